This is an optimization exercise on Yosys and OpenROAD, whose aim is small area, a short achievable clock period and few clock cycles per item, not a production implementation.
Only simulation tests tie the RTL to the original design; equivalence was not proved.
Runs are listed by start time; runs that overlapped did not see each other's results, and the first one shown may already differ from the original design.
The series may have gaps, and a smaller design here may also do less where the tests do not look.
Power figures rest on the tool's default switching activity, not on a simulated workload.

### design/flow/design.v
package ttb_pkg;
    localparam int POS_W_DEF = 32;
    localparam int TEX_W_DEF = 24;
    localparam int OUT_W     = 32;
    localparam int FRAC_SHIFT = 16;
endpackage
module ttb_mul
#(
    parameter int AW = 33,
    parameter int BW = 25,
    parameter int SW = 58
)
(
    input  logic                 clk,
    input  logic                 en,
    input  logic                 clr,
    input  logic signed [AW-1:0] a,
    input  logic signed [BW-1:0] b,
    output logic signed [SW-1:0] acc
);
    always_ff @(posedge clk)
    begin
        if (en)
        begin
            acc <= (clr ? SW'(0) : acc) + SW'(a) * SW'(b);
        end
    end
endmodule
module ttb_div
#(
    parameter int DW = 49,           
    parameter int XW = 32,           
    parameter int K  = 2,
    parameter int CW = 5
)
(
    input  logic          clk,
    input  logic          rst_n,
    input  logic          load,
    input  logic [CW-1:0] cnt_in,
    input  logic [DW-1:0] rem_in,
    input  logic [XW-1:0] x_in,
    input  logic [DW-1:0] den,
    input  logic          take,
    output logic          pend,
    output logic          busy,
    output logic [XW-1:0] x
);
    logic [DW-1:0] rem;
    logic [CW-1:0] cnt;
    logic [DW-1:0] r_n [K+1];
    logic [XW-1:0] x_n [K+1];
    logic [DW:0]   sh  [K];
    logic [DW+1:0] df  [K];
    assign busy = pend && (cnt != '0);
    always_comb
    begin
        r_n[0] = rem;
        x_n[0] = x;
        for (int i = 0; i < K; i++)
        begin
            sh[i] = {r_n[i], x_n[i][XW-1]};
            df[i] = {1'b0, sh[i]} - {2'b00, den};
            if (!df[i][DW+1])
            begin
                r_n[i+1] = df[i][DW-1:0];
                x_n[i+1] = {x_n[i][XW-2:0], 1'b1};
            end
            else
            begin
                r_n[i+1] = sh[i][DW-1:0];
                x_n[i+1] = {x_n[i][XW-2:0], 1'b0};
            end
        end
    end
    always_ff @(posedge clk or negedge rst_n)
    begin
        if (!rst_n)
        begin
            pend <= 1'b0;
        end
        else if (load)
        begin
            pend <= 1'b1;
        end
        else if (take)
        begin
            pend <= 1'b0;
        end
    end
    always_ff @(posedge clk)
    begin
        if (load)
        begin
            rem <= rem_in;
            x   <= x_in;
            cnt <= cnt_in;
        end
        else if (busy)
        begin
            rem <= r_n[K];
            x   <= x_n[K];
            cnt <= cnt - 1'b1;
        end
    end
endmodule
module triangle_tangent_bitangent
#(
    parameter int POSITION_WIDTH = ttb_pkg::POS_W_DEF,
    parameter int TEXCOORD_WIDTH = ttb_pkg::TEX_W_DEF
)
(
    input  logic                             clk,
    input  logic                             rst_n,
    input  logic                             in_valid,
    output logic                             in_ready,
    input  logic signed [POSITION_WIDTH-1:0] pos_x,
    input  logic signed [POSITION_WIDTH-1:0] pos_y,
    input  logic signed [POSITION_WIDTH-1:0] pos_z,
    input  logic signed [TEXCOORD_WIDTH-1:0] tex_u,
    input  logic signed [TEXCOORD_WIDTH-1:0] tex_v,
    output logic                             out_valid,
    input  logic                             out_ready,
    output logic signed [ttb_pkg::OUT_W-1:0] tangent_x,
    output logic signed [ttb_pkg::OUT_W-1:0] tangent_y,
    output logic signed [ttb_pkg::OUT_W-1:0] tangent_z,
    output logic signed [ttb_pkg::OUT_W-1:0] bitangent_x,
    output logic signed [ttb_pkg::OUT_W-1:0] bitangent_y,
    output logic signed [ttb_pkg::OUT_W-1:0] bitangent_z,
    output logic                             degenerate,
    output logic                             saturated
);
    localparam int OUT_W      = ttb_pkg::OUT_W;
    localparam int FRAC_SHIFT = ttb_pkg::FRAC_SHIFT;
    localparam int PW  = POSITION_WIDTH + 1;         
    localparam int TW  = TEXCOORD_WIDTH + 1;         
    localparam int AW  = (PW > TW) ? PW : TW;        
    localparam int SW  = AW + TW;                    
    localparam int NMW = SW - 1;                     
    localparam int DMW = 2 * TW - 1;                 
    localparam int NW  = NMW + FRAC_SHIFT;           
    localparam int K   = 2;                          
    localparam int NC  = (OUT_W + K - 1) / K;        
    localparam int XW  = NC * K;                     
    localparam int RW  = NW - XW;                    
    localparam int CW  = $clog2(NC + 1);
    logic stall;
    logic en;
    assign en = !stall;
    logic [1:0] cnt_reg;
    logic signed [POSITION_WIDTH-1:0] p0_reg [3];
    logic signed [TEXCOORD_WIDTH-1:0] t0_reg [2];
    logic signed [PW-1:0] nd1_reg [3];               
    logic signed [TW-1:0] du1_reg, dv1_reg;
    always_ff @(posedge clk)
    begin
        if (in_valid && in_ready && cnt_reg == 2'd0)
        begin
            p0_reg[0] <= pos_x;
            p0_reg[1] <= pos_y;
            p0_reg[2] <= pos_z;
            t0_reg[0] <= tex_u;
            t0_reg[1] <= tex_v;
        end
        if (in_valid && in_ready && cnt_reg == 2'd1)
        begin
            nd1_reg[0] <= PW'(p0_reg[0]) - PW'(pos_x);
            nd1_reg[1] <= PW'(p0_reg[1]) - PW'(pos_y);
            nd1_reg[2] <= PW'(p0_reg[2]) - PW'(pos_z);
            du1_reg    <= TW'(tex_u) - TW'(t0_reg[0]);
            dv1_reg    <= TW'(tex_v) - TW'(t0_reg[1]);
        end
    end
    logic       mrun_reg;
    logic [3:0] cyc_reg;
    logic       tpar_reg;
    logic       act;
    logic [3:0] s;
    assign act = en && (mrun_reg || (cnt_reg == 2'd2 && in_valid));
    assign s   = mrun_reg ? cyc_reg : 4'd0;
    assign in_ready = (cnt_reg != 2'd2) || (act && s == 4'd13);
    always_ff @(posedge clk or negedge rst_n)
    begin
        if (!rst_n)
        begin
            cnt_reg  <= 2'd0;
            mrun_reg <= 1'b0;
        end
        else
        begin
            if (in_valid && in_ready)
            begin
                cnt_reg <= (cnt_reg == 2'd2) ? 2'd0 : cnt_reg + 2'd1;
            end
            if (act)
            begin
                mrun_reg <= (s != 4'd13);
            end
        end
    end
    always_ff @(posedge clk)
    begin
        if (act)
        begin
            cyc_reg <= s + 4'd1;
            if (s == 4'd0)
            begin
                tpar_reg <= !tpar_reg;
            end
        end
    end
    logic [1:0] comp;
    logic [1:0] ph;
    logic signed [PW-1:0] dp2;
    logic signed [TW-1:0] dt2;
    logic signed [AW-1:0] ma;
    logic signed [TW-1:0] mb;
    assign comp = (s < 4'd6) ? 2'd0 : (s < 4'd10) ? 2'd1 : 2'd2;
    assign ph   = 2'(s - 4'd2);
    always_comb
    begin
        case (comp)
            2'd0:    dp2 = PW'(pos_x) - PW'(p0_reg[0]);
            2'd1:    dp2 = PW'(pos_y) - PW'(p0_reg[1]);
            default: dp2 = PW'(pos_z) - PW'(p0_reg[2]);
        endcase
        if (s == 4'd0 || ph == 2'd0)
            dt2 = TW'(tex_v) - TW'(t0_reg[1]);
        else
            dt2 = TW'(tex_u) - TW'(t0_reg[0]);
        if (s == 4'd0)
        begin
            ma = AW'(du1_reg);
            mb = dt2;
        end
        else if (s == 4'd1)
        begin
            ma = AW'(-dv1_reg);
            mb = dt2;
        end
        else
        begin
            case (ph)
                2'd0:    begin ma = nd1_reg[comp]; mb = dt2;     end
                2'd1:    begin ma = dp2;           mb = dv1_reg; end
                2'd2:    begin ma = dp2;           mb = du1_reg; end
                default: begin ma = nd1_reg[comp]; mb = dt2;     end
            endcase
        end
    end
    logic signed [AW-1:0] ma_reg;
    logic signed [TW-1:0] mb_reg;
    logic                 s1_v;
    logic [3:0]           s1_idx;
    logic                 s1_par;
    logic signed [SW-1:0] acc;
    logic                 s2_v;
    logic [3:0]           s2_idx;
    logic                 s2_par;
    always_ff @(posedge clk or negedge rst_n)
    begin
        if (!rst_n)
        begin
            s1_v <= 1'b0;
            s2_v <= 1'b0;
        end
        else if (en)
        begin
            s1_v <= act;
            s2_v <= s1_v;
        end
    end
    always_ff @(posedge clk)
    begin
        if (en)
        begin
            ma_reg <= ma;
            mb_reg <= mb;
            s1_idx <= s;
            s1_par <= (s == 4'd0) ? !tpar_reg : tpar_reg;
            s2_idx <= s1_idx;
            s2_par <= s1_par;
        end
    end
    ttb_mul #(.AW(AW), .BW(TW), .SW(SW)) u_mul
    (
        .clk (clk),
        .en  (en),
        .clr (!s1_idx[0]),
        .a   (ma_reg),
        .b   (mb_reg),
        .acc (acc)
    );
    logic           fire_a;
    logic [2:0]     ja;
    logic [NMW-1:0] nabs;
    logic           nsign;
    logic           stall_a;
    assign fire_a = s2_v && s2_idx[0];
    assign ja     = s2_idx[3:1];
    assign nsign  = acc[SW-1];
    assign nabs   = nsign ? NMW'(-acc) : NMW'(acc);
    logic [DMW-1:0] dm_reg [2];
    logic [1:0]     dsg_reg;
    logic [1:0]     dz_reg;
    always_ff @(posedge clk)
    begin
        if (en && fire_a && ja == 3'd0)
        begin
            dm_reg[s2_par]  <= DMW'(nabs);
            dsg_reg[s2_par] <= nsign;
            dz_reg[s2_par]  <= (acc == '0);
        end
    end
    logic           l1_v;
    logic [NMW-1:0] l1_nabs;
    logic           l1_sign;
    logic [2:0]     l1_j;
    logic           l1_par;
    always_ff @(posedge clk or negedge rst_n)
    begin
        if (!rst_n)
        begin
            l1_v <= 1'b0;
        end
        else if (en)
        begin
            l1_v <= fire_a && ja != 3'd0;
        end
    end
    always_ff @(posedge clk)
    begin
        if (en)
        begin
            l1_nabs <= nabs;
            l1_sign <= nsign;
            l1_j    <= ja;
            l1_par  <= s2_par;
        end
    end
    logic [2:0]     db;
    logic [DMW-1:0] dsel;
    logic           bneg;
    logic [NW-1:0]  nfull;
    logic [NW:0]    nmd;
    logic           negeff;
    logic [NW-1:0]  nsel;
    logic           bovf;
    logic           bdz;
    logic           stall_b;
    assign db     = l1_j - 3'd1;
    assign dsel   = dm_reg[l1_par];
    assign bdz    = dz_reg[l1_par];
    assign bneg   = l1_sign ^ dsg_reg[l1_par] ^ !db[0];
    assign nfull  = {l1_nabs, {FRAC_SHIFT{1'b0}}};
    assign nmd    = {1'b0, nfull} - (NW+1)'(dsel);
    assign negeff = bneg && !nmd[NW];
    assign nsel   = negeff ? nmd[NW-1:0] : nfull;
    assign bovf   = NW'(nsel[NW-1:OUT_W]) >= NW'(dsel);
    logic [5:0]       pend, busy, take, free, par_d;
    logic [5:0]       neg_d, ovf_d;
    logic             deg5;
    logic [XW-1:0]    xq [6];
    logic [5:0]       full_reg;
    logic [5:0]       sat_reg;
    logic [OUT_W-1:0] res_reg [6];
    logic             deg_reg;
    logic             xfer;
    assign out_valid = &full_reg;
    assign xfer      = out_valid && out_ready;
    for (genvar d = 0; d < 6; d++)
    begin : g_div
        logic load;
        logic sat;
        logic [OUT_W-1:0] cv;
        assign take[d] = pend[d] && !busy[d] && !full_reg[d];
        assign free[d] = !pend[d] || take[d];
        assign load    = en && l1_v && db == 3'(d);
        ttb_div #(.DW(DMW), .XW(XW), .K(K), .CW(CW)) u_div
        (
            .clk    (clk),
            .rst_n  (rst_n),
            .load   (load),
            .cnt_in (bdz ? CW'(0) : CW'(NC)),
            .rem_in (DMW'(nsel[NW-1:XW])),
            .x_in   (bdz ? XW'(0) : nsel[XW-1:0]),
            .den    (dm_reg[par_d[d]]),
            .take   (take[d]),
            .pend   (pend[d]),
            .busy   (busy[d]),
            .x      (xq[d])
        );
        always_ff @(posedge clk)
        begin
            if (load)
            begin
                par_d[d] <= l1_par;
                neg_d[d] <= !bdz && negeff;
                ovf_d[d] <= !bdz && bovf;
            end
        end
        assign sat = ovf_d[d] || xq[d][OUT_W-1];
        assign cv  = sat ? {neg_d[d], {(OUT_W-1){!neg_d[d]}}}
                         : (xq[d][OUT_W-1:0] ^ {OUT_W{neg_d[d]}});
        always_ff @(posedge clk)
        begin
            if (take[d])
            begin
                res_reg[d] <= cv;
                sat_reg[d] <= sat;
            end
        end
    end
    logic load5;
    assign load5 = en && l1_v && db == 3'd5;
    always_ff @(posedge clk)
    begin
        if (load5)
        begin
            deg5 <= bdz;
        end
        if (take[5])
        begin
            deg_reg <= deg5;
        end
    end
    always_ff @(posedge clk or negedge rst_n)
    begin
        if (!rst_n)
        begin
            full_reg <= '0;
        end
        else
        begin
            full_reg <= xfer ? '0 : (full_reg | take);
        end
    end
    logic [5:0] par_hit;
    for (genvar d = 0; d < 6; d++)
    begin : g_hit
        assign par_hit[d] = busy[d] && (par_d[d] == s2_par);
    end
    assign stall_b = l1_v && !free[db];
    assign stall_a = fire_a && ja == 3'd0 && (|par_hit);
    assign stall   = stall_a || stall_b;
    assign tangent_x   = res_reg[0];
    assign bitangent_x = res_reg[1];
    assign tangent_y   = res_reg[2];
    assign bitangent_y = res_reg[3];
    assign tangent_z   = res_reg[4];
    assign bitangent_z = res_reg[5];
    assign degenerate  = deg_reg;
    assign saturated   = |sat_reg;
endmodule
### design/flow/run.sh
#!/bin/bash
# synth_recipe.tcl (not shown) runs the flow's synth.tcl, then flattens the netlist and writes it again
# the make line also repeats each setting of config.mk as NAME=value (left out here)
make -C /OpenROAD-flow-scripts/flow DESIGN_CONFIG=/design/flow/config.mk WORK_HOME=/design/flow/orfs CLKGATE_MAP_FILE= SYNTH_SCRIPT=/design/flow/synth_recipe.tcl finish
### design/flow/config.mk
export PLATFORM = sky130hd
export DESIGN_NAME = triangle_tangent_bitangent
export DESIGN_NICKNAME = triangle_tangent_bitangent
export VERILOG_FILES = /design/flow/design.v
export SDC_FILE = /design/flow/constraint.sdc
export NUM_CORES = 4
export LEC_CHECK = 0
export CAP_MARGIN = 20
export CORE_MARGIN = 2
export CORE_UTILIZATION = 40
export SLEW_MARGIN = 20
### design/flow/constraint.sdc
create_clock -name core_clock -period 11.0 [get_ports {clk}]
set_input_delay 2.2000 -clock core_clock [delete_from_list [all_inputs] [get_ports {clk}]]
set_output_delay 2.2000 -clock core_clock [all_outputs]
set_load 0.01 [all_outputs]
==> run_results.csv, run 1 <==
group,metric,value,unit
setup_path,critical_path_required,11.61,ns
setup_path,startpoint_type,"flip-flop",
sta,timing.final.crit_share,0.886,
sta,final_hold_viol_count,0,
clocking,numCtsBuffers,172,
synth,synth_area,0.142,mm^2
drt,via_per_inst,5.67,
drt,wl,489000,um
placement,gp_congestion,0.988,
placement,io_buffers,343,
synth,synthFlopType,"edfxtp_1",
grt,grt_use_met2,0.431,
sta,max_freq,103,MHz
sta,skew,0.128,ns
status,status,"timing/DRC/antenna clean",
setup_path,slowest_stage,"nor2_1",
cells_and_area,stdcell_count,20651,
drt,wl_per_cell,23.7,um
cells_and_area,largest_reg_flops,294,
die,num_io_pins,344,
synth,yosys_warnings,16,
synth,yosysSeqAreaShare,0.280,
grt,grt_pass1_vias,114120,
setup_path,critical_path_class,"flip-flop to flip-flop",
grt,gr-usage-met3,0.0394,
setup_path,crit_fanout,27,
clocking,post_cts_buffers,0,
grt,grt-ovfl-total,0,
clocking,cts_sinks,1347,
clocking,cts-root-buf,"clkbuf_16",
sta,rsz0062_at_grt,"no",
clocking,ctsResizeCount,0,
synth,yosys-top-cells-area,"edfxtp_1, fa_1, ha_1, xnor2_1, nand2_1",
grt,grt.total_usage,0.267,
clocking,cts_tree,"done",
setup_path,crit_arrival,10.35,ns
placement,placed_area,0.151,mm^2
cells_and_area,drive_gt1_frac,0.0523,
cells_and_area,syn_to_final_growth,10.4,%
grt,grt_max_degree,80,
die,core-area,0.353,mm^2
synth,ys_ff_latch,1347,
grt,grt_use_met1,0.348,
clocking,clock_latency,0.91,ns
sta,relSlewSlack,0.162,
grt,grt_pass1_wl,731000,um
drt,firstDrtPassIters,6,
synth,synthCells,15718,
clocking,clk_pin_slew,0.07,ns
sta,setup_violations,0,
synth,ys_types,98,
drt,num_vias,117071,
die,rows,218,
cells_and_area,nFillCells,34399,
clocking,cts_hold_buf,0,
die,start_util,0.402,
die,die_h,600,um
synth,synth_nets,17910,
sta,drv_slew,0,
grt,antenna_found_initial,18,
synth,netlist.area_leader.share,0.269,
job,cap_violations,0,
die,dieArea,0.360,mm^2
clocking,clockBufferDepth,4,
drt,ant_nets,0,
synth,synth_edf_count,1274,
sta,tightest_slew,1.25,ns
cells_and_area,design_area,0.157,mm^2
clocking,h-tree-depth,4,
cells_and_area,fin_nets,17967,
drt,dr.first_iter.drc_count,10798,
synth,async_flop_share,0.0134,
grt,top_usage_layer,"met2",
die,die-width,600,um
synth,yosysTopAreaCell,"edfxtp_1",
min_path,hp-class,"flip-flop to flip-flop",
setup_path,max_stage_delay,0.65,ns
placement,place_inst,20325,
sta,finalSetupTns,0,ns
placement,place.detailed.hpwl,384000,um
synth,avgSynthCellArea,9.04,um^2
drt,drc_errors,0,
setup_path,endpoint_kind,"flip-flop",
sta,period_minus_slack,9.74,ns
==> cells by family after synthesis <==
family	count (synthesis)	synth area share
AO/OA/AOI/OAI	3864	0.170
buffers and inverters	2286	0.0604
XOR/XNOR	1090	0.0672
AND/OR/NAND/NOR	4433	0.145
multiplexers	654	0.0471
flip-flops	1347	0.280
adder cells (fa/ha/maj)	2044	0.229
==> cell usage after synthesis, drive strengths merged (89+ instances only) <==
library cell and instances:
clkbuf 650, nor2b 135, a31oi 140, edfxtp 1274, mux2 108, a21o 459, nand3 223, o31ai 107
nand2b 145, mux2i 545, nor3 195, o21a 153, nand4 109, ha 1110, a211oi 156, inv 1544
xnor2 801, nor2 1097, o21bai 108, and3 101, xor2 289, and2 462, fa 934, o21ai 938
nand2 1661, a21oi 1186, buf 89
==> path summary, 6_finish.rpt <==
path / from / to / slack (ns) / cells past startpoint
setup reg to reg: flip-flop / g_div[1].u_div.rem[1]$_DFFE_PP_ / 1.26 / 27
hold reg to reg: deg5$_DFFE_PP_ / deg_reg$_DFFE_PP_ / 0.42 / 0
hold / removal: deg5$_DFFE_PP_ / deg_reg$_DFFE_PP_ / 0.42 / 0
min in group asynchronous: rst_n / full_reg[1]$_DFF_PN0_ / 1.47 / 1
max in group asynchronous: rst_n / full_reg[0]$_DFF_PN0_ / 8.89 / 1
setup / recovery: flip-flop / g_div[1].u_div.rem[1]$_DFFE_PP_ / 1.26 / 27
==> worst max-delay path, delay by kind of cell, from the launching register on <==
family | cells | cell delay [ns]
mux | 4 | 0.90
compound gates | 15 | 4.72
simple gates | 3 | 1.32
buf+inv | 3 | 1.08
fa+ha+maj | 2 | 0.85
flops | 1 | 0.47
==> per-layer routing <==
metal | wire length [um] | part of all wire
met1 | 205000 | 0.42
met5 | 21 | 0.000043
met4 | 29100 | 0.060
met3 | 34200 | 0.070
met2 | 221000 | 0.45
==> stage by stage <==
step           worst slack [ns]  hold WS [ns]  utilization
6_report                   1.26         0.425        0.444
5_1_grt                   0.760         0.432        0.444
4_1_cts                    1.56         0.425        0.444
3_5_place_dp               1.63         0.411        0.428
3_3_place_gp               1.60         0.400        0.428
2_1_floorplan              2.43         0.400            -
==> layout make-up <==
cell class,instances,area (um^2),area share
inverters,1547,5810,0.0371
clock buffers,206,4540,0.0289
diodes,10,25.0,0.000160
clock inverters,104,1060,0.00673
repair buffers,622,5670,0.0361
flip-flops and latches,1347,39800,0.254
well taps,4730,5920,0.0377
multi-input cells,12085,94000,0.599
==> cells in the final DEF (no fill, tap or decap), types with 152 or more instances in the layout <==
master           count
and2_1             458
clkbuf_16          175
nor2_1            1088
nand2_1           1649
edfxtp_1          1274
a211oi_1           155
mux2i_1            542
o21ai_0            842
a21o_1             458
clkdlybuf4s50_1    342
xnor2_1            799
xor2_1             289
a21oi_1           1181
nor3_1             192
fa_1               934
ha_1              1110
o21a_1             152
buf_4              267
inv_1             1539
nand3_1            221
Testbench counts, summed over its fixed seeds: cycles 6,662, items 384.
Power of run 1 is left out: the tool's default activity adds up to more than one toggle a clock period on the data nets, which glitch-free logic cannot reach.
==> run 2, diff against run 1 <==
--- a/design/flow/config.mk
+++ b/design/flow/config.mk
@@ -10,2 +10,3 @@
 export CORE_UTILIZATION = 40
+export SETUP_SLACK_MARGIN = 3
 export SLEW_MARGIN = 20
==> run 2 against run 1 <==
  * Now fails the layout checks on capacitance limit, slew limit
  * Worst hold slack worse by 0.0089 ns
  * Worst setup slack better by 1.7 ns
  * Flip-flop and latch count stayed put
  * Final cell count is 0.54% higher
  * Core utilization is 0.74 points higher
  * Largest cell class unchanged
==> run_results.csv, run 2 <==
group,metric,value,unit
synth,yosys-top-cells-area,"edfxtp_1, fa_1, ha_1, xnor2_1, nand2_1",
clocking,clockBufferDepth,4,
drt,firstDrtPassIters,6,
synth,ys_types,98,
setup_path,crit_arrival,8.70,ns
synth,synthCells,15718,
synth,synth_nets,17910,
sta,drv_slew,4,
synth,avgSynthCellArea,9.04,um^2
drt,drc_errors,0,
cells_and_area,drive_gt1_frac,0.0691,
grt,grt-ovfl-total,0,
drt,dr.first_iter.drc_count,10760,
setup_path,ff2ff_setup_slack,2.97,ns
setup_path,worst-path-stages,26,
status,status,"finished with violations",
drt,wl,480000,um
min_path,holdPathStages,0,
die,die-width,600,um
setup_path,ff2ff_path_depth,26,
drt,via_per_inst,5.65,
clocking,clk_pin_slew,0.06,ns
setup_path,critical_path_required,11.68,ns
setup_path,slowest_stage,"a21oi_1",
grt,antenna_found_initial,10,
synth,synth_most_common_cell,"nand2_1",
placement,placed_area,0.151,mm^2
drt,wl_met3,34300,um
sta,finalSetupTns,0,ns
placement,io_buffers,343,
synth,ys_ff_latch,1347,
sta,setup_ws,2.97,ns
clocking,cts_sinks,1347,
synth,synth_edf_count,1274,
drt,ant_nets,0,
cells_and_area,largest_reg_flops,294,
clocking,numCtsBuffers,169,
min_path,hp-class,"flip-flop to flip-flop",
synth,yosysSeqAreaShare,0.280,
cells_and_area,final_common_cell,"nand2_1",
setup_path,critical_path_class,"flip-flop to flip-flop",
synth,synthXorXnorAreaFrac,0.0672,
setup_path,startpoint_type,"flip-flop",
setup_path,crit_fanout,41,
setup_path,endpoint_kind,"flip-flop",
synth,synth_comb_area_leader,"adder cells",
sta,period_minus_slack,8.03,ns
grt,grt_max_degree,128,
clocking,h-tree-depth,4,
drt,wl_per_cell,23.1,um
job,cap_violations,1,
die,rows,218,
synth,async_flop_share,0.0134,
drt,num_vias,117342,
synth,yosysTopAreaCell,"edfxtp_1",
sta,rsz0062_at_grt,"no",
sta,skew,0.118,ns
synth,synth_area,0.142,mm^2
grt,grt.total_usage,0.258,
drt,met2_length,215000,um
placement,place_inst,20315,
setup_path,max_stage_delay,0.56,ns
die,dieArea,0.360,mm^2
die,start_util,0.402,
synth,synthMuxAreaShare,0.0471,
status,so.violations,"capacitance limit, slew limit",
drt,drt-met1-wl,201000,um
clocking,clock_latency,0.93,ns
synth,synth_compound_area_frac,0.170,
clocking,cts-root-buf,"clkbuf_16",
synth,netlist.area_leader.share,0.269,
setup_path,crit_family,"compound AO/OA/AOI/OAI gates",
die,core-area,0.353,mm^2
synth,synth_common_cells,"nand2_1, inv_1, edfxtp_1",
sta,max_freq,125,MHz
sta,timing.final.crit_share,0.730,
synth,synth_fa_ha_area_frac,0.229,
clocking,cts_hold_buf,0,
die,die_h,600,um
cells_and_area,stdcell_count,20762,
die,num_io_pins,344,
clocking,cts_tree,"done",
placement,gp_congestion,1.00,
synth,yosys_warnings,16,
cells_and_area,layout_common_cells,"nand2_1, inv_1, edfxtp_1, a21oi_1, ha_1",
cells_and_area,fin_nets,18085,
sta,tightest_slew,1.98,ns
cells_and_area,design_area,0.159,mm^2
placement,dp_slack,1.17,ns
setup_path,path_buf_inv,5,
cells_and_area,syn_to_final_growth,12.3,%
sta,relSlewSlack,-0.336,
grt,grt_pass1_wl,712000,um
drt,top_layer,"met4",
sta,final_hold_viol_count,0,
grt,grt_pass1_vias,113202,
sta,setup_violations,0,
synth,synthSimpleGateAreaFrac,0.145,
synth,synthFlopType,"edfxtp_1",
placement,place.detailed.hpwl,370000,um
run 2: cell types whose count changed in the layout (fill, tap and decap cells not counted), moves of 11 or more:
cell,before,now
a211oi_1,155,143
a21oi_1,1181,1163
buf_8,3,14
buf_6,0,27
a21oi_2,4,19
mux2i_1,542,491
o21ai_0,842,824
mux2i_2,2,44
a211oi_2,0,11
o21ai_1,90,102
buf_4,267,309
buf_12,8,30
run 2: path summary, 6_finish.rpt:
check	start	end
max	flip-flop	ovf_d[0]$_DFFE_PP_
min	s1_idx[3]$_DFFE_PN_	s2_idx[3]$_DFFE_PN_
max reg2reg	flip-flop	ovf_d[0]$_DFFE_PP_
min reg2reg	s1_idx[3]$_DFFE_PN_	s2_idx[3]$_DFFE_PN_
max in group asynchronous	rst_n	s2_v$_DFFE_PN0N_
min in group asynchronous	rst_n	g_div[2].u_div.pend$_DFFE_PN0P_
run 2: layer usage:
metal | global-route usage | up-vias
li1 | - | 55113
met1 | 0.336 | 56702
met2 | 0.417 | 4527
met3 | 0.0369 | 1000
met4 | 0.135 | 0
met5 | 0 | -
run 2: stage by stage:
step,hold slack (ns),util
2_1_floorplan,0.400,-
3_3_place_gp,0.403,0.428
3_5_place_dp,0.405,0.428
4_1_cts,0.418,0.448
5_1_grt,0.438,0.452
6_report,0.416,0.452
run 2: repair_timing:
item / CTS / global route
hold endpoints to repair: 0 / 0
gates cloned: 6 / 10
resized for setup: 136 / 171
setup endpoints to repair: 321 / 313
setup buffers: 59 / 59
pin swaps: 14 / 26
run 2: final cells by class:
| type | instances | area (um^2) |
|---|---|---|
| clock inverters | 98 | 1120 |
| flip-flops and latches | 1347 | 39800 |
| well taps | 4730 | 5920 |
| repair buffers | 733 | 7080 |
| inverters | 1547 | 5820 |
| clock buffers | 209 | 4490 |
| diodes | 3 | 7.51 |
| fillers | 34432 | 193000 |
| multi-input cells | 12095 | 95200 |
run 2: kinds of logic after synthesis:
| kind of cell | Yosys count |
|---|---|
| flip-flops | 1347 |
| AO/OA/AOI/OAI | 3864 |
| multiplexers | 654 |
| AND/OR/NAND/NOR | 4433 |
| buffers and inverters | 2286 |
| XOR/XNOR | 1090 |
| adder cells (fa/ha/maj) | 2044 |
Power of run 2 is left out for the same reason.
==> run 3, diff against run 2 <==
--- a/design/flow/design.v
+++ b/design/flow/design.v
@@ -8,4 +8,4 @@
 #(
-    parameter int AW = 33,
-    parameter int BW = 25,
+    parameter int AW = 20,
+    parameter int BW = 17,
     parameter int SW = 58
@@ -16,6 +16,59 @@
     input  logic                 clr,
+    input  logic [1:0]           shc,
     input  logic signed [AW-1:0] a,
     input  logic signed [BW-1:0] b,
+    input  logic signed [AW-1:0] c,
+    input  logic signed [BW-1:0] d,
     output logic signed [SW-1:0] acc
 );
+    logic signed [SW-1:0] acc_sel, acc_hi, sum, acc_next;
+    localparam logic [SW:0] KC0 = ((SW+1)'(1) << SW) + ((SW+1)'(1) << (AW - 1))
+                                + ((SW+1)'(1) << (BW - 1)) - ((SW+1)'(1) << (AW + BW - 1));
+    localparam logic [SW-1:0] KC = KC0[SW-1:0];
+    logic [SW-1:0] rows [2*BW];
+    always_comb
+    begin
+        for (int i = 0; i < BW; i++)
+        begin
+            logic [AW-1:0] r, t;
+            for (int k = 0; k < AW; k++)
+            begin
+                r[k] = a[k] & b[i];
+                t[k] = c[k] & d[i];
+            end
+            if (i < BW - 1)
+            begin
+                r[AW-1] = !r[AW-1];
+                t[AW-1] = !t[AW-1];
+            end
+            else
+            begin
+                r[AW-2:0] = ~r[AW-2:0];
+                t[AW-2:0] = ~t[AW-2:0];
+            end
+            rows[i]      = SW'(r) << i;
+            rows[BW + i] = SW'(t) << i;
+        end
+    end
+    always_comb
+    begin
+        acc_sel = clr ? SW'(0) : acc;
+        case (shc)
+            2'd0:    acc_hi = acc_sel;
+            2'd1:    acc_hi = acc_sel >>> 16;
+            2'd2:    acc_hi = acc_sel >>> 19;
+            default: acc_hi = acc_sel >>> 35;
+        endcase
+        sum = acc_hi + KC + KC;
+        for (int i = 0; i < 2 * BW; i++)
+        begin
+            sum = sum + rows[i];
+        end
+        case (shc)
+            2'd0:    acc_next = sum;
+            2'd1:    acc_next = {sum[SW-17:0], acc_sel[15:0]};
+            2'd2:    acc_next = {sum[SW-20:0], acc_sel[18:0]};
+            default: acc_next = {sum[SW-36:0], acc_sel[34:0]};
+        endcase
+    end
     always_ff @(posedge clk)
@@ -24,3 +77,3 @@
         begin
-            acc <= (clr ? SW'(0) : acc) + SW'(a) * SW'(b);
+            acc <= acc_next;
         end
@@ -92,5 +145,8 @@
     begin
+        rem <= load ? rem_in : r_n[K];
+    end
+    always_ff @(posedge clk)
+    begin
         if (load)
         begin
-            rem <= rem_in;
             x   <= x_in;
@@ -100,3 +156,2 @@
         begin
-            rem <= r_n[K];
             x   <= x_n[K];
@@ -146,2 +201,6 @@
     localparam int CW  = $clog2(NC + 1);
+    localparam int MAW = 20;                         
+    localparam int MBW = 17;
+    localparam int ALW = MAW - 1;                    
+    localparam int BLW = MBW - 1;
     logic stall;
@@ -152,7 +211,19 @@
     logic signed [TEXCOORD_WIDTH-1:0] t0_reg [2];
-    logic signed [PW-1:0] nd1_reg [3];               
-    logic signed [TW-1:0] du1_reg, dv1_reg;
+    logic signed [PW-1:0] a1_reg [3];                
+    logic signed [PW-1:0] a2_reg [3];                
+    logic signed [TW-1:0] u1_reg, v1_reg;            
+    logic signed [TW-1:0] u2_reg, v2_reg;            
+    logic signed [PW-1:0] pd [3];
+    logic signed [TW-1:0] u1_in, v1_in, u2_in, v2_in;
+    logic take0, take1, take2;
+    assign pd[0] = PW'(p0_reg[0]) - PW'(pos_x);
+    assign pd[1] = PW'(p0_reg[1]) - PW'(pos_y);
+    assign pd[2] = PW'(p0_reg[2]) - PW'(pos_z);
+    assign u1_in = TW'(t0_reg[0]) - TW'(tex_u);
+    assign v1_in = TW'(t0_reg[1]) - TW'(tex_v);
+    assign u2_in = TW'(tex_u) - TW'(t0_reg[0]);
+    assign v2_in = TW'(tex_v) - TW'(t0_reg[1]);
     always_ff @(posedge clk)
     begin
-        if (in_valid && in_ready && cnt_reg == 2'd0)
+        if (take0)
         begin
@@ -164,9 +235,17 @@
         end
-        if (in_valid && in_ready && cnt_reg == 2'd1)
+        if (take1)
         begin
-            nd1_reg[0] <= PW'(p0_reg[0]) - PW'(pos_x);
-            nd1_reg[1] <= PW'(p0_reg[1]) - PW'(pos_y);
-            nd1_reg[2] <= PW'(p0_reg[2]) - PW'(pos_z);
-            du1_reg    <= TW'(tex_u) - TW'(t0_reg[0]);
-            dv1_reg    <= TW'(tex_v) - TW'(t0_reg[1]);
+            a1_reg[0] <= pd[0];
+            a1_reg[1] <= pd[1];
+            a1_reg[2] <= pd[2];
+            u1_reg <= u1_in;
+            v1_reg <= v1_in;
+        end
+        if (take2)
+        begin
+            a2_reg[0] <= pd[0];
+            a2_reg[1] <= pd[1];
+            a2_reg[2] <= pd[2];
+            u2_reg <= u2_in;
+            v2_reg <= v2_in;
         end
@@ -175,2 +254,3 @@
     logic [3:0] cyc_reg;
+    logic [1:0] pass_reg;
     logic       tpar_reg;
@@ -178,5 +258,14 @@
     logic [3:0] s;
-    assign act = en && (mrun_reg || (cnt_reg == 2'd2 && in_valid));
-    assign s   = mrun_reg ? cyc_reg : 4'd0;
-    assign in_ready = (cnt_reg != 2'd2) || (act && s == 4'd13);
+    logic [1:0] p;
+    logic       last;
+    logic       fin;
+    assign act   = en && (mrun_reg || (cnt_reg == 2'd2 && in_valid));
+    assign s     = mrun_reg ? cyc_reg : 4'd0;
+    assign p     = mrun_reg ? pass_reg : 2'd0;
+    assign fin   = act && s == 4'd6 && last;
+    assign take0 = in_valid && cnt_reg == 2'd0;
+    assign take1 = in_valid && cnt_reg == 2'd1 && (!mrun_reg || fin);
+    assign take2 = act && !mrun_reg;
+    assign in_ready = (cnt_reg == 2'd0) || (cnt_reg == 2'd1 && (!mrun_reg || fin))
+                   || (cnt_reg == 2'd2 && en && !mrun_reg);
     always_ff @(posedge clk or negedge rst_n)
@@ -196,3 +285,3 @@
             begin
-                mrun_reg <= (s != 4'd13);
+                mrun_reg <= !fin;
             end
@@ -204,4 +293,5 @@
         begin
-            cyc_reg <= s + 4'd1;
-            if (s == 4'd0)
+            cyc_reg  <= last ? s + 4'd1 : s;
+            pass_reg <= last ? 2'd0 : p + 2'd1;
+            if (s == 4'd0 && p == 2'd0)
             begin
@@ -212,29 +302,20 @@
     logic [1:0] comp;
-    logic [1:0] ph;
-    logic signed [PW-1:0] dp2;
-    logic signed [TW-1:0] dt2;
-    logic signed [AW-1:0] ma;
-    logic signed [TW-1:0] mb;
-    assign comp = (s < 4'd6) ? 2'd0 : (s < 4'd10) ? 2'd1 : 2'd2;
-    assign ph   = 2'(s - 4'd2);
+    logic signed [AW-1:0] ma, mc;
+    logic signed [TW-1:0] mb, md;
+    assign comp = (s < 4'd3) ? 2'd0 : (s < 4'd5) ? 2'd1 : 2'd2;
     always_comb
     begin
-        case (comp)
-            2'd0:    dp2 = PW'(pos_x) - PW'(p0_reg[0]);
-            2'd1:    dp2 = PW'(pos_y) - PW'(p0_reg[1]);
-            default: dp2 = PW'(pos_z) - PW'(p0_reg[2]);
-        endcase
-        if (s == 4'd0 || ph == 2'd0)
-            dt2 = TW'(tex_v) - TW'(t0_reg[1]);
-        else
-            dt2 = TW'(tex_u) - TW'(t0_reg[0]);
         if (s == 4'd0)
         begin
-            ma = AW'(du1_reg);
-            mb = dt2;
-        end
-        else if (s == 4'd1)
-        begin
-            ma = AW'(-dv1_reg);
-            mb = dt2;
+            ma = AW'(u1_reg);
+            mb = mrun_reg ? v2_reg : v2_in;
+            mc = AW'(-v1_reg);
+            md = mrun_reg ? u2_reg : u2_in;
+        end
+        else if (s[0])
+        begin
+            ma = a1_reg[comp];
+            mb = v2_reg;
+            mc = a2_reg[comp];
+            md = v1_reg;
         end
@@ -242,14 +323,33 @@
         begin
-            case (ph)
-                2'd0:    begin ma = nd1_reg[comp]; mb = dt2;     end
-                2'd1:    begin ma = dp2;           mb = dv1_reg; end
-                2'd2:    begin ma = dp2;           mb = du1_reg; end
-                default: begin ma = nd1_reg[comp]; mb = dt2;     end
-            endcase
-        end
-    end
-    logic signed [AW-1:0] ma_reg;
-    logic signed [TW-1:0] mb_reg;
+            ma = a2_reg[comp];
+            mb = u1_reg;
+            mc = a1_reg[comp];
+            md = u2_reg;
+        end
+    end
+    logic fit_a, fit_b, pa, pb;
+    logic signed [MAW-1:0] ca, cc;
+    logic signed [MBW-1:0] cb, cd;
+    logic [1:0] shc;
+    assign fit_a = ((ma[AW-1:ALW] == '0) || (ma[AW-1:ALW] == '1))
+                && ((mc[AW-1:ALW] == '0) || (mc[AW-1:ALW] == '1));
+    assign fit_b = ((mb[TW-1:BLW] == '0) || (mb[TW-1:BLW] == '1))
+                && ((md[TW-1:BLW] == '0) || (md[TW-1:BLW] == '1));
+    assign pa    = !fit_a && p[0];
+    assign pb    = !fit_b && (fit_a ? p[0] : p[1]);
+    assign last  = fit_a ? (fit_b || p[0]) : (fit_b ? p[0] : (p == 2'd3));
+    assign ca    = fit_a ? ma[MAW-1:0] : (pa ? {{(MAW-AW+ALW){ma[AW-1]}}, ma[AW-1:ALW]} : {1'b0, ma[ALW-1:0]});
+    assign cc    = fit_a ? mc[MAW-1:0] : (pa ? {{(MAW-AW+ALW){mc[AW-1]}}, mc[AW-1:ALW]} : {1'b0, mc[ALW-1:0]});
+    assign cb    = fit_b ? mb[MBW-1:0] : (pb ? {{(MBW-TW+BLW){mb[TW-1]}}, mb[TW-1:BLW]} : {1'b0, mb[BLW-1:0]});
+    assign cd    = fit_b ? md[MBW-1:0] : (pb ? {{(MBW-TW+BLW){md[TW-1]}}, md[TW-1:BLW]} : {1'b0, md[BLW-1:0]});
+    assign shc   = {pa, pb};
+    logic signed [MAW-1:0] ma_reg;
+    logic signed [MBW-1:0] mb_reg;
+    logic signed [MAW-1:0] mc_reg;
+    logic signed [MBW-1:0] md_reg;
+    logic [1:0]           shc_reg;
+    logic                 clr_reg;
     logic                 s1_v;
     logic [3:0]           s1_idx;
+    logic                 s1_last;
     logic                 s1_par;
@@ -258,2 +358,3 @@
     logic [3:0]           s2_idx;
+    logic                 s2_last;
     logic                 s2_par;
@@ -276,11 +377,17 @@
         begin
-            ma_reg <= ma;
-            mb_reg <= mb;
-            s1_idx <= s;
-            s1_par <= (s == 4'd0) ? !tpar_reg : tpar_reg;
-            s2_idx <= s1_idx;
-            s2_par <= s1_par;
+            ma_reg  <= ca;
+            mb_reg  <= cb;
+            mc_reg  <= cc;
+            md_reg  <= cd;
+            shc_reg <= shc;
+            clr_reg <= p == 2'd0;
+            s1_idx  <= s;
+            s1_last <= last;
+            s1_par  <= (s == 4'd0 && p == 2'd0) ? !tpar_reg : tpar_reg;
+            s2_idx  <= s1_idx;
+            s2_last <= s1_last;
+            s2_par  <= s1_par;
         end
     end
-    ttb_mul #(.AW(AW), .BW(TW), .SW(SW)) u_mul
+    ttb_mul #(.AW(MAW), .BW(MBW), .SW(SW)) u_mul
     (
@@ -288,5 +395,8 @@
         .en  (en),
-        .clr (!s1_idx[0]),
+        .clr (clr_reg),
+        .shc (shc_reg),
         .a   (ma_reg),
         .b   (mb_reg),
+        .c   (mc_reg),
+        .d   (md_reg),
         .acc (acc)
@@ -298,6 +408,20 @@
     logic           stall_a;
-    assign fire_a = s2_v && s2_idx[0];
-    assign ja     = s2_idx[3:1];
+    assign fire_a = s2_v && s2_last;
+    assign ja     = s2_idx[2:0];
     assign nsign  = acc[SW-1];
     assign nabs   = nsign ? NMW'(-acc) : NMW'(acc);
+    logic [5:0] nmsb;
+    logic       nzero;
+    always_comb
+    begin
+        nmsb = '0;
+        for (int i = 0; i < NMW; i++)
+        begin
+            if (nabs[i])
+            begin
+                nmsb = 6'(i);
+            end
+        end
+    end
+    assign nzero = (nabs == '0);
     logic [DMW-1:0] dm_reg [2];
@@ -305,2 +429,3 @@
     logic [1:0]     dz_reg;
+    logic [5:0]     dmsb_reg [2];
     always_ff @(posedge clk)
@@ -311,3 +436,4 @@
             dsg_reg[s2_par] <= nsign;
-            dz_reg[s2_par]  <= (acc == '0);
+            dz_reg[s2_par]  <= nzero;
+            dmsb_reg[s2_par] <= nmsb;
         end
@@ -319,2 +445,4 @@
     logic           l1_par;
+    logic [5:0]     l1_msb;
+    logic           l1_zero;
     always_ff @(posedge clk or negedge rst_n)
@@ -338,2 +466,4 @@
             l1_par  <= s2_par;
+            l1_msb  <= nmsb;
+            l1_zero <= nzero;
         end
@@ -350,2 +480,6 @@
     logic           stall_b;
+    logic signed [7:0] qb;                           
+    logic [4:0]     hq;                              
+    logic [4:0]     hsh;
+    logic [DMW+XW-1:0] wide;
     assign db     = l1_j - 3'd1;
@@ -353,8 +487,20 @@
     assign bdz    = dz_reg[l1_par];
-    assign bneg   = l1_sign ^ dsg_reg[l1_par] ^ !db[0];
+    assign bneg   = l1_sign ^ dsg_reg[l1_par] ^ db[0];
     assign nfull  = {l1_nabs, {FRAC_SHIFT{1'b0}}};
     assign nmd    = {1'b0, nfull} - (NW+1)'(dsel);
-    assign negeff = bneg && !nmd[NW];
+    assign negeff = bneg && !nmd[NW] && !bdz;
     assign nsel   = negeff ? nmd[NW-1:0] : nfull;
-    assign bovf   = NW'(nsel[NW-1:OUT_W]) >= NW'(dsel);
+    assign bovf   = !bdz && (NW'(nsel[NW-1:OUT_W-1]) >= NW'(dsel));
+    assign qb     = 8'(l1_msb) + 8'(FRAC_SHIFT + 1) - 8'(dmsb_reg[l1_par]);
+    always_comb
+    begin
+        if (bdz || l1_zero || qb <= 8'sd0)
+            hq = 5'd0;
+        else if (qb >= 8'sd32)
+            hq = 5'd16;
+        else
+            hq = 5'((qb + 8'sd1) >>> 1);
+    end
+    assign hsh  = 5'd16 - hq;
+    assign wide = (DMW+XW)'({{(DMW+XW-NW){1'b0}}, nsel} << {hsh, 1'b0});
     logic [5:0]       pend, busy, take, free, par_d;
@@ -383,5 +529,5 @@
             .load   (load),
-            .cnt_in (bdz ? CW'(0) : CW'(NC)),
-            .rem_in (DMW'(nsel[NW-1:XW])),
-            .x_in   (bdz ? XW'(0) : nsel[XW-1:0]),
+            .cnt_in (CW'(hq)),
+            .rem_in (wide[DMW+XW-1:XW]),
+            .x_in   (wide[XW-1:0]),
             .den    (dm_reg[par_d[d]]),
@@ -397,7 +543,7 @@
                 par_d[d] <= l1_par;
-                neg_d[d] <= !bdz && negeff;
-                ovf_d[d] <= !bdz && bovf;
+                neg_d[d] <= negeff;
+                ovf_d[d] <= bovf;
             end
         end
-        assign sat = ovf_d[d] || xq[d][OUT_W-1];
+        assign sat = ovf_d[d];
         assign cv  = sat ? {neg_d[d], {(OUT_W-1){!neg_d[d]}}}
==> run 3 against run 2 <==
  * Via count increased by 6.2%
  * Final area grew 9.2%
  * Area after synthesis decreased by 1.1%
  * Synthesized cell count is 1.3% lower
  * The run now finishes clean
  * Core utilization increased by 4.6 points
==> run_results.csv, run 3 <==
group,metric,value,unit
clocking,cts_sinks,1536,
setup_path,slowest_stage,"fa_2",
die,dieArea,0.356,mm^2
drt,num_vias,124653,
power_and_ir_drop,clkPwrFrac,0.350,
placement,place.detailed.hpwl,396000,um
synth,synth_area,0.140,mm^2
setup_path,path_common_cell,"fa_1",
synth,yosys_warnings,21,
synth,synth_most_common_cell,"nand2_1",
cells_and_area,largest_reg_flops,294,
setup_path,endpoint_kind,"flip-flop",
sta,period_minus_slack,9.08,ns
power_and_ir_drop,leakagePower,71.5,nW
setup_path,setup.worst_path.end,"u_mul.acc[48]$_DFFE_PN_",
sta,skew,0.142,ns
clocking,h-tree-depth,4,
status,status,"timing/DRC/antenna clean",
grt,grt_pass1_vias,118210,
synth,netlist.area_leader.share,0.260,
setup_path,crit_family,"adder cells",
drt,wl,548000,um
clocking,numCtsBuffers,188,
setup_path,ff2ff_path_depth,32,
grt,grt_pass1_wl,784000,um
synth,synthXorXnorAreaFrac,0.0628,
power_and_ir_drop,cellInternalPower,13.1,mW
synth,synth_nets,17499,
drt,dr.first_iter.drc_count,12450,
sta,timing.final.crit_share,0.825,
synth,synth_compound_area_frac,0.173,
sta,finalSetupTns,0,ns
clocking,clock_latency,0.98,ns
grt,grt.total_usage,0.293,
synth,yosys-top-cells-area,"edfxtp_1, ha_1, fa_1, nand2_1, xnor2_1",
drt,drc_errors,0,
min_path,hp-class,"flip-flop to flip-flop",
setup_path,max_stage_delay,0.56,ns
drt,via_per_inst,5.86,
setup_path,crit_start,"shc_reg[0]$_DFFE_PN_",
power_and_ir_drop,p_comb_frac,0.304,
die,num_io_pins,344,
setup_path,startpoint_type,"flip-flop",
synth,synth_edf_count,1217,
synth,synthMuxAreaShare,0.0603,
job,cap_violations,0,
cells_and_area,syn_to_final_growth,23.9,%
grt,grt-ovfl-total,0,
placement,io_buffers,343,
setup_path,ff2ff_setup_slack,1.92,ns
setup_path,path_buf_inv,7,
power_and_ir_drop,powerDensity,110,mW/mm^2
synth,synth_comb_area_leader,"adder cells",
setup_path,r2r_start,"shc_reg[0]$_DFFE_PN_",
cells_and_area,final_common_cell,"nand2_1",
clocking,clk_pin_slew,0.06,ns
clocking,cts-root-buf,"clkbuf_16",
die,start_util,0.402,
synth,synthCells,15514,
setup_path,crit_fanout,5,
placement,gp_congestion,1.03,
sta,setup_violations,0,
sta,relSlewSlack,0.0975,
cells_and_area,layout_common_cells,"nand2_1, edfxtp_1, nor2_1, inv_1, ha_1",
setup_path,worst-path-stages,32,
synth,async_flop_share,0.0117,
drt,firstDrtPassIters,8,
power_and_ir_drop,peakVddDrop,0.195,mV
synth,synthFlopType,"edfxtp_1",
synth,synth_common_cells,"nand2_1, nor2_1, edfxtp_1",
sta,final_hold_viol_count,0,
sta,tightest_slew,1.35,ns
synth,yosysTopAreaCell,"edfxtp_1",
cells_and_area,drive_gt1_frac,0.181,
setup_path,crit_arrival,9.70,ns
sta,rsz0062_at_grt,"yes",
cells_and_area,final_core_util,0.498,
power_and_ir_drop,p_seq_frac,0.346,
setup_path,critical_path_required,11.62,ns
die,core-area,0.349,mm^2
die,rows,217,
synth,ys_types,113,
power_and_ir_drop,p_sw,6.02,mW
power_and_ir_drop,swShare,0.314,
synth,yosysSeqAreaShare,0.306,
clocking,cts_tree,"done",
synth,synth_fa_ha_area_frac,0.199,
sta,max_freq,110,MHz
synth,synthSimpleGateAreaFrac,0.148,
synth,ys_ff_latch,1536,
drt,wl_per_cell,25.8,um
die,die_h,597,um
synth,avgSynthCellArea,9.05,um^2
setup_path,rr_endpoint,"u_mul.acc[48]$_DFFE_PN_",
setup_path,critical_path_class,"flip-flop to flip-flop",
clocking,clockBufferDepth,4,
grt,antenna_found_initial,37,
cells_and_area,fin_nets,18483,
grt,grt_max_degree,150,
sta,drv_slew,0,
die,die-width,597,um
drt,ant_nets,0,
## run 3: stage by stage
stage	instance area, um^2	instances	power (mW)	hold WS, ns	worst slack, ns
final	174000	21270	19.1	0.424	1.92
after global routing	174000	21264	19.8	0.423	1.69
after CTS	168000	20956	18.5	0.423	1.98
after detailed placement	150000	19963	10.7	0.408	0.576
after global placement	150000	19959	10.7	0.402	0.671
after floorplan	141000	15514	9.84	0.400	2.27
## run 3: repair_timing
| item | CTS | global route |
|---|---|---|
| hold buffers | 0 | 0 |
| setup buffers | 590 | 264 |
| gates resized for setup | 1120 | 791 |
| endpoints found under the setup margin | 396 | 346 |
| gates cloned | 56 | 28 |
| pin swaps | 443 | 494 |
## run 3: power groups by stage
| stage | registers (mW) | logic, mW | clock network (mW) |
|---|---|---|---|
| global route | 6.64 | 6.25 | 6.96 |
| detailed placement | 6.74 | 3.97 | 0 |
| floorplan | 6.71 | 3.13 | 0 |
| finish | 6.62 | 5.81 | 6.70 |
| global placement | 6.74 | 3.94 | 0 |
| CTS | 6.62 | 5.15 | 6.76 |
## run 3: how the worst min path moves through the flow
| stage | to | cells after the start | startpoint | slack (ns) |
|---|---|---|---|---|
| CTS | s2_par$_DFFE_PN_ | 0 | s1_par$_DFFE_PN_ | 0.42 |
| floorplan | deg_reg$_DFFE_PP_ | 0 | deg5$_DFFE_PP_ | 0.40 |
| global placement | s2_idx[2]$_DFFE_PN_ | 0 | s1_idx[2]$_DFFE_PN_ | 0.40 |
| finish | s2_idx[1]$_DFFE_PN_ | 0 | s1_idx[1]$_DFFE_PN_ | 0.42 |
| global route | s2_par$_DFFE_PN_ | 0 | s1_par$_DFFE_PN_ | 0.42 |
| detailed placement | s2_par$_DFFE_PN_ | 0 | s1_par$_DFFE_PN_ | 0.41 |
## run 3: layout make-up
cell class / instances / area, um^2
Fill cell: 31844 / 175000
Multi-Input combinational cell: 12140 / 98600
Sequential cell: 1536 / 43000
Timing Repair Buffer: 1502 / 15800
Tap cell: 4599 / 5750
Clock buffer: 230 / 5030
Inverter: 1130 / 4280
Clock inverter: 117 / 1460
Antenna cell: 16 / 40.0
## run 3: cell families after synthesis
| logic type | count (synthesis) |
|---|---|
| AND/OR/NAND/NOR | 4612 |
| AO/OA/AOI/OAI | 3890 |
| buffers and inverters | 1855 |
| adder cells (fa/ha/maj) | 1837 |
| flip-flops | 1536 |
| XOR/XNOR | 1007 |
| multiplexers | 777 |
## run 3: layer usage
metal	GRT usage	wire, um	up-vias
li1	-	-	56792
met1	0.364	212000	60583
met2	0.466	243000	5650
met3	0.0502	45700	1612
met4	0.200	46800	16
met5	0	107	-
Testbench counts for the RTL of run 3, summed over its fixed seeds: cycles 4,395, items 384.
==> run 4, diff against run 3 <==
--- a/design/flow/design.v
+++ b/design/flow/design.v
@@ -23,7 +23,9 @@
 );
-    logic signed [SW-1:0] acc_sel, acc_hi, sum, acc_next;
-    localparam logic [SW:0] KC0 = ((SW+1)'(1) << SW) + ((SW+1)'(1) << (AW - 1))
-                                + ((SW+1)'(1) << (BW - 1)) - ((SW+1)'(1) << (AW + BW - 1));
-    localparam logic [SW-1:0] KC = KC0[SW-1:0];
-    logic [SW-1:0] rows [2*BW];
+    localparam int PW = AW + BW;
+    localparam logic [PW:0] KC0 = ((PW+1)'(1) << PW) + ((PW+1)'(1) << (AW - 1))
+                                + ((PW+1)'(1) << (BW - 1)) - ((PW+1)'(1) << (AW + BW - 1));
+    localparam logic [PW-1:0] KC = KC0[PW-1:0];
+    logic [PW-1:0] rows_a [BW];
+    logic [PW-1:0] rows_c [BW];
+    logic [PW-1:0] pa_n, pc_n;
     always_comb
@@ -48,10 +50,31 @@
             end
-            rows[i]      = SW'(r) << i;
-            rows[BW + i] = SW'(t) << i;
+            rows_a[i] = PW'(r) << i;
+            rows_c[i] = PW'(t) << i;
+        end
+        pa_n = KC;
+        pc_n = KC;
+        for (int i = 0; i < BW; i++)
+        begin
+            pa_n = pa_n + rows_a[i];
+            pc_n = pc_n + rows_c[i];
+        end
+    end
+    logic signed [PW-1:0] pa, pc;
+    logic                 clr_d;
+    logic [1:0]           shc_d;
+    always_ff @(posedge clk)
+    begin
+        if (en)
+        begin
+            pa    <= pa_n;
+            pc    <= pc_n;
+            clr_d <= clr;
+            shc_d <= shc;
         end
     end
+    logic signed [SW-1:0] acc_sel, acc_hi, sum, acc_next;
     always_comb
     begin
-        acc_sel = clr ? SW'(0) : acc;
-        case (shc)
+        acc_sel = clr_d ? SW'(0) : acc;
+        case (shc_d)
             2'd0:    acc_hi = acc_sel;
@@ -61,8 +84,4 @@
         endcase
-        sum = acc_hi + KC + KC;
-        for (int i = 0; i < 2 * BW; i++)
-        begin
-            sum = sum + rows[i];
-        end
-        case (shc)
+        sum = acc_hi + SW'(pa) + SW'(pc);
+        case (shc_d)
             2'd0:    acc_next = sum;
@@ -197,3 +216,3 @@
     localparam int K   = 2;                          
-    localparam int NC  = (OUT_W + K - 1) / K;        
+    localparam int NC  = 16;                         
     localparam int XW  = NC * K;                     
@@ -205,5 +224,5 @@
     localparam int BLW = MBW - 1;
-    logic stall;
+    logic [1:0] qcnt_reg;
     logic en;
-    assign en = !stall;
+    assign en = !qcnt_reg[1];
     logic [1:0] cnt_reg;
@@ -218,2 +237,12 @@
     logic take0, take1, take2;
+    logic [2:0] a1f_reg, a2f_reg;
+    logic       u1f_reg, v1f_reg, u2f_reg, v2f_reg;
+    logic [2:0] pdf;
+    logic       u1f_in, v1f_in, u2f_in, v2f_in;
+    function automatic logic pfits(input logic [PW-1:0] v);
+        pfits = (v[PW-1:ALW] == '0) || (v[PW-1:ALW] == '1);
+    endfunction
+    function automatic logic tfits(input logic [TW-1:0] v);
+        tfits = (v[TW-1:BLW] == '0 && v[BLW-1:0] != '1) || (v[TW-1:BLW] == '1 && v[BLW-1:0] != '0);
+    endfunction
     assign pd[0] = PW'(p0_reg[0]) - PW'(pos_x);
@@ -225,2 +254,9 @@
     assign v2_in = TW'(tex_v) - TW'(t0_reg[1]);
+    assign pdf[0] = pfits(pd[0]);
+    assign pdf[1] = pfits(pd[1]);
+    assign pdf[2] = pfits(pd[2]);
+    assign u1f_in = tfits(u1_in);
+    assign v1f_in = tfits(v1_in);
+    assign u2f_in = tfits(u2_in);
+    assign v2f_in = tfits(v2_in);
     always_ff @(posedge clk)
@@ -242,2 +278,5 @@
             v1_reg <= v1_in;
+            a1f_reg <= pdf;
+            u1f_reg <= u1f_in;
+            v1f_reg <= v1f_in;
         end
@@ -250,2 +289,5 @@
             v2_reg <= v2_in;
+            a2f_reg <= pdf;
+            u2f_reg <= u2f_in;
+            v2f_reg <= v2f_in;
         end
@@ -261,2 +303,3 @@
     logic       fin;
+    logic       last6;
     assign act   = en && (mrun_reg || (cnt_reg == 2'd2 && in_valid));
@@ -264,3 +307,3 @@
     assign p     = mrun_reg ? pass_reg : 2'd0;
-    assign fin   = act && s == 4'd6 && last;
+    assign fin   = act && s == 4'd6 && last6;
     assign take0 = in_valid && cnt_reg == 2'd0;
@@ -333,6 +376,19 @@
     logic [1:0] shc;
-    assign fit_a = ((ma[AW-1:ALW] == '0) || (ma[AW-1:ALW] == '1))
-                && ((mc[AW-1:ALW] == '0) || (mc[AW-1:ALW] == '1));
-    assign fit_b = ((mb[TW-1:BLW] == '0) || (mb[TW-1:BLW] == '1))
-                && ((md[TW-1:BLW] == '0) || (md[TW-1:BLW] == '1));
+    always_comb
+    begin
+        if (s == 4'd0)
+        begin
+            fit_a = u1f_reg && v1f_reg;
+            fit_b = mrun_reg ? (v2f_reg && u2f_reg) : (v2f_in && u2f_in);
+        end
+        else
+        begin
+            fit_a = a1f_reg[comp] && a2f_reg[comp];
+            fit_b = s[0] ? (v2f_reg && v1f_reg) : (u1f_reg && u2f_reg);
+        end
+    end
+    logic fit6_a, fit6_b;
+    assign fit6_a = a1f_reg[2] && a2f_reg[2];
+    assign fit6_b = u1f_reg && u2f_reg;
+    assign last6  = fit6_a ? (fit6_b || p[0]) : (fit6_b ? p[0] : (p == 2'd3));
     assign pa    = !fit_a && p[0];
@@ -356,6 +412,6 @@
     logic signed [SW-1:0] acc;
-    logic                 s2_v;
-    logic [3:0]           s2_idx;
-    logic                 s2_last;
-    logic                 s2_par;
+    logic                 s2_v, s3_v;
+    logic [3:0]           s2_idx, s3_idx;
+    logic                 s2_last, s3_last;
+    logic                 s2_par, s3_par;
     always_ff @(posedge clk or negedge rst_n)
@@ -366,2 +422,3 @@
             s2_v <= 1'b0;
+            s3_v <= 1'b0;
         end
@@ -371,2 +428,3 @@
             s2_v <= s1_v;
+            s3_v <= s2_v;
         end
@@ -389,2 +447,5 @@
             s2_par  <= s1_par;
+            s3_idx  <= s2_idx;
+            s3_last <= s2_last;
+            s3_par  <= s2_par;
         end
@@ -407,5 +468,4 @@
     logic           nsign;
-    logic           stall_a;
-    assign fire_a = s2_v && s2_last;
-    assign ja     = s2_idx[2:0];
+    assign fire_a = s3_v && s3_last;
+    assign ja     = s3_idx[2:0];
     assign nsign  = acc[SW-1];
@@ -426,14 +486,31 @@
     assign nzero = (nabs == '0);
-    logic [DMW-1:0] dm_reg [2];
-    logic [1:0]     dsg_reg;
-    logic [1:0]     dz_reg;
-    logic [5:0]     dmsb_reg [2];
+    localparam int QW = NMW + 12;
+    logic [QW-1:0] q0_reg, q1_reg, qin;
+    logic          push, pop;
+    assign push = en && fire_a;
+    assign qin  = {nabs, nsign, ja, s3_par, nmsb, nzero};
+    always_ff @(posedge clk or negedge rst_n)
+    begin
+        if (!rst_n)
+        begin
+            qcnt_reg <= 2'd0;
+        end
+        else
+        begin
+            qcnt_reg <= qcnt_reg + 2'(push) - 2'(pop);
+        end
+    end
     always_ff @(posedge clk)
     begin
-        if (en && fire_a && ja == 3'd0)
+        if (pop)
+        begin
+            q0_reg <= (qcnt_reg == 2'd1) ? qin : q1_reg;
+        end
+        else if (push && qcnt_reg == 2'd0)
+        begin
+            q0_reg <= qin;
+        end
+        if (push && (qcnt_reg == 2'd2 || (qcnt_reg == 2'd1 && !pop)))
         begin
-            dm_reg[s2_par]  <= DMW'(nabs);
-            dsg_reg[s2_par] <= nsign;
-            dz_reg[s2_par]  <= nzero;
-            dmsb_reg[s2_par] <= nmsb;
+            q1_reg <= qin;
         end
@@ -447,23 +524,18 @@
     logic           l1_zero;
-    always_ff @(posedge clk or negedge rst_n)
-    begin
-        if (!rst_n)
-        begin
-            l1_v <= 1'b0;
-        end
-        else if (en)
-        begin
-            l1_v <= fire_a && ja != 3'd0;
-        end
-    end
+    assign l1_v = (qcnt_reg != 2'd0);
+    assign {l1_nabs, l1_sign, l1_j, l1_par, l1_msb, l1_zero} = q0_reg;
+    logic [DMW-1:0] dm_reg;
+    logic           dsg_reg;
+    logic           dz_reg;
+    logic [5:0]     dmsb_reg;
+    logic [DMW-1:0] dn_reg [2];                      
     always_ff @(posedge clk)
     begin
-        if (en)
+        if (pop && l1_j == 3'd0)
         begin
-            l1_nabs <= nabs;
-            l1_sign <= nsign;
-            l1_j    <= ja;
-            l1_par  <= s2_par;
-            l1_msb  <= nmsb;
-            l1_zero <= nzero;
+            dm_reg          <= DMW'(l1_nabs);
+            dsg_reg         <= l1_sign;
+            dz_reg          <= l1_zero;
+            dmsb_reg        <= l1_msb;
+            dn_reg[l1_par]  <= DMW'(l1_nabs);
         end
@@ -477,3 +549,3 @@
     logic [NW-1:0]  nsel;
-    logic           bovf;
+    logic           bsat;
     logic           bdz;
@@ -485,5 +557,5 @@
     assign db     = l1_j - 3'd1;
-    assign dsel   = dm_reg[l1_par];
-    assign bdz    = dz_reg[l1_par];
-    assign bneg   = l1_sign ^ dsg_reg[l1_par] ^ db[0];
+    assign dsel   = dm_reg;
+    assign bdz    = dz_reg;
+    assign bneg   = l1_sign ^ dsg_reg ^ db[0];
     assign nfull  = {l1_nabs, {FRAC_SHIFT{1'b0}}};
@@ -492,4 +564,4 @@
     assign nsel   = negeff ? nmd[NW-1:0] : nfull;
-    assign bovf   = !bdz && (NW'(nsel[NW-1:OUT_W-1]) >= NW'(dsel));
-    assign qb     = 8'(l1_msb) + 8'(FRAC_SHIFT + 1) - 8'(dmsb_reg[l1_par]);
+    assign bsat   = !bdz && (NW'(nsel[NW-1:OUT_W-1]) >= NW'(dsel));
+    assign qb     = 8'(l1_msb) + 8'(FRAC_SHIFT + 1) - 8'(dmsb_reg);
     always_comb
@@ -523,3 +595,3 @@
         assign free[d] = !pend[d] || take[d];
-        assign load    = en && l1_v && db == 3'(d);
+        assign load    = pop && l1_j != 3'd0 && db == 3'(d);
         ttb_div #(.DW(DMW), .XW(XW), .K(K), .CW(CW)) u_div
@@ -532,3 +604,3 @@
             .x_in   (wide[XW-1:0]),
-            .den    (dm_reg[par_d[d]]),
+            .den    (dn_reg[par_d[d]]),
             .take   (take[d]),
@@ -544,3 +616,3 @@
                 neg_d[d] <= negeff;
-                ovf_d[d] <= bovf;
+                ovf_d[d] <= bsat;
             end
@@ -560,3 +632,3 @@
     logic load5;
-    assign load5 = en && l1_v && db == 3'd5;
+    assign load5 = pop && l1_j == 3'd6;
     always_ff @(posedge clk)
@@ -586,7 +658,6 @@
     begin : g_hit
-        assign par_hit[d] = busy[d] && (par_d[d] == s2_par);
+        assign par_hit[d] = busy[d] && (par_d[d] == l1_par);
     end
-    assign stall_b = l1_v && !free[db];
-    assign stall_a = fire_a && ja == 3'd0 && (|par_hit);
-    assign stall   = stall_a || stall_b;
+    assign stall_b = (l1_j == 3'd0) ? (|par_hit) : !free[db];
+    assign pop     = l1_v && !stall_b;
     assign tangent_x   = res_reg[0];
--- a/design/flow/config.mk
+++ b/design/flow/config.mk
@@ -10,3 +10,3 @@
 export CORE_UTILIZATION = 40
-export SETUP_SLACK_MARGIN = 3
+export SETUP_SLACK_MARGIN = 3.5
 export SLEW_MARGIN = 20
==> run 4 against run 3 <==
  * Critical path type unchanged
  * Worst hold slack lost 0.048 ns
  * Register-to-register slack gained 1.0 ns
  * Synthesized cell count rose by 4.6%
  * Clock skew rose by 0.0081 ns
  * Global-route usage decreased by 2.3 points
  * Non-clock buffer count down 331
  * Final area rose by 2.0%
  * Routed wire length fell by 2.0%
  * Still clean on timing, DRC and antenna
  * Highest routed layer unchanged
==> run_results.csv, run 4 <==
group,metric,value,unit
status,status,"timing/DRC/antenna clean",
clocking,cts-root-buf,"clkbuf_16",
setup_path,slowest_stage,"or4_4",
sta,relSlewSlack,0.110,
cells_and_area,largest_reg_flops,294,
drt,wl_met3,35400,um
drt,ant_nets,0,
die,dieArea,0.378,mm^2
clocking,h-tree-depth,4,
clocking,clock_latency,1.02,ns
cells_and_area,seqCellArea,0.0491,mm^2
min_path,min_from,"deg5$_DFFE_PP_",
cells_and_area,final_common_cell,"nand2_1",
sta,tightest_slew,1.33,ns
job,cap_violations,0,
synth,async_flop_share,0.0115,
grt,grt-ovfl-total,0,
placement,io_buffers,343,
grt,grt_pass1_vias,123073,
clocking,clk_pin_slew,0.07,ns
synth,yosysTopAreaCell,"edfxtp_1",
sta,skew,0.150,ns
synth,synth_common_cells,"nand2_1, edfxtp_1, inv_1",
synth,netlist.area_leader.share,0.286,
sta,finalSetupTns,0,ns
setup_path,rr_endpoint,"g_div[0].u_div.rem[40]$_DFF_P_",
drt,wl,537000,um
sta,max_freq,124,MHz
die,num_io_pins,344,
sta,timing.final.crit_share,0.732,
clocking,cts_hold_buf,0,
placement,place.detailed.hpwl,383000,um
die,die-width,615,um
clocking,cts_sinks,1739,
grt,grt.total_usage,0.270,
synth,synthFlopType,"edfxtp_1",
synth,synth_area,0.149,mm^2
setup_path,endpoint_kind,"flip-flop",
drt,firstDrtPassIters,7,
sta,final_hold_viol_count,0,
drt,drc_errors,0,
setup_path,critical_path_required,11.79,ns
synth,yosys-top-cells-area,"edfxtp_1, ha_1, fa_1, nand2_1, xnor2_1",
drt,top_layer,"met5",
cells_and_area,layout_common_cells,"nand2_1, edfxtp_1, inv_1, nor2_1, a21oi_1",
min_path,whs_endpoint,"deg_reg$_DFFE_PP_",
synth,ys_types,111,
die,die_h,615,um
grt,grt_max_degree,155,
die,start_util,0.401,
grt,antenna_found_initial,24,
cells_and_area,syn_to_final_growth,19.1,%
clocking,clockBufferDepth,4,
sta,drv_slew,0,
setup_path,crit_fanout,8,
synth,yosys_warnings,22,
drt,dr.first_iter.drc_count,11813,
setup_path,max_stage_delay,0.53,ns
drt,via_per_inst,5.79,
sta,rsz0062_at_grt,"yes",
setup_path,critical_path_class,"flip-flop to flip-flop",
sta,period_minus_slack,8.06,ns
synth,ys_ff_latch,1739,
synth,yosysSeqAreaShare,0.329,
placement,gp_congestion,0.983,
clocking,cts_tree,"done",
drt,drt-met1-wl,211000,um
synth,synth_most_common_cell,"nand2_1",
drt,num_vias,127741,
drt,wl_per_cell,24.3,um
cells_and_area,drive_gt1_frac,0.135,
die,core-area,0.372,mm^2
grt,grt_pass1_wl,781000,um
cells_and_area,fin_nets,18851,
setup_path,ff2ff_path_depth,37,
min_path,hp-class,"flip-flop to flip-flop",
drt,met2_length,249000,um
synth,synth_nets,18162,
min_path,holdPathStages,0,
sta,setup_violations,0,
setup_path,ff2ff_setup_slack,2.94,ns
setup_path,path_common_cell,"buf_12",
setup_path,crit_arrival,8.84,ns
cells_and_area,nFillCells,34815,
synth,synth_edf_count,1419,
clocking,numCtsBuffers,210,
synth,avgSynthCellArea,9.19,um^2
synth,synthCells,16231,
die,rows,224,
setup_path,startpoint_type,"flip-flop",
cells_and_area,multiInputGateArea,0.0979,mm^2
==> run 4: cell types whose count changed after synthesis, sizes merged, moves of 59 or more <==
cell | previous run | this run
nand2 | 1784 | 1843
and2 | 270 | 351
inv | 1123 | 1303
nand3 | 178 | 253
a21o | 347 | 435
mux2i | 571 | 489
nor2 | 1331 | 1210
edfxtp | 1217 | 1419
==> run 4: per-layer routing <==
metal	vias to the layer above	track usage
li1	58950	-
met1	62255	0.332
met2	5139	0.448
met3	1393	0.0359
met4	4	0.171
met5	-	0
==> run 4: how the worst max path moves through the flow <==
stage | endpoint | cells after the start | slack (ns) | startpoint
5_1_grt | g_div[4].u_div.rem[3]$_DFF_P_ | 39 | 2.80 | dn_reg[0][0]$_DFFE_PP_
3_5_place_dp | g_div[2].u_div.rem[39]$_DFF_P_ | 31 | 1.29 | flip-flop
6_report | g_div[0].u_div.rem[40]$_DFF_P_ | 37 | 2.94 | flip-flop
4_1_cts | g_div[5].u_div.rem[1]$_DFF_P_ | 35 | 2.88 | flip-flop
3_3_place_gp | g_div[2].u_div.rem[39]$_DFF_P_ | 31 | 1.34 | flip-flop
2_1_floorplan | g_div[4].u_div.rem[45]$_DFF_P_ | 38 | 3.50 | flip-flop
==> run 4: cells by family after synthesis <==
| logic type | Yosys count | synth area share |
|---|---|---|
| AND/OR/NAND/NOR | 4736 | 0.146 |
| AO/OA/AOI/OAI | 4130 | 0.175 |
| buffers and inverters | 2027 | 0.0513 |
| adder cells (fa/ha/maj) | 1783 | 0.181 |
| flip-flops | 1739 | 0.329 |
| XOR/XNOR | 1097 | 0.0645 |
| multiplexers | 719 | 0.0529 |
==> run 4: metrics by stage <==
step	utilization	instance area [um^2]	worst slack (ns)	hold WS, ns	cells
finish	0.478	177000	2.94	0.375	22081
global route	0.478	177000	2.80	0.399	22069
CTS	0.467	173000	2.88	0.397	21870
detailed placement	0.427	159000	1.29	0.411	21060
global placement	0.427	159000	1.34	0.401	21059
floorplan	-	150000	3.50	0.400	16231
==> run 4: final cells by class <==
cell class,instances,share of cell area
antenna,15,0.000211
clock buffer,255,0.0316
clock inverter,131,0.00853
inverter,1307,0.0278
multi-input combinational,12490,0.551
sequential,1739,0.277
tap,4972,0.0350
timing repair buffer,1171,0.0685
timing repair inverter,1,0.0000282
==> run 4: critical path, delay by kind of cell, from the launching register on <==
kind            cells  cell delay [ns]
buf+inv             9             1.46
flops               1             0.35
mux                 2             0.29
fa+ha+maj           2             0.41
simple gates        5             1.26
compound gates     19             4.06
==> run 4: repair_timing <==
action | in CTS | in global routing
gates resized for setup | 687 | 553
pin swaps | 268 | 311
endpoints found under the setup margin | 325 | 330
cloned | 67 | 12
setup buffers | 357 | 179
Testbench counts for the RTL of run 4, summed over its fixed seeds: cycles 4,403, items 384.
Power of run 4 is not shown: default switching activity piles up to over one toggle a cycle in this logic, so the estimate is an artifact.
==> run 5, diff against run 4 <==
--- a/design/flow/design.v
+++ b/design/flow/design.v
@@ -23,4 +23,6 @@
 );
-    localparam int PW = AW + BW;
+    localparam int PW = AW + BW + 1;
     localparam logic [PW:0] KC0 = ((PW+1)'(1) << PW) + ((PW+1)'(1) << (AW - 1))
+                                + ((PW+1)'(1) << (BW - 1)) - ((PW+1)'(1) << (AW + BW - 1))
+                                + ((PW+1)'(1) << (AW - 1))
                                 + ((PW+1)'(1) << (BW - 1)) - ((PW+1)'(1) << (AW + BW - 1));
@@ -29,3 +31,3 @@
     logic [PW-1:0] rows_c [BW];
-    logic [PW-1:0] pa_n, pc_n;
+    logic [PW-1:0] ps_n;
     always_comb
@@ -53,11 +55,9 @@
         end
-        pa_n = KC;
-        pc_n = KC;
+        ps_n = KC;
         for (int i = 0; i < BW; i++)
         begin
-            pa_n = pa_n + rows_a[i];
-            pc_n = pc_n + rows_c[i];
+            ps_n = ps_n + rows_a[i] + rows_c[i];
         end
     end
-    logic signed [PW-1:0] pa, pc;
+    logic signed [PW-1:0] ps;
     logic                 clr_d;
@@ -68,4 +68,3 @@
         begin
-            pa    <= pa_n;
-            pc    <= pc_n;
+            ps    <= ps_n;
             clr_d <= clr;
@@ -84,3 +83,3 @@
         endcase
-        sum = acc_hi + SW'(pa) + SW'(pc);
+        sum = acc_hi + SW'(ps);
         case (shc_d)
@@ -118,4 +117,6 @@
     output logic          busy,
-    output logic [XW-1:0] x
+    output logic          last,
+    output logic [XW-1:0] xr
 );
+    logic [XW-1:0] x;
     logic [DW-1:0] rem;
@@ -127,2 +128,4 @@
     assign busy = pend && (cnt != '0);
+    assign last = pend && (cnt == '0 || cnt == CW'(1));
+    assign xr   = (cnt == '0) ? x : x_n[K];
     always_comb
@@ -526,3 +529,2 @@
     assign {l1_nabs, l1_sign, l1_j, l1_par, l1_msb, l1_zero} = q0_reg;
-    logic [DMW-1:0] dm_reg;
     logic           dsg_reg;
@@ -535,3 +537,2 @@
         begin
-            dm_reg          <= DMW'(l1_nabs);
             dsg_reg         <= l1_sign;
@@ -557,3 +558,3 @@
     assign db     = l1_j - 3'd1;
-    assign dsel   = dm_reg;
+    assign dsel   = dn_reg[l1_par];
     assign bdz    = dz_reg;
@@ -577,3 +578,3 @@
     assign wide = (DMW+XW)'({{(DMW+XW-NW){1'b0}}, nsel} << {hsh, 1'b0});
-    logic [5:0]       pend, busy, take, free, par_d;
+    logic [5:0]       pend, busy, last_d, take, free, par_d;
     logic [5:0]       neg_d, ovf_d;
@@ -583,3 +584,5 @@
     logic [5:0]       sat_reg;
-    logic [OUT_W-1:0] res_reg [6];
+    logic [OUT_W-1:0] res_reg [6];                   
+    logic [5:0]       sneg_reg;
+    logic [OUT_W-1:0] res [6];                       
     logic             deg_reg;
@@ -591,5 +594,3 @@
         logic load;
-        logic sat;
-        logic [OUT_W-1:0] cv;
-        assign take[d] = pend[d] && !busy[d] && !full_reg[d];
+        assign take[d] = last_d[d] && !full_reg[d];
         assign free[d] = !pend[d] || take[d];
@@ -608,3 +609,4 @@
             .busy   (busy[d]),
-            .x      (xq[d])
+            .last   (last_d[d]),
+            .xr     (xq[d])
         );
@@ -619,5 +621,2 @@
         end
-        assign sat = ovf_d[d];
-        assign cv  = sat ? {neg_d[d], {(OUT_W-1){!neg_d[d]}}}
-                         : (xq[d][OUT_W-1:0] ^ {OUT_W{neg_d[d]}});
         always_ff @(posedge clk)
@@ -626,6 +625,9 @@
             begin
-                res_reg[d] <= cv;
-                sat_reg[d] <= sat;
+                res_reg[d]  <= xq[d][OUT_W-1:0];
+                sat_reg[d]  <= ovf_d[d];
+                sneg_reg[d] <= neg_d[d];
             end
         end
+        assign res[d] = sat_reg[d] ? {sneg_reg[d], {(OUT_W-1){!sneg_reg[d]}}}
+                                   : (res_reg[d] ^ {OUT_W{sneg_reg[d]}});
     end
@@ -662,8 +664,8 @@
     assign pop     = l1_v && !stall_b;
-    assign tangent_x   = res_reg[0];
-    assign bitangent_x = res_reg[1];
-    assign tangent_y   = res_reg[2];
-    assign bitangent_y = res_reg[3];
-    assign tangent_z   = res_reg[4];
-    assign bitangent_z = res_reg[5];
+    assign tangent_x   = res[0];
+    assign bitangent_x = res[1];
+    assign tangent_y   = res[2];
+    assign bitangent_y = res[3];
+    assign tangent_z   = res[4];
+    assign bitangent_z = res[5];
     assign degenerate  = deg_reg;
--- a/design/flow/config.mk
+++ b/design/flow/config.mk
@@ -10,3 +10,3 @@
 export CORE_UTILIZATION = 40
-export SETUP_SLACK_MARGIN = 3.5
+export SETUP_SLACK_MARGIN = 3
 export SLEW_MARGIN = 20
==> run 5 against run 4 <==
  * First-iteration DRC count rose by 6.7%
  * Via count rose by 1.8%
  * Fmax fell by 6.9%
  * Non-clock buffer count rose by 156
  * Routed wire length rose by 8.8%
  * Die area fell by 1.0%
  * Register-to-register slack got worse by 0.60 ns
  * Synthesized cell count rose by 1.2%
  * Flip-flop and latch count fell by 78
  * Final area rose by 0.21%
  * Worst hold slack improved by 0.019 ns
  * Core utilization rose by 0.57 points
  * Largest cell class unchanged
==> run_results.csv, run 5 <==
group,metric,value,unit
placement,placed_area,0.157,mm^2
cells_and_area,final_core_util,0.483,
synth,synth_area,0.148,mm^2
setup_path,max_stage_delay,0.49,ns
clocking,clk_pin_slew,0.07,ns
setup_path,crit_fanout,7,
drt,firstDrtPassIters,6,
status,status,"timing/DRC/antenna clean",
clocking,cts_tree,"done",
die,core-area,0.368,mm^2
sta,finalSetupTns,0,ns
placement,place_inst,21119,
synth,yosys-top-cells-area,"edfxtp_1, ha_1, fa_1, nand2_1, xnor2_1",
synth,synth_common_cells,"nand2_1, edfxtp_1, nor2_1",
setup_path,endpoint_kind,"flip-flop",
cells_and_area,nFillCells,34503,
cells_and_area,drive_gt1_frac,0.150,
clocking,numCtsBuffers,199,
sta,timing.final.crit_share,0.787,
cells_and_area,layout_common_cells,"nand2_1, edfxtp_1, nor2_1, a21oi_1, inv_1",
grt,grt_use_met1,0.362,
grt,antenna_found_initial,29,
synth,ys_ff_latch,1661,
clocking,clockBufferDepth,4,
sta,setup_violations,0,
synth,avgSynthCellArea,8.99,um^2
clocking,clock_latency,0.94,ns
synth,synthFlopType,"edfxtp_1",
sta,max_freq,116,MHz
drt,wl,584000,um
drt,ant_nets,0,
clocking,cts_hold_buf,0,
die,dieArea,0.374,mm^2
sta,rsz0062_at_grt,"yes",
synth,ys_types,116,
cells_and_area,stdcell_count,22204,
synth,synth_most_common_cell,"nand2_1",
synth,synth_edf_count,1340,
die,num_io_pins,344,
clocking,cts-root-buf,"clkbuf_16",
die,rows,223,
sta,relSlewSlack,0.168,
setup_path,critical_path_class,"flip-flop to flip-flop",
cells_and_area,largest_reg_flops,294,
drt,wl_per_cell,26.3,um
synth,yosys_warnings,24,
drt,dr.first_iter.drc_count,12608,
drt,drc_errors,0,
grt,grt_pass1_wl,830000,um
synth,async_flop_share,0.0120,
synth,synthCells,16419,
setup_path,startpoint_type,"flip-flop",
setup_path,slowest_stage,"or4_4",
sta,skew,0.0748,ns
synth,yosysSeqAreaShare,0.317,
placement,io_buffers,343,
grt,grt_max_degree,155,
grt,grt_use_met2,0.476,
setup_path,critical_path_required,11.77,ns
drt,via_per_inst,5.86,
cells_and_area,syn_to_final_growth,20.6,%
placement,gp_congestion,0.988,
sta,final_hold_viol_count,0,
grt,grt-ovfl-total,0,
synth,yosysTopAreaCell,"edfxtp_1",
sta,tightest_slew,1.24,ns
cells_and_area,seqCellArea,0.0468,mm^2
cells_and_area,fin_nets,19053,
drt,num_vias,130046,
synth,netlist.area_leader.share,0.273,
die,start_util,0.401,
job,cap_violations,0,
setup_path,crit_arrival,9.43,ns
die,die-width,611,um
grt,grt.total_usage,0.298,
grt,grt_pass1_vias,123770,
cells_and_area,design_area,0.178,mm^2
sta,drv_slew,0,
cells_and_area,multiInputGateArea,0.0995,mm^2
die,die_h,611,um
sta,period_minus_slack,8.65,ns
placement,place.detailed.hpwl,428000,um
cells_and_area,final_common_cell,"nand2_1",
grt,gr-usage-met3,0.0451,
synth,synth_nets,18285,
min_path,hp-class,"flip-flop to flip-flop",
clocking,h-tree-depth,4,
clocking,cts_sinks,1661,
grt,top_usage_layer,"met2",
## run 5: changes by cell type after synthesis, sizes merged, moves of 82 or more
cell / change
o21ai: -107
inv: -185
a21oi: +95
clkbuf: +82
nand2: +399
nor2: +96
## run 5: final cells by class
class                   instances  share of cell area
diodes                         14            0.000197
clock buffers                 235              0.0293
clock inverters               132             0.00807
inverters                    1126              0.0239
multi-input cells           12872               0.560
flip-flops and latches       1661               0.263
well taps                    4837              0.0340
repair buffers               1327              0.0820
## run 5: what timing repair did
action,4_1_cts,5_1_grt
gates cloned,56,29
resized for setup,665,742
endpoints found under the setup margin,325,336
setup buffers,428,187
pin swaps,288,358
## run 5: kinds of logic (layout without fill, tap and decap cells)
family                     count (synthesis)  count (layout)  synth area share
and+or+nand+nor                         5194            5199             0.159
AOI/OAI and AO/OA                       4098            4099             0.176
other                                      0              14                 0
DFF                                     1661            1661             0.317
muxes                                    788             788            0.0584
buffers and inverters                   1892            2820            0.0487
adders and majority gates               1718            1718             0.178
xor gates and xnor gates                1068            1068            0.0635
## run 5: critical path: cells and delay by family, from the launching register on
kind / cells / cell delay (ns)
AO/OA/AOI/OAI: 22 / 4.08
buffers and inverters: 9 / 1.33
AND/OR/NAND/NOR: 5 / 1.13
adder cells (fa/ha/maj): 3 / 0.82
multiplexers: 2 / 0.65
flip-flops: 1 / 0.45
## run 5: per-layer routing
layer,up-vias,routed length (um)
li1,59774,-
met3,1560,43300
met4,16,52400
met5,-,128
met1,63186,226000
met2,5510,262000
## run 5: path summary, 6_finish.rpt
kind / slack (ns) / to / cells past startpoint / start
worst max-delay path: 2.35 / g_div[0].u_div.rem[13]$_DFF_P_ / 41 / dn_reg[0][0]$_DFFE_PP_
max in group asynchronous: 9.06 / s1_v$_DFFE_PN0N_ / 1 / rst_n
worst min register to register: 0.39 / sat_reg[0]$_DFFE_PP_ / 0 / ovf_d[0]$_DFFE_PP_
worst max register to register: 2.35 / g_div[0].u_div.rem[13]$_DFF_P_ / 41 / dn_reg[0][0]$_DFFE_PP_
worst min-delay path: 0.39 / sat_reg[0]$_DFFE_PP_ / 0 / ovf_d[0]$_DFFE_PP_
min in group asynchronous: 1.34 / full_reg[3]$_DFF_PN0_ / 1 / rst_n
## run 5: metrics by stage
stage          setup WS, ns  hold WS [ns]
2_1_floorplan          2.89         0.400
3_3_place_gp          0.847         0.402
3_5_place_dp          0.854         0.405
4_1_cts                2.41         0.404
5_1_grt                2.16         0.421
6_report               2.35         0.394
Testbench counts for the RTL of run 5, summed over its fixed seeds: cycles 4,069, items 384.
Power of run 5 is left out for the same reason.
==> run 6, diff against run 5 <==
--- a/design/flow/design.v
+++ b/design/flow/design.v
@@ -117,6 +117,4 @@
     output logic          busy,
-    output logic          last,
-    output logic [XW-1:0] xr
+    output logic [XW-1:0] x
 );
-    logic [XW-1:0] x;
     logic [DW-1:0] rem;
@@ -128,4 +126,2 @@
     assign busy = pend && (cnt != '0);
-    assign last = pend && (cnt == '0 || cnt == CW'(1));
-    assign xr   = (cnt == '0) ? x : x_n[K];
     always_comb
@@ -578,3 +574,3 @@
     assign wide = (DMW+XW)'({{(DMW+XW-NW){1'b0}}, nsel} << {hsh, 1'b0});
-    logic [5:0]       pend, busy, last_d, take, free, par_d;
+    logic [5:0]       pend, busy, take, free, par_d;
     logic [5:0]       neg_d, ovf_d;
@@ -584,5 +580,3 @@
     logic [5:0]       sat_reg;
-    logic [OUT_W-1:0] res_reg [6];                   
-    logic [5:0]       sneg_reg;
-    logic [OUT_W-1:0] res [6];                       
+    logic [OUT_W-1:0] res_reg [6];
     logic             deg_reg;
@@ -594,3 +588,5 @@
         logic load;
-        assign take[d] = last_d[d] && !full_reg[d];
+        logic sat;
+        logic [OUT_W-1:0] cv;
+        assign take[d] = pend[d] && !busy[d] && !full_reg[d];
         assign free[d] = !pend[d] || take[d];
@@ -609,4 +605,3 @@
             .busy   (busy[d]),
-            .last   (last_d[d]),
-            .xr     (xq[d])
+            .x      (xq[d])
         );
@@ -621,2 +616,5 @@
         end
+        assign sat = ovf_d[d];
+        assign cv  = sat ? {neg_d[d], {(OUT_W-1){!neg_d[d]}}}
+                         : (xq[d][OUT_W-1:0] ^ {OUT_W{neg_d[d]}});
         always_ff @(posedge clk)
@@ -625,9 +623,6 @@
             begin
-                res_reg[d]  <= xq[d][OUT_W-1:0];
-                sat_reg[d]  <= ovf_d[d];
-                sneg_reg[d] <= neg_d[d];
+                res_reg[d] <= cv;
+                sat_reg[d] <= sat;
             end
         end
-        assign res[d] = sat_reg[d] ? {sneg_reg[d], {(OUT_W-1){!sneg_reg[d]}}}
-                                   : (res_reg[d] ^ {OUT_W{sneg_reg[d]}});
     end
@@ -664,8 +659,8 @@
     assign pop     = l1_v && !stall_b;
-    assign tangent_x   = res[0];
-    assign bitangent_x = res[1];
-    assign tangent_y   = res[2];
-    assign bitangent_y = res[3];
-    assign tangent_z   = res[4];
-    assign bitangent_z = res[5];
+    assign tangent_x   = res_reg[0];
+    assign bitangent_x = res_reg[1];
+    assign tangent_y   = res_reg[2];
+    assign bitangent_y = res_reg[3];
+    assign tangent_z   = res_reg[4];
+    assign bitangent_z = res_reg[5];
     assign degenerate  = deg_reg;
--- a/design/flow/config.mk
+++ b/design/flow/config.mk
@@ -10,3 +10,3 @@
 export CORE_UTILIZATION = 40
-export SETUP_SLACK_MARGIN = 3
+export SETUP_SLACK_MARGIN = 3.5
 export SLEW_MARGIN = 20
==> run 6 against run 5 <==
  * Still clean
  * Synthesized cell count fell by 3.3%
  * Fmax shrank 0.55%
  * Register-to-register slack lost 0.05 ns
  * Via count shrank 2.5%
  * Global-route usage fell by 0.11 points
  * First-iteration DRC count fell by 5.5%
  * Sequential share of layout area up 0.074 points
  * Final area down 0.66%
  * Critical path type unchanged
  * Largest cell class unchanged
==> run_results.csv, run 6 <==
group,metric,value,unit
synth,synth_comb_area_leader,"adder cells",
placement,placed_area,0.155,mm^2
grt,grt_pass1_wl,813000,um
synth,synth_edf_count,1334,
die,start_util,0.401,
sta,drv_slew,0,
synth,synthXorXnorAreaFrac,0.0636,
cells_and_area,largest_reg_flops,294,
synth,synth_nets,17729,
status,status,"timing/DRC/antenna clean",
clocking,clock_latency,0.95,ns
cells_and_area,design_area,0.177,mm^2
grt,antenna_found_initial,35,
setup_path,endpoint_kind,"flip-flop",
min_path,hp-class,"flip-flop to flip-flop",
grt,gr-usage-met3,0.0494,
die,dieArea,0.368,mm^2
synth,synthCells,15869,
drt,wl_per_cell,26.2,um
grt,grt_pass1_vias,121881,
clocking,clockBufferDepth,4,
setup_path,crit_fanout,7,
clocking,numCtsBuffers,196,
sta,max_freq,115,MHz
setup_path,startpoint_type,"flip-flop",
setup_path,ff2ff_setup_slack,2.30,ns
grt,grt.total_usage,0.296,
cells_and_area,fin_nets,18554,
sta,rsz0062_at_grt,"yes",
sta,finalSetupTns,0,ns
synth,async_flop_share,0.0121,
clocking,h-tree-depth,4,
clocking,clk_pin_slew,0.06,ns
die,core-area,0.362,mm^2
grt,grt_use_met1,0.353,
synth,synth_area,0.145,mm^2
clocking,cts_sinks,1655,
grt,grt-ovfl-total,0,
sta,hold_slack,0.419,ns
cells_and_area,seqCellArea,0.0466,mm^2
synth,avgSynthCellArea,9.15,um^2
synth,synth_common_cells,"nand2_1, edfxtp_1, nor2_1",
synth,synthFlopType,"edfxtp_1",
drt,num_vias,126739,
cells_and_area,final_common_cell,"nand2_1",
setup_path,critical_path_class,"flip-flop to flip-flop",
cells_and_area,drive_gt1_frac,0.160,
drt,drc_errors,0,
synth,netlist.area_leader.share,0.276,
setup_path,crit_arrival,9.43,ns
sta,setup_violations,0,
synth,synth_most_common_cell,"nand2_1",
clocking,cts-root-buf,"clkbuf_16",
placement,io_buffers,343,
die,die_h,607,um
job,cap_violations,0,
synth,yosysSeqAreaShare,0.321,
setup_path,path_common_cell,"a211oi_2",
clocking,cts_tree,"done",
sta,timing.final.crit_share,0.791,
synth,ys_types,118,
drt,dr.first_iter.drc_count,11909,
die,rows,221,
placement,gp_congestion,1.02,
cells_and_area,multiInputGateArea,0.0987,mm^2
sta,tightest_slew,1.29,ns
setup_path,critical_path_required,11.73,ns
setup_path,max_stage_delay,0.52,ns
synth,synthSimpleGateAreaFrac,0.148,
cells_and_area,layout_common_cells,"nand2_1, edfxtp_1, nor2_1, inv_1, a21oi_1",
cells_and_area,syn_to_final_growth,21.7,%
die,num_io_pins,344,
placement,place.detailed.hpwl,411000,um
sta,skew,0.0985,ns
die,die-width,607,um
grt,top_usage_layer,"met2",
synth,synthMuxAreaShare,0.0597,
grt,grt_use_met2,0.472,
synth,yosysTopAreaCell,"edfxtp_1",
grt,grt_max_degree,129,
sta,relSlewSlack,0.134,
synth,synth_compound_area_frac,0.179,
drt,wl,568000,um
setup_path,slowest_stage,"or4_4",
min_path,min_from,"s2_idx[0]$_DFFE_PN_",
cells_and_area,nFillCells,33738,
drt,firstDrtPassIters,9,
sta,final_hold_viol_count,0,
drt,via_per_inst,5.85,
sta,period_minus_slack,8.70,ns
synth,ys_ff_latch,1655,
synth,synth_fa_ha_area_frac,0.180,
clocking,cts_hold_buf,0,
synth,yosys_warnings,22,
synth,yosys-top-cells-area,"edfxtp_1, ha_1, fa_1, nand2_1, xnor2_1",
drt,ant_nets,0,
-- run 6: changes by cell type after synthesis, sizes merged, moves of 29 or more --
| cell | delta |
|---|---|
| a21o | -29 |
| clkbuf | -37 |
| o21ai | +86 |
| nand2 | -475 |
| nor3 | +36 |
| mux2i | +36 |
| a22oi | -48 |
| a21oi | -123 |
-- run 6: final timing paths --
kind                                                   end  depth (start not counted)
min in group asynchronous  g_div[1].u_div.pend$_DFFE_PN0P_                          1
max in group asynchronous            qcnt_reg[0]$_DFF_PN0_                          1
max                         g_div[3].u_div.rem[15]$_DFF_P_                         38
max reg2reg                 g_div[3].u_div.rem[15]$_DFF_P_                         38
min reg2reg                            s3_idx[0]$_DFFE_PN_                          0
min                                    s3_idx[0]$_DFFE_PN_                          0
-- run 6: metrics by stage --
step | setup slack [ns] | utilization | std cells
after floorplan | 3.31 | - | 15869
after detailed placement | 0.604 | 0.428 | 20524
after global placement | 0.659 | 0.428 | 20523
after CTS | 2.72 | 0.474 | 21451
after global routing | 2.19 | 0.488 | 21666
final | 2.30 | 0.488 | 21674
-- run 6: cell families (layout without fill, tap and decap cells) --
kind of cell | after synthesis | count (layout)
AND/OR/NAND/NOR | 4694 | 4703
AO/OA/AOI/OAI | 4081 | 4087
buffers and inverters | 1872 | 2846
adder cells (fa/ha/maj) | 1712 | 1712
flip-flops | 1655 | 1655
XOR/XNOR | 1054 | 1054
multiplexers | 801 | 801
other | 0 | 22
-- run 6: repair_timing --
| item | CTS | global route |
|---|---|---|
| pin swaps | 301 | 399 |
| endpoints found under the setup margin | 337 | 359 |
| setup buffers | 502 | 175 |
| resized for setup | 880 | 729 |
| cloned | 63 | 22 |
-- run 6: worst max-delay path: cells and delay by family, from the launching register on --
family,cells,cell delay [ns]
compound gates,23,4.77
simple gates,6,1.28
fa+ha+maj,3,0.90
buf+inv,5,0.77
flops,1,0.43
mux,1,0.32
-- run 6: layer usage --
layer | share of wire | vias to the layer above
met3 | 0.076 | 1728
met2 | 0.44 | 5286
met4 | 0.10 | 18
met5 | 0.00022 | -
met1 | 0.38 | 61407
li1 | - | 58300
-- run 6: cell type report --
cell class | instances | area share
diodes | 22 | 0.000312
clock buffers | 242 | 0.0298
inverters | 1128 | 0.0241
clock inverters | 120 | 0.00720
flip-flops and latches | 1655 | 0.264
multi-input cells | 12357 | 0.559
repair inverters | 1 | 0.0000283
repair buffers | 1355 | 0.0821
well taps | 4794 | 0.0339
Testbench counts for the RTL of run 6, summed over its fixed seeds: cycles 4,403, items 384.
Power of run 6 is left out for the same reason.
==> run 7, diff against run 6 <==
==> design/flow/design.v: back to that of run 5 <==
==> run 7 against run 6 <==
  * Still clean
  * Final area increased by 1.7%
  * Clock-buffer cell count decreased by 5
  * Die area increased by 1.6%
  * Routed wire length increased by 0.52%
  * Sequential share of layout area decreased by 0.35 points
  * Area after synthesis increased by 1.6%
  * Core utilization about the same
  * Global-route usage decreased by 0.42 points
  * Final cell count increased by 3.1%
  * Fmax increased by 2.6%
  * Critical endpoint is now g_div[4].u_div.rem[35]$_DFF_P_
  * Highest routed layer unchanged
==> run_results.csv, run 7 <==
group,metric,value,unit
synth,synth_common_cells,"nand2_1, edfxtp_1, nor2_1",
status,status,"timing/DRC/antenna clean",
cells_and_area,stdcell_count,22336,
synth,yosys_warnings,24,
clocking,numCtsBuffers,195,
die,num_io_pins,344,
sta,final_hold_viol_count,0,
sta,rsz0062_at_grt,"yes",
clocking,clock_latency,1.01,ns
setup_path,crit_fanout,11,
die,die_h,611,um
synth,synthCells,16419,
cells_and_area,multiInputGateArea,0.101,mm^2
grt,grt.total_usage,0.292,
synth,yosysSeqAreaShare,0.317,
placement,io_buffers,343,
clocking,cts_sinks,1661,
clocking,cts_hold_buf,0,
drt,firstDrtPassIters,8,
drt,wl_per_cell,25.5,um
sta,setup_violations,0,
die,rows,223,
setup_path,startpoint_type,"flip-flop",
sta,finalSetupTns,0,ns
sta,drv_slew,0,
synth,synth_nets,18285,
setup_path,crit_arrival,9.42,ns
sta,skew,0.128,ns
grt,grt_max_degree,155,
synth,yosys-top-cells-area,"edfxtp_1, ha_1, fa_1, nand2_1, xnor2_1",
setup_path,slowest_stage,"edfxtp_1",
grt,grt-ovfl-total,0,
job,cap_violations,0,
synth,avgSynthCellArea,8.99,um^2
die,die-width,611,um
clocking,clockBufferDepth,4,
drt,ant_nets,0,
min_path,hp-class,"flip-flop to flip-flop",
sta,relSlewSlack,0.116,
setup_path,path_common_cell,"buf_6",
grt,antenna_found_initial,20,
setup_path,endpoint_kind,"flip-flop",
synth,ys_ff_latch,1661,
synth,synth_most_common_cell,"nand2_1",
cells_and_area,layout_common_cells,"nand2_1, edfxtp_1, nor2_1, a21oi_1, inv_1",
die,dieArea,0.374,mm^2
clocking,clk_pin_slew,0.06,ns
cells_and_area,syn_to_final_growth,21.8,%
synth,async_flop_share,0.0120,
synth,synthFlopType,"edfxtp_1",
cells_and_area,largest_reg_flops,294,
setup_path,max_stage_delay,0.41,ns
drt,num_vias,130464,
placement,place.detailed.hpwl,415000,um
setup_path,critical_path_required,11.94,ns
placement,place_inst,21099,
cells_and_area,seqCellArea,0.0468,mm^2
cells_and_area,fin_nets,19195,
clocking,cts_tree,"done",
sta,period_minus_slack,8.48,ns
clocking,h-tree-depth,4,
clocking,cts-root-buf,"clkbuf_16",
synth,synth_area,0.148,mm^2
die,start_util,0.401,
drt,via_per_inst,5.84,
cells_and_area,drive_gt1_frac,0.164,
sta,tightest_slew,1.32,ns
synth,ys_types,116,
cells_and_area,final_common_cell,"nand2_1",
drt,wl,570000,um
cells_and_area,nFillCells,34114,
synth,synth_edf_count,1340,
grt,grt_pass1_wl,822000,um
grt,grt_pass1_vias,124200,
sta,timing.final.crit_share,0.771,
drt,dr.first_iter.drc_count,13374,
die,core-area,0.368,mm^2
placement,gp_congestion,1.04,
synth,netlist.area_leader.share,0.273,
setup_path,critical_path_class,"flip-flop to flip-flop",
sta,max_freq,118,MHz
synth,yosysTopAreaCell,"edfxtp_1",
drt,drc_errors,0,
==> run 7: changes by cell type in the layout (fill, tap and decap cells not counted), sizes merged, moves of 28 or more <==
| cell | delta |
|---|---|
| a21o | +30 |
| mux2i | -36 |
| nand2 | +470 |
| nor2b | -28 |
| a22oi | +48 |
| a21oi | +123 |
| nor3 | -36 |
| o21ai | -87 |
| buf | +125 |
==> run 7: metal layers <==
metal	GRT usage	share of wire	routed length (um)
met5	0	0.00020	114
met2	0.473	0.45	258000
met4	0.209	0.086	49300
met1	0.355	0.38	219000
met3	0.0460	0.076	43500
==> run 7: final cells by class <==
| type | count | area share |
|---|---|---|
| Timing Repair inverter | 5 | 0.000640 |
| Multi-Input combinational cell | 12876 | 0.560 |
| Tap cell | 4837 | 0.0337 |
| Clock inverter | 118 | 0.00719 |
| Timing Repair Buffer | 1464 | 0.0857 |
| Antenna cell | 12 | 0.000167 |
| Inverter | 1126 | 0.0237 |
| Sequential cell | 1661 | 0.260 |
| Clock buffer | 237 | 0.0282 |
==> run 7: timing repair <==
action                                  4_1_cts  5_1_grt
cloned                                       77        9
endpoints found under the setup margin      407      366
setup buffers                               574      208
gates resized for setup                    1064      563
pin swaps                                   433      387
endpoints found under the hold margin         0        0
==> run 7: kinds of logic (layout without fill, tap and decap cells) <==
family,Yosys count,in the layout,synth area share
compound gates,4098,4104,0.176
xor+xnor,1068,1068,0.0635
fa+ha+maj,1718,1718,0.178
buf+inv,1892,2950,0.0487
flops,1661,1661,0.317
mux,788,788,0.0584
other cells,0,12,0
simple gates,5194,5198,0.159
==> run 7: stage by stage <==
stage	hold slack, ns	setup slack (ns)	utilization	area, um^2
global placement	0.401	1.41	0.427	157000
finish	0.391	2.52	0.488	180000
global route	0.419	2.22	0.488	180000
floorplan	0.400	2.45	-	149000
CTS	0.387	2.72	0.476	175000
detailed placement	0.405	1.20	0.427	157000
==> run 7: final timing paths <==
kind | slack [ns] | cells after the start | from | end
setup / recovery | 2.52 | 47 | dn_reg[0][0]$_DFFE_PP_ | g_div[4].u_div.rem[35]$_DFF_P_
hold / removal | 0.39 | 0 | deg5$_DFFE_PP_ | deg_reg$_DFFE_PP_
setup reg to reg | 2.52 | 47 | dn_reg[0][0]$_DFFE_PP_ | g_div[4].u_div.rem[35]$_DFF_P_
hold reg to reg | 0.39 | 0 | deg5$_DFFE_PP_ | deg_reg$_DFFE_PP_
max in group asynchronous | 8.96 | 1 | rst_n | s3_v$_DFFE_PN0N_
min in group asynchronous | 1.32 | 1 | rst_n | g_div[5].u_div.pend$_DFFE_PN0P_
==> run 7: critical path: cells and delay by family, from the launching register on <==
family	cells	cell delay [ns]
DFF	1	0.41
buffers and inverters	13	1.72
muxes	1	0.29
AOI/OAI and AO/OA	27	4.90
and+or+nand+nor	3	0.47
adders and majority gates	3	0.69
Testbench counts for the RTL of run 7, summed over its fixed seeds: cycles 4,069, items 384.
Power of run 7 is left out for the same reason.
==> run 8, diff against run 7 <==
--- a/design/flow/config.mk
+++ b/design/flow/config.mk
@@ -9,4 +9,4 @@
 export CORE_MARGIN = 2
-export CORE_UTILIZATION = 40
-export SETUP_SLACK_MARGIN = 3.5
+export CORE_UTILIZATION = 55
+export SETUP_SLACK_MARGIN = 3
 export SLEW_MARGIN = 20
==> run 8 against run 7 <==
  * Core utilization rose by 18 points
  * Worst setup slack got worse by 0.38 ns
  * Global-route usage rose by 14 points
  * Synthesized cell count did not move
  * Final cell count fell by 5.3%
  * Critical path type unchanged
  * Area after synthesis did not move
  * Critical path depth fell by 8
  * First-iteration DRC count rose by 14%
  * Worst hold slack improved by 0.028 ns
==> run_results.csv, run 8 <==
group,metric,value,unit
cells_and_area,design_area,0.179,mm^2
drt,firstDrtPassIters,8,
synth,ys_types,116,
drt,via_per_inst,6.49,
synth,yosysTopAreaCell,"edfxtp_1",
synth,synth_edf_count,1340,
grt,grt_pass1_vias,135731,
sta,max_freq,113,MHz
clocking,cts_sinks,1661,
clocking,cts_tree,"done",
setup_path,critical_path_required,11.71,ns
synth,yosys_warnings,24,
grt,top_usage_layer,"met2",
cells_and_area,largest_reg_flops,294,
synth,synthCells,16419,
grt,grt-ovfl-total,0,
sta,skew,0.0874,ns
drt,drc_errors,0,
setup_path,startpoint_type,"flip-flop",
synth,synth_area,0.148,mm^2
job,cap_violations,0,
drt,wl_per_cell,29.1,um
synth,async_flop_share,0.0120,
die,rows,190,
setup_path,critical_path_class,"flip-flop to flip-flop",
die,core-area,0.267,mm^2
drt,num_vias,137421,
grt,grt_pass1_wl,876000,um
setup_path,crit_fanout,9,
clocking,cts-root-buf,"clkbuf_16",
sta,period_minus_slack,8.86,ns
grt,grt_max_degree,155,
synth,yosysSeqAreaShare,0.317,
grt,grt.total_usage,0.434,
sta,drv_slew,0,
sta,timing.final.crit_share,0.805,
synth,synth_most_common_cell,"nand2_1",
clocking,h-tree-depth,4,
sta,rsz0062_at_grt,"yes",
placement,place.detailed.hpwl,447000,um
clocking,numCtsBuffers,195,
setup_path,max_stage_delay,0.55,ns
cells_and_area,drive_gt1_frac,0.167,
placement,placed_area,0.158,mm^2
placement,gp_congestion,1.10,
setup_path,crit_arrival,9.57,ns
drt,dr.first_iter.drc_count,15192,
synth,avgSynthCellArea,8.99,um^2
clocking,clockBufferDepth,4,
synth,synth_nets,18285,
clocking,clock_latency,0.94,ns
setup_path,endpoint_kind,"flip-flop",
setup_path,slowest_stage,"or4_4",
cells_and_area,layout_common_cells,"nand2_1, edfxtp_1, nor2_1, inv_1, a21oi_1",
cells_and_area,syn_to_final_growth,21.2,%
synth,synthFlopType,"edfxtp_1",
placement,dp_slack,0.542,ns
grt,antenna_found_initial,45,
die,die_h,522,um
sta,tightest_slew,1.40,ns
sta,relSlewSlack,0.0574,
min_path,hp-class,"flip-flop to flip-flop",
drt,ant_nets,0,
die,num_io_pins,344,
die,dieArea,0.272,mm^2
sta,finalSetupTns,0,ns
die,die-width,522,um
die,start_util,0.552,
sta,final_hold_viol_count,0,
drt,wl,616000,um
grt,gr-usage-met3,0.105,
grt,grt_use_met1,0.474,
cells_and_area,final_common_cell,"nand2_1",
sta,setup_violations,0,
clocking,clk_pin_slew,0.06,ns
grt,grt_use_met2,0.696,
synth,ys_ff_latch,1661,
setup_path,path_common_cell,"buf_4",
sta,setup_ws,2.14,ns
status,status,"timing/DRC/antenna clean",
synth,yosys-top-cells-area,"edfxtp_1, ha_1, fa_1, nand2_1, xnor2_1",
sta,hold_slack,0.419,ns
placement,io_buffers,343,
synth,netlist.area_leader.share,0.273,
cells_and_area,fin_nets,19273,
synth,synth_common_cells,"nand2_1, edfxtp_1, nor2_1",
run 8: cell types whose count changed in the layout (fill, tap and decap cells not counted), moves of 14 or more:
cell     delta
ha_1       +21
buf_6      +21
buf_4      +51
diode_2    +33
o21ai_2    -25
buf_8      +17
nor2_1     +22
a21oi_1    -21
ha_4       -14
mux2i_2    -15
a21oi_2    +21
mux2i_1    +15
run 8: cell families after synthesis:
group / after synthesis / synth area share
adder cells (fa/ha/maj): 1718 / 0.178
buffers and inverters: 1892 / 0.0487
XOR/XNOR: 1068 / 0.0635
multiplexers: 788 / 0.0584
AND/OR/NAND/NOR: 5194 / 0.159
AO/OA/AOI/OAI: 4098 / 0.176
flip-flops: 1661 / 0.317
run 8: routing by layer:
layer	part of all wire	routed length, um	up-vias
met5	0.00022	134	-
met4	0.11	69800	20
met3	0.099	60800	2795
met2	0.45	280000	8114
met1	0.33	205000	66263
li1	-	-	60229
run 8: worst paths after layout:
kind                                        start                         endpoint  slack [ns]  cells after the start
max reg2reg                dn_reg[0][0]$_DFFE_PP_   g_div[2].u_div.rem[18]$_DFF_P_        2.14                     39
min reg2reg                    ovf_d[0]$_DFFE_PP_             sat_reg[0]$_DFFE_PP_        0.42                      0
min                            ovf_d[0]$_DFFE_PP_             sat_reg[0]$_DFFE_PP_        0.42                      0
max                        dn_reg[0][0]$_DFFE_PP_   g_div[2].u_div.rem[18]$_DFF_P_        2.14                     39
min in group asynchronous                   rst_n  g_div[2].u_div.pend$_DFFE_PN0P_        1.27                      1
max in group asynchronous                   rst_n           cnt_reg[1]$_DFFE_PN0P_        9.39                      1
run 8: stage by stage:
step	cells	util
floorplan	16419	-
global placement	20108	0.589
detailed placement	20111	0.590
CTS	20925	0.650
global route	21121	0.668
finish	21160	0.669
run 8: layout make-up:
class                   count  area, um^2
repair buffers           1553       16200
clock buffers             233        5150
flip-flops and latches   1661       46800
well taps                3552        4440
fillers                 20791       88600
diodes                     45         113
inverters                1126        4250
multi-input cells       12870      100000
clock inverters           120        1470
run 8: repair_timing:
action,in CTS,in global routing
endpoints found under the setup margin,323,376
setup buffers,408,176
cloned,53,10
hold buffers,0,0
resized for setup,989,700
hold endpoints to repair,0,0
pin swaps,371,384
run 8: worst max-delay path: cells and delay by family, from the launching register on:
family,cells,cell delay (ns)
AOI/OAI and AO/OA,19,4.09
adders and majority gates,3,0.66
buffers and inverters,10,1.53
DFF,1,0.49
muxes,4,0.85
and+or+nand+nor,3,0.95
Power of run 8 is left out for the same reason.

==> port drivers added, routing unchanged <==
The flow's constraints put no driver on any port. The routed layouts listed below were extracted and timed again, unchanged, in two steps.
Step 1, drivers: a clkbuf_16 drives clk and a buf_2 each remaining input, both assumed.
Step 2, shift: input delay + t, output delay - t, t = (earliest + latest rising clock arrival at the registers) / 2. This alone moves slack from input paths to output paths.
a / b / c = ideal / step 1 / step 2; a / b = the first two.
run | shift t [ns] | setup slack, ns | worst hold slack (ns) | worst data-port slew with drivers (ns)
run 1 | 0.956 | 1.259 / 1.259 / 1.259 | 0.425 / 0.425 / 0.425 | 0.13
run 2 | 0.970 | 2.974 / 2.974 / 2.974 | 0.416 / 0.416 / 0.416 | 0.08
run 3 | 1.010 | 1.921 / 1.921 / 1.921 | 0.424 / 0.424 / 0.424 | 0.12
run 4 | 1.054 | 2.943 / 2.943 / 2.811 | 0.375 / 0.375 / 0.375 | 0.16
run 5 | 1.010 | 2.346 / 2.346 / 2.346 | 0.394 / 0.394 / 0.394 | 0.22
run 6 | 1.018 | 2.299 / 2.299 / 2.299 | 0.419 / 0.419 / 0.419 | 0.39
run 7 | 1.036 | 2.515 / 2.515 / 2.515 | 0.391 / 0.391 / 0.391 | 0.20
run 8 | 1.012 | 2.140 / 2.140 / 2.140 | 0.419 / 0.419 / 0.419 | 0.40
The setup slack of run 4, which loses most, moves by 0.000 ns with the drivers and by -0.132 ns with both steps.
